Background: an optimization exercise with open tools, aiming at small area. Do not read the settings as production practice. Only simulation tests tie the RTL to the original design; equivalence was not proved. Runs are listed by start time; runs that overlapped did not see each other's results, and the first one shown may already differ from the original design. Not every run is shown, and edits may drop behaviour that the tests do not exercise. Power figures rest on the tool's default switching activity, not on a simulated workload.

### design/flow/config.mk
export PLATFORM = sky130hd
export DESIGN_NAME = regfile_sb
export DESIGN_NICKNAME = regfile_sb
export VERILOG_FILES = /design/flow/design.v
export SDC_FILE = /design/flow/constraint.sdc
export NUM_CORES = 4
export LEC_CHECK = 0
export CAP_MARGIN = 20
export CORE_MARGIN = 2
export CORE_UTILIZATION = 25
export PLACE_DENSITY = 0.45
export SETUP_SLACK_MARGIN = 0.5
export SLEW_MARGIN = 20
### design/flow/constraint.sdc
create_clock -name core_clock -period 8.0 [get_ports {clk}]
set_input_delay 1.6000 -clock core_clock [delete_from_list [all_inputs] [get_ports {clk}]]
set_output_delay 1.6000 -clock core_clock [all_outputs]
set_load 0.01 [all_outputs]
### design/flow/design.v
module regfile_sb #(
  parameter int DATA_W   = 32,
  parameter int ADDR_W   = 5,
  parameter int ZERO_REG = 1
) (
  input  logic                  clk,
  input  logic                  reset,
  input  logic [ADDR_W-1:0]     ra1,
  input  logic [ADDR_W-1:0]     ra2,
  output logic [DATA_W-1:0]     rd1,
  output logic [DATA_W-1:0]     rd2,
  output logic                  rbusy1,
  output logic                  rbusy2,
  input  logic                  wea,
  input  logic                  web,
  input  logic [ADDR_W-1:0]     waa,
  input  logic [ADDR_W-1:0]     wab,
  input  logic [DATA_W-1:0]     wda,
  input  logic [DATA_W-1:0]     wdb,
  input  logic [DATA_W/8-1:0]   bea,
  input  logic [DATA_W/8-1:0]   beb,
  input  logic                  iss_en,
  input  logic [ADDR_W-1:0]     iss_addr,
  output logic [2**ADDR_W-1:0]  busy_vec
);
  localparam int NREG = 2**ADDR_W;
  localparam int NB   = DATA_W/8;
  logic [DATA_W-1:0] regs [NREG];
  logic [NREG-1:0]   busy;
  assign busy_vec = busy;
  function automatic logic [DATA_W-1:0] merged(input logic [DATA_W-1:0] cur,
                                               input logic [ADDR_W-1:0] r);
    logic [DATA_W-1:0] v;
    v = cur;
    for (int k = 0; k < NB; k++) begin
      if (web && (wab == r) && beb[k])
        v[8*k +: 8] = wdb[8*k +: 8];
      else if (wea && (waa == r) && bea[k])
        v[8*k +: 8] = wda[8*k +: 8];
    end
    merged = v;
  endfunction
  function automatic logic clears(input logic [ADDR_W-1:0] r);
    logic wr_hit;
    wr_hit = (wea && (waa == r) && (|bea)) || (web && (wab == r) && (|beb));
    clears = wr_hit && !(iss_en && (iss_addr == r));
  endfunction
  function automatic logic is_zero(input logic [ADDR_W-1:0] r);
    is_zero = (ZERO_REG != 0) && (r == '0);
  endfunction
  always_comb begin
    rd1    = is_zero(ra1) ? '0 : merged(regs[ra1], ra1);
    rd2    = is_zero(ra2) ? '0 : merged(regs[ra2], ra2);
    rbusy1 = !is_zero(ra1) && busy[ra1] && !clears(ra1);
    rbusy2 = !is_zero(ra2) && busy[ra2] && !clears(ra2);
  end
  always_ff @(posedge clk) begin
    if (reset) begin
      for (int i = 0; i < NREG; i++)
        regs[i] <= '0;
      busy <= '0;
    end else begin
      for (int i = 0; i < NREG; i++) begin
        if (!is_zero(ADDR_W'(i))) begin
          regs[i] <= merged(regs[i], ADDR_W'(i));
          if (iss_en && (iss_addr == ADDR_W'(i)))
            busy[i] <= 1'b1;
          else if (clears(ADDR_W'(i)))
            busy[i] <= 1'b0;
        end
      end
    end
  end
endmodule
### design/flow/run.sh
#!/bin/bash
# synth_recipe.tcl (not shown) runs the flow's synth.tcl, then flattens the netlist and writes it again
# the make line also repeats each setting of config.mk as NAME=value (left out here)
make -C /OpenROAD-flow-scripts/flow DESIGN_CONFIG=/design/flow/config.mk WORK_HOME=/design/flow/orfs CLKGATE_MAP_FILE= SYNTH_SCRIPT=/design/flow/synth_recipe.tcl finish
==> impl_metrics.json, run 1 <==
{
  "status": "finished clean",
  "async_reset_ff_share_pct": 0,
  "hold_buffers": 0,
  "grt_max_degree": 185,
  "synthXorXnorAreaFrac_pct": 0.293,
  "peakVddDrop_mv": 0.246,
  "slowest_stage": "nor3_1",
  "grt_pass1_vias": 73378,
  "rows": 183,
  "drc": 0,
  "synth_warnings": 2,
  "timing.critical_path.mode_cell": "buf_4",
  "core_area_um2": 249000,
  "place_hpwl_um": 406000,
  "clock_sinks": 1023,
  "numCtsBuffers": 136,
  "ys_seq_area_share_pct": 32.6,
  "synth_area_per_cell_um2": 7.24,
  "cp_data_arrival_time_ns": 6.17,
  "fmax_ghz": 0.129,
  "place_inst": 11573,
  "finalWirelength_um": 566000,
  "fp.dieW_um": 505,
  "nNetsFinal": 8493,
  "ys_ff_latch": 1023,
  "cts_tree": "built",
  "grt_first_pass_wirelength_um": 731000,
  "ys.flop_type": "dfxtp_1",
  "io_pins": 200,
  "finalSetupViolations": 0,
  "required_ns": 6.40,
  "synth_comb_area_leader": "simple AND/OR/NAND/NOR gates",
  "die_h_um": 505,
  "clk_path_buf_depth": 3,
  "viasPerCell": 7.04,
  "place_worst_setup_slack_ns": 0.224,
  "slew_headroom_pct": 9.00,
  "leakage_nw": 23.7,
  "synthDistinctLibCells": 79,
  "num_vias": 83662,
  "pwr_density_cell_nw_per_um2": 181,
  "cp_top_family": "buffers and inverters",
  "cap_violations": 0,
  "synth_compound_area_share_pct": 27.3,
  "synthAdderAreaFrac_pct": 0,
  "track_usage_pct": 42.1,
  "fin_setup_tns_ns": 0,
  "hold_class": "flop to flop",
  "grtUsageMet3_pct": 16.2,
  "cpPeakStageDelay_ns": 0.95,
  "grtUsageMet2_pct": 58.1,
  "muxShareOfSynthArea_pct": 0.959,
  "path_clk_slew_ns": 0.06,
  "period_needed_ns": 7.77,
  "syn_inst": 8668,
  "fin_util_pct": 29.7,
  "crit_type": "input pin to output port",
  "cts_max_level": 4,
  "worst-path-buf-inv": 5,
  "rsz0062_at_grt": "yes",
  "synth_area_um2": 62800,
  "whs_ns": 0.506,
  "worstMarginPinSlew_ns": 1.35,
  "synth_nets": 8770,
  "nFillCells": 26916,
  "cp_max_fo": 16,
  "busiest_layer": "met2",
  "yosys.area_share.simple_pct": 32.1,
  "grt_use_met1_pct": 53.7,
  "synth_edf_count": 0,
  "antenna_found_initial": 93,
  "clk_latency_ns": 0.85,
  "drv_slew": 0,
  "drt-pass1-iter-count": 7,
  "crit_path_end_kind": "output port",
  "grt_overflow": 0,
  "fin_crit_sh_pct": 97.2,
  "drtIter0Drc": 15630,
  "clock-root-buffer": "clkbuf_16",
  "fin_cells": 11888,
  "drive_gt1_share_pct": 11.1,
  "start_util_pct": 25.2,
  "hold_violations": 0,
  "crit_path_cell_trace": "buf_2 -> buf_4 -> inv_1 -> o221ai_1 -> nor3_1 -> buf_4 -> nand3_1 -> mux2_2 -> o32ai_1 -> clkdlybuf4s50_1",
  "skew_ns": 0,
  "gp_congestion": 1.10,
  "start_kind": "input pin",
  "syn2layout_area_growth_pct": 18.0,
  "fp.dieArea_um2": 255000,
  "wl_per_cell_um": 47.6,
  "numPortBuffers": 198,
  "setup_slack_ns": 0.228,
  "drtAntennaViolNets": 0
}
-- logic make-up (layout without fill, tap and decap cells) --
kind of cell    Yosys count  in the layout
simple gates           4419           4419
other cells               1             63
xor+xnor                 21             21
mux                      38             38
flops                  1023           1023
buf+inv                1063            891
compound gates         2103           2103
-- cells in the mapped netlist, drive strengths merged, types with 17 or more instances --
master / instances / area share (%)
clkbuf: 852 / 5.1
nand2b: 23 / 0.23
nand3: 1157 / 9.2
nor3: 24 / 0.25
o32ai: 19 / 0.27
nand4: 137 / 1.4
nor2: 1189 / 7.2
dfxtp: 1023 / 33
and3: 358 / 3.6
nand2: 1339 / 8.0
a22oi: 691 / 8.3
o221ai: 34 / 0.47
buf: 189 / 1.5
o22ai: 53 / 0.53
nand3b: 20 / 0.25
mux4: 17 / 0.61
a31oi: 21 / 0.21
a221oi: 24 / 0.33
nor2b: 17 / 0.17
inv: 22 / 0.13
a2111oi: 108 / 1.5
a311oi: 992 / 14
a21oi: 53 / 0.42
nor4: 69 / 0.76
-- tightest hold or removal path: stages (launching register included) --
cell      delay, ns
dfxtp_1        0.32
nand2_1        0.06
a311oi_1       0.08
-- per-stage QoR --
stage / power (mW) / instance area, um^2
finish: 13.4 / 74000
CTS: 13.3 / 73700
floorplan: 5.97 / 62800
detailed placement: 6.85 / 69000
global route: 13.6 / 73900
global placement: 6.85 / 68900
-- layout by cell type (no fill, tap or decap), types with 19 or more instances in the layout --
cell type | netlist | layout
a2111oi_0 | 106 | 99
a21oi_1 | 53 | 53
a221oi_1 | 24 | 24
a22oi_1 | 691 | 691
a311oi_1 | 992 | 992
a31oi_1 | 21 | 21
and3_1 | 358 | 356
buf_12 | 0 | 38
buf_2 | 104 | 73
buf_4 | 12 | 385
clkbuf_1 | 852 | 25
clkbuf_16 | 0 | 138
clkbuf_8 | 0 | 31
clkdlybuf4s50_1 | 0 | 117
dfxtp_1 | 1023 | 1023
diode_2 | 0 | 62
inv_1 | 22 | 22
nand2_1 | 1339 | 1338
nand2b_1 | 23 | 23
nand3_1 | 1157 | 1157
nand3b_1 | 19 | 19
nand4_1 | 136 | 136
nor2_1 | 1179 | 1074
nor2_4 | 0 | 99
nor4_1 | 65 | 57
o221ai_1 | 34 | 34
o22ai_1 | 53 | 53
-- report_power, final --
group,switching [mW],internal (mW)
logic,1.27,0.300
registers,0.127,5.15
clock network,2.77,3.77
total,4.17,9.23
-- path summary, 6_finish.rpt --
check / startpoint / to / slack, ns / cells after the start
hold reg to reg: regs[7][11] / regs[7][11] / 0.51 / 2
setup / recovery: ra2[1] / rd2[12] / 0.23 / 10
setup reg to reg: regs[16][31] / regs[16][31] / 6.68 / 3
hold / removal: regs[7][11] / regs[7][11] / 0.51 / 2
-- area by class of cell --
class                   count  area (um^2)  share of cell area (%)
multi-input cells        6582        39100                    52.8
flip-flops and latches   1023        20500                    27.7
repair buffers            626         5450                    7.37
well taps                3330         4170                    5.63
clock buffers             194         3970                    5.37
clock inverters            49          636                   0.858
diodes                     62          155                   0.210
inverters                  22         82.6                   0.112
-- flip-flops by register name (all words and copies together) (netlist names) --
name  cells
regs    992
busy     31
-- timing repair --
| action | in CTS | in global routing |
|---|---|---|
| setup buffers | 1 | 3 |
| pin swaps | 1 | 0 |
| resized for setup | 4 | 4 |
| setup endpoints to repair | 2 | 7 |
-- metal layers --
metal,up-vias,part of all wire (%),routed length [um]
li1,32309,-,-
met1,42137,39,223000
met2,7362,40,225000
met3,1816,13,74100
met4,38,7.8,43800
met5,-,0.084,475
==> run 2, diff against run 1 <==
==> design/flow/design.v (replaced) <==
module regfile_sb_lsel (
  input  logic reset,
  input  logic nb_r,
  input  logic nb_k,
  input  logic na_r,
  input  logic na_k,
  output logic sb,
  output logic sa,
  output logic sh
);
  assign sb = ~(nb_r | nb_k);
  assign sa = ~(na_r | na_k);
  assign sh = ~(reset | sb | sa);
endmodule
module regfile_sb_lane (
  input  logic       clk,
  input  logic       sb,
  input  logic       sa,
  input  logic       sh,
  input  logic [7:0] wdb,
  input  logic [7:0] wda,
  output logic [7:0] q
);
  always_ff @(posedge clk)
    q <= ({8{sb}} & wdb) | ({8{sa}} & wda) | ({8{sh}} & q);
endmodule
module regfile_sb_ao3n (
  input  logic [2:0] s,
  input  logic [2:0] d,
  output logic       y
);
  assign y = ~|(s & d);
endmodule
module regfile_sb_nand2 (input logic a, input logic b, output logic y);
  assign y = ~(a & b);
endmodule
module regfile_sb_nand3 (input logic a, input logic b, input logic c, output logic y);
  assign y = ~(a & b & c);
endmodule
module regfile_sb_nand4 (input logic a, input logic b, input logic c, input logic d,
                         output logic y);
  assign y = ~(a & b & c & d);
endmodule
module regfile_sb_rdout (
  input  logic [2:0] p,
  input  logic       byb,
  input  logic       bya,
  input  logic       byp,
  input  logic       wb,
  input  logic       wa,
  output logic       o
);
  logic nm, t;
  assign nm = ~|p;
  assign t  = ~((byb & wb) | (bya & wa));
  assign o  = ~(t & (nm | byp));
endmodule
module regfile_sb_rdbit (
  input  logic [30:0] sel,
  input  logic [30:0] d,
  input  logic        byb,
  input  logic        bya,
  input  logic        byp,
  input  logic        wb,
  input  logic        wa,
  output logic        o
);
  logic [10:0] l;
  logic [2:0]  p;
  genvar i;
  for (i = 0; i < 10; i++) begin : g_leaf
    regfile_sb_ao3n u_ao (.s(sel[3*i +: 3]), .d(d[3*i +: 3]), .y(l[i]));
  end
  regfile_sb_nand2 u_n30 (.a(sel[30]), .b(d[30]), .y(l[10]));
  regfile_sb_nand4 u_p0 (.a(l[0]), .b(l[1]), .c(l[2]), .d(l[3]), .y(p[0]));
  regfile_sb_nand4 u_p1 (.a(l[4]), .b(l[5]), .c(l[6]), .d(l[7]), .y(p[1]));
  regfile_sb_nand3 u_p2 (.a(l[8]), .b(l[9]), .c(l[10]), .y(p[2]));
  regfile_sb_rdout u_out (.p(p), .byb(byb), .bya(bya), .byp(byp), .wb(wb), .wa(wa), .o(o));
endmodule
module regfile_sb #(
  parameter int DATA_W   = 32,
  parameter int ADDR_W   = 5,
  parameter int ZERO_REG = 1
) (
  input  logic                  clk,
  input  logic                  reset,
  input  logic [ADDR_W-1:0]     ra1,
  input  logic [ADDR_W-1:0]     ra2,
  output logic [DATA_W-1:0]     rd1,
  output logic [DATA_W-1:0]     rd2,
  output logic                  rbusy1,
  output logic                  rbusy2,
  input  logic                  wea,
  input  logic                  web,
  input  logic [ADDR_W-1:0]     waa,
  input  logic [ADDR_W-1:0]     wab,
  input  logic [DATA_W-1:0]     wda,
  input  logic [DATA_W-1:0]     wdb,
  input  logic [DATA_W/8-1:0]   bea,
  input  logic [DATA_W/8-1:0]   beb,
  input  logic                  iss_en,
  input  logic [ADDR_W-1:0]     iss_addr,
  output logic [2**ADDR_W-1:0]  busy_vec
);
  localparam int NREG = 2**ADDR_W;
  localparam int NB   = DATA_W/8;
  localparam int R0   = (ZERO_REG != 0) ? 1 : 0;
  localparam int NS   = NREG - R0;    
  logic [NREG-1:0] decA, decB, decI, dec1, dec2;
  always_comb begin
    for (int r = 0; r < NREG; r++) begin
      decA[r] = wea    && (waa      == ADDR_W'(r));
      decB[r] = web    && (wab      == ADDR_W'(r));
      decI[r] = iss_en && (iss_addr == ADDR_W'(r));
      dec1[r] = (ra1 == ADDR_W'(r));
      dec2[r] = (ra2 == ADDR_W'(r));
    end
  end
  logic anyA, anyB;
  assign anyA = |bea;
  assign anyB = |beb;
  logic          same;
  logic [NB-1:0] ea;
  assign same = web && (waa == wab);
  assign ea   = bea & ~({NB{same}} & beb);
  logic [DATA_W-1:0] q [NS];
  logic [NS-1:0]     busy;
  genvar gr, gk;
  generate
    for (gr = 0; gr < NS; gr++) begin : g_reg
      localparam int R = gr + R0;
      for (gk = 0; gk < NB; gk++) begin : g_lane
        logic sb, sa, sh;
        regfile_sb_lsel u_sel (
          .reset (reset),
          .nb_r  (~(decB[R] & ~reset)),
          .nb_k  (~beb[gk]),
          .na_r  (~(decA[R] & ~reset)),
          .na_k  (~ea[gk]),
          .sb    (sb),
          .sa    (sa),
          .sh    (sh)
        );
        regfile_sb_lane u_lane (
          .clk (clk),
          .sb  (sb),
          .sa  (sa),
          .sh  (sh),
          .wdb (wdb[8*gk +: 8]),
          .wda (wda[8*gk +: 8]),
          .q   (q[gr][8*gk +: 8])
        );
      end
      always_ff @(posedge clk)
        busy[gr] <= ~reset & (decI[R] |
                    (busy[gr] & ~((decA[R] & anyA) | (decB[R] & anyB))));
    end
  endgenerate
  if (R0 != 0) begin : g_bz
    assign busy_vec = {busy, 1'b0};
  end else begin : g_bnz
    assign busy_vec = busy;
  end
  logic [NS-1:0] s1, s2;
  assign s1 = dec1[NREG-1:R0];
  assign s2 = dec2[NREG-1:R0];
  logic nz1, nz2, hA1, hB1, hA2, hB2, hI1, hI2;
  assign nz1 = (R0 == 0) || (ra1 != '0);
  assign nz2 = (R0 == 0) || (ra2 != '0);
  assign hA1 = nz1 && wea && (waa == ra1);
  assign hB1 = nz1 && web && (wab == ra1);
  assign hA2 = nz2 && wea && (waa == ra2);
  assign hB2 = nz2 && web && (wab == ra2);
  assign hI1 = iss_en && (iss_addr == ra1);
  assign hI2 = iss_en && (iss_addr == ra2);
  logic [NB-1:0] byb1, bya1, byp1, byb2, bya2, byp2;
  assign byb1 = {NB{hB1}} & beb;
  assign bya1 = {NB{hA1}} & ea;
  assign byp1 = byb1 | bya1;
  assign byb2 = {NB{hB2}} & beb;
  assign bya2 = {NB{hA2}} & ea;
  assign byp2 = byb2 | bya2;
  genvar gb;
  generate
    for (gb = 0; gb < DATA_W; gb++) begin : g_bit
      logic [NS-1:0] col;
      for (gr = 0; gr < NS; gr++) begin : g_col
        assign col[gr] = q[gr][gb];
      end
      regfile_sb_rdbit u_rd1 (
        .sel(s1), .d(col), .byb(byb1[gb/8]), .bya(bya1[gb/8]), .byp(byp1[gb/8]),
        .wb(wdb[gb]), .wa(wda[gb]), .o(rd1[gb]));
      regfile_sb_rdbit u_rd2 (
        .sel(s2), .d(col), .byb(byb2[gb/8]), .bya(bya2[gb/8]), .byp(byp2[gb/8]),
        .wb(wdb[gb]), .wa(wda[gb]), .o(rd2[gb]));
    end
  endgenerate
  assign rbusy1 = |(s1 & busy) && !(((hA1 && anyA) || (hB1 && anyB)) && !hI1);
  assign rbusy2 = |(s2 & busy) && !(((hA2 && anyA) || (hB2 && anyB)) && !hI2);
endmodule
--- a/design/flow/config.mk
+++ b/design/flow/config.mk
@@ -10,2 +10,5 @@
 export CORE_UTILIZATION = 25
+export CTS_BUF_LIST = sky130_fd_sc_hd__clkbuf_4 sky130_fd_sc_hd__clkbuf_8
+export CTS_CLUSTER_DIAMETER = 40
+export CTS_CLUSTER_SIZE = 12
 export PLACE_DENSITY = 0.45
@@ -13 +16,3 @@
 export SLEW_MARGIN = 20
+export SYNTH_HIERARCHICAL = 1
+export SYNTH_MINIMUM_KEEP_SIZE = 0
==> run 2 against run 1 <==
  * Die area down 18%
  * Synthesized cell count down 38%
  * Still clean on timing, DRC and antenna
  * Combinational power shrank 39%
  * Largest power group unchanged
  * Worst hold slack worse by 0.011 ns
  * Non-clock buffer count down 243
  * Power down 8.1%
  * Setup slack improved by 0.30 ns
==> impl_metrics.json, run 2 <==
{
  "status": "finished clean",
  "synthDistinctLibCells": 71,
  "largestRegisters": "g.g_lane.u_lane.q: 992 flops, busy: 31 flops",
  "cts_tree": "built",
  "cp_data_arrival_time_ns": 5.87,
  "grt_overflow": 0,
  "clk_latency_ns": 0.98,
  "numCtsBuffers": 186,
  "nNetsFinal": 5654,
  "slew_headroom_pct": 15.9,
  "synth_top_area_share_pct": 39.9,
  "clock-root-buffer": "clkbuf_8",
  "largest_register_ffs": 992,
  "internal_power_mw": 8.76,
  "rsz0062_at_grt": "yes",
  "largest_register": "g.g_lane.u_lane.q",
  "pwr-share-clk_pct": 50.1,
  "r2r_start": "busy[23]",
  "drc": 0,
  "reg2reg_depth": 4,
  "crit_path_end_kind": "output port",
  "fmax_ghz": 0.134,
  "holdPathEnd": "g_reg[28].g_lane[2].u_lane.q[3]",
  "whs_ns": 0.495,
  "ys_ff_latch": 1023,
  "syn_inst": 5412,
  "yosysMostFrequentCell": "a222oi_1",
  "synth_area_per_cell_um2": 9.49,
  "start_kind": "input pin",
  "switchingPower_mw": 3.56,
  "start_util_pct": 25.1,
  "layout_commonest_cell": "a222oi_1",
  "numPortBuffers": 198,
  "ff2ff_setup_slack_ns": 6.53,
  "worstMarginPinSlew_ns": 1.26,
  "io_pins": 200,
  "hold_buffers": 0,
  "track_usage_pct": 28.4,
  "drtAntennaViolNets": 0,
  "synth_area_um2": 51400,
  "synth_nets": 5514,
  "fin_crit_sh_pct": 93.4,
  "synth_edf_count": 0,
  "drv_slew": 0,
  "min_path_cells": 2,
  "power_frac_seq_pct": 42.1,
  "finalWirelength_um": 315000,
  "wl_per_cell_um": 37.4,
  "required_ns": 6.40,
  "worstHoldStart": "g_reg[28].g_lane[2].u_lane.q[3]",
  "viasPerCell": 6.73,
  "pwr_density_cell_nw_per_um2": 204,
  "drive_gt1_share_pct": 16.3,
  "syn2layout_area_growth_pct": 17.5,
  "antenna_found_initial": 27,
  "peakVddDrop_mv": 0.143,
  "path_clk_slew_ns": 0.06,
  "fp.dieW_um": 457,
  "ys_top_cells_by_area": "dfxtp_1, a222oi_1, inv_1",
  "cts_max_level": 4,
  "synth_warnings": 9,
  "worstReg2RegEnd": "busy[23]",
  "finalSetupViolations": 0,
  "clock_sinks": 1023,
  "swShare_pct": 28.9,
  "hold_violations": 0,
  "crit_type": "input pin to output port",
  "mostFrequentLayoutCells": "a222oi_1, dfxtp_1, inv_1, clkbuf_8, nor2_1",
  "core_area_um2": 204000,
  "place_hpwl_um": 209000,
  "cp_max_fo": 32,
  "fp.dieArea_um2": 209000,
  "leakage_nw": 27.2,
  "skew_ns": 0,
  "ys_top_cells_by_count": "a222oi_1, dfxtp_1, inv_1",
  "async_reset_ff_share_pct": 0,
  "period_needed_ns": 7.47,
  "num_vias": 56660,
  "grt_pass1_vias": 51045,
  "cap_violations": 0,
  "clk_path_buf_depth": 3,
  "hold_class": "flop to flop",
  "rows": 166,
  "cts_setup_buffers": 0,
  "grt_max_degree": 92,
  "power_frac_comb_pct": 7.8,
  "ys_seq_area_share_pct": 39.9,
  "drtIter0Drc": 18752,
  "ys.flop_type": "dfxtp_1",
  "die_h_um": 457,
  "drt-pass1-iter-count": 17,
  "power.total_mw": 12.3,
  "place_area_um2": 55600,
  "yosysTopAreaCell": "dfxtp_1",
  "gp_congestion": 0.999,
  "grt_first_pass_wirelength_um": 423000,
  "final_cell_area_um2": 60400,
  "fin_setup_tns_ns": 0
}
[run 2: changes by cell type after synthesis, sizes merged, moves of 189 or more]
cell and delta:
and3 -353, inv +983, a22oi -589, nand3 -1070, a311oi -991, nand2 -1192, nor2 -824, clkbuf -572
a222oi +1628, nor3 +189
[run 2: worst max-delay path by stage]
stage          startpoint       to  slack, ns  cells past startpoint
3_5_place_dp       ra2[2]   rd2[0]       0.59                     10
2_1_floorplan      beb[0]   rd1[0]       1.15                      5
3_3_place_gp       ra2[2]   rd2[0]       0.47                     10
5_1_grt            ra1[0]  rd1[23]       0.45                     10
6_report           ra1[0]  rd1[22]       0.53                     10
4_1_cts            ra2[2]   rd2[0]       0.58                     10
[run 2: repair_timing]
item                                   4_1_cts  5_1_grt
endpoints found under the hold margin        0        0
setup endpoints to repair                    0        9
resized for setup                            0        1
[run 2: cell type report]
class                   count  area, um^2
diodes                     15        37.5
clock buffers             225        2990
clock inverters           127        1590
fillers                 21612      144000
inverters                1005        3770
multi-input cells        2953       24800
flip-flops and latches   1023       20500
well taps                2688        3360
repair buffers            383        3360
[run 2: through the flow]
stage / instances / worst slack [ns] / utilization (%)
floorplan: 5412 / 1.15 / -
global placement: 8045 / 0.474 / 27.2
detailed placement: 8046 / 0.587 / 27.2
CTS: 8398 / 0.584 / 29.4
global route: 8413 / 0.454 / 29.5
finish: 8419 / 0.527 / 29.5
[run 2: power groups by stage]
stage / sequential [mW] / combinational [mW] / clock, mW
final: 5.18 / 0.958 / 6.17
after global routing: 5.18 / 0.963 / 6.47
after CTS: 5.18 / 0.912 / 6.26
after detailed placement: 5.30 / 0.911 / 0
after global placement: 5.30 / 0.911 / 0
after floorplan: 5.27 / 0.333 / 0
[run 2: logic make-up (layout without fill, tap and decap cells)]
family | count (synthesis) | in the layout | share of synthesized area (%)
other | 1 | 16 | 0.00730
AOI/OAI and AO/OA | 1864 | 1864 | 34.9
xor gates and xnor gates | 35 | 35 | 0.597
DFF | 1023 | 1023 | 39.9
and+or+nand+nor | 1041 | 1041 | 11.4
buffers and inverters | 1436 | 1740 | 13.0
muxes | 12 | 12 | 0.246
[run 2: per-module statistics from Yosys, one instance, submodules excluded, a selection]
| module | cells | copies in the design | area, um^2 |
|---|---|---|---|
| regfile_sb_nand3 | 1 | 64 | 5.00 |
| regfile_sb_nand4 | 1 | 128 | 6.26 |
| regfile_sb_ao3n | 1 | 640 | 10.0 |
| regfile_sb_lane | 27 | 124 | 292 |
| regfile_sb_lsel | 3 | 124 | 20.0 |
| regfile_sb_nand2 | 1 | 64 | 3.75 |
| regfile_sb | 604 | 1 | 3860 |
| regfile_sb_rdout | 3 | 64 | 17.5 |
[run 2: layer usage]
| metal | GRT usage [%] | up-vias | wire length [um] |
|---|---|---|---|
| met5 | 0 | - | 65 |
| met4 | 21.6 | 8 | 27300 |
| met3 | 8.05 | 889 | 40600 |
| met2 | 42.0 | 4866 | 133000 |
| met1 | 34.9 | 27793 | 114000 |
| li1 | - | 23104 | - |
[run 2: worst max-delay path, stage by stage]
cell,delay (ns)
clkdlybuf4s50_1,0.82
buf_4,0.26
nor2b_1,0.24
nand2_1,0.30
nor2_4,0.98
a222oi_1,0.39
nand4_1,0.20
nor3_1,0.07
o21ai_1,0.35
clkdlybuf4s50_1,0.63
==> run 3, diff against run 2 <==
--- a/design/flow/design.v
+++ b/design/flow/design.v
@@ -1,14 +1,10 @@
-module regfile_sb_lsel (
+module regfile_sb_lhold (
   input  logic reset,
-  input  logic nb_r,
-  input  logic nb_k,
-  input  logic na_r,
-  input  logic na_k,
-  output logic sb,
-  output logic sa,
+  input  logic db,
+  input  logic eb,
+  input  logic da,
+  input  logic ea,
   output logic sh
 );
-  assign sb = ~(nb_r | nb_k);
-  assign sa = ~(na_r | na_k);
-  assign sh = ~(reset | sb | sa);
+  assign sh = ~((db & eb) | (da & ea) | reset);
 endmodule
@@ -19,4 +15,4 @@
   input  logic       sh,
-  input  logic [7:0] wdb,
-  input  logic [7:0] wda,
+  input  logic [7:0] xb,
+  input  logic [7:0] xa,
   output logic [7:0] q
@@ -24,3 +20,3 @@
   always_ff @(posedge clk)
-    q <= ({8{sb}} & wdb) | ({8{sa}} & wda) | ({8{sh}} & q);
+    q <= ~(({8{sb}} & xb) | ({8{sa}} & xa) | ({8{sh}} & q));
 endmodule
@@ -45,2 +41,3 @@
   input  logic [2:0] p,
+  input  logic       pp,
   input  logic       byb,
@@ -53,3 +50,3 @@
   logic nm, t;
-  assign nm = ~|p;
+  assign nm = ~((|p) ^ pp);
   assign t  = ~((byb & wb) | (bya & wa));
@@ -63,2 +60,3 @@
   input  logic        byp,
+  input  logic        pp,
   input  logic        wb,
@@ -77,3 +75,3 @@
   regfile_sb_nand3 u_p2 (.a(l[8]), .b(l[9]), .c(l[10]), .y(p[2]));
-  regfile_sb_rdout u_out (.p(p), .byb(byb), .bya(bya), .byp(byp), .wb(wb), .wa(wa), .o(o));
+  regfile_sb_rdout u_out (.p(p), .pp(pp), .byb(byb), .bya(bya), .byp(byp), .wb(wb), .wa(wa), .o(o));
 endmodule
@@ -125,2 +123,19 @@
   assign ea   = bea & ~({NB{same}} & beb);
+  logic ph;
+  always_ff @(posedge clk)
+    ph <= reset | ~ph;
+  logic [DATA_W-1:0] xb, xa;
+  always_comb begin
+    for (int b = 0; b < DATA_W; b++) begin
+      xb[b] = beb[b/8] & (wdb[b] ^ ph);
+      xa[b] = ea[b/8]  & (wda[b] ^ ph);
+    end
+  end
+  logic [NS-1:0] hb, ha;
+  always_comb begin
+    for (int r = 0; r < NS; r++) begin
+      hb[r] = decB[r + R0] & ~reset;
+      ha[r] = decA[r + R0] & ~reset;
+    end
+  end
   logic [DATA_W-1:0] q [NS];
@@ -132,11 +147,9 @@
       for (gk = 0; gk < NB; gk++) begin : g_lane
-        logic sb, sa, sh;
-        regfile_sb_lsel u_sel (
+        logic sh;
+        regfile_sb_lhold u_hold (
           .reset (reset),
-          .nb_r  (~(decB[R] & ~reset)),
-          .nb_k  (~beb[gk]),
-          .na_r  (~(decA[R] & ~reset)),
-          .na_k  (~ea[gk]),
-          .sb    (sb),
-          .sa    (sa),
+          .db    (hb[gr]),
+          .eb    (beb[gk]),
+          .da    (ha[gr]),
+          .ea    (ea[gk]),
           .sh    (sh)
@@ -145,7 +158,7 @@
           .clk (clk),
-          .sb  (sb),
-          .sa  (sa),
+          .sb  (hb[gr]),
+          .sa  (ha[gr]),
           .sh  (sh),
-          .wdb (wdb[8*gk +: 8]),
-          .wda (wda[8*gk +: 8]),
+          .xb  (xb[8*gk +: 8]),
+          .xa  (xa[8*gk +: 8]),
           .q   (q[gr][8*gk +: 8])
@@ -175,2 +188,5 @@
   assign hI2 = iss_en && (iss_addr == ra2);
+  logic pp1, pp2;
+  assign pp1 = ph & nz1;
+  assign pp2 = ph & nz2;
   logic [NB-1:0] byb1, bya1, byp1, byb2, bya2, byp2;
@@ -190,6 +206,6 @@
       regfile_sb_rdbit u_rd1 (
-        .sel(s1), .d(col), .byb(byb1[gb/8]), .bya(bya1[gb/8]), .byp(byp1[gb/8]),
+        .sel(s1), .d(col), .byb(byb1[gb/8]), .bya(bya1[gb/8]), .byp(byp1[gb/8]), .pp(pp1),
         .wb(wdb[gb]), .wa(wda[gb]), .o(rd1[gb]));
       regfile_sb_rdbit u_rd2 (
-        .sel(s2), .d(col), .byb(byb2[gb/8]), .bya(bya2[gb/8]), .byp(byp2[gb/8]),
+        .sel(s2), .d(col), .byb(byb2[gb/8]), .bya(bya2[gb/8]), .byp(byp2[gb/8]), .pp(pp2),
         .wb(wdb[gb]), .wa(wda[gb]), .o(rd2[gb]));
==> design/flow/flow/run.sh (new file) <==
#!/bin/bash
set -euo pipefail
bash standard.sh \
  "BUFFER_PORTS_ARGS=-buffer_cell sky130_fd_sc_hd__buf_1" \
  "CTS_ARGS=-sink_clustering_enable -repair_clock_nets -dont_use_dummy_load -buf_list sky130_fd_sc_hd__clkbuf_8 -sink_clustering_size 20 -sink_clustering_max_diameter 50" \
  RECOVER_POWER=100 \
  finish > flow_make.log 2>&1
==> design/flow/standard.sh (new file) <==
#!/bin/bash
# synth_recipe.tcl (not shown) runs the flow's synth.tcl, then flattens the netlist and writes it again
# the make line also repeats each setting of config.mk as NAME=value (left out here)
make -C /OpenROAD-flow-scripts/flow DESIGN_CONFIG=/design/flow/config.mk WORK_HOME=/design/flow/orfs CLKGATE_MAP_FILE= SYNTH_SCRIPT=/design/flow/synth_recipe.tcl "${@:-finish}"
--- a/design/flow/config.mk
+++ b/design/flow/config.mk
@@ -8,7 +8,6 @@
 export CAP_MARGIN = 20
+export CELL_PAD_IN_SITES_DETAIL_PLACEMENT = 1
+export CELL_PAD_IN_SITES_GLOBAL_PLACEMENT = 1
 export CORE_MARGIN = 2
 export CORE_UTILIZATION = 25
-export CTS_BUF_LIST = sky130_fd_sc_hd__clkbuf_4 sky130_fd_sc_hd__clkbuf_8
-export CTS_CLUSTER_DIAMETER = 40
-export CTS_CLUSTER_SIZE = 12
 export PLACE_DENSITY = 0.45
removed: design/flow/run.sh
==> run 3 against run 2 <==
  * The layout now fails its checks (capacitance limit, slew limit)
  * Clock skew increased by 0.075 ns
  * Non-clock buffer count up 167
  * Setup slack worse by 0.20 ns
  * Synthesized area fell by 4.8%
  * Largest power group is now registers
  * Critical path type unchanged
  * Sequential cell count up 1
  * Sequential share of layout area rose by 3.4 points
  * Wire length rose by 3.8%
==> impl_metrics.json, run 3 <==
{
  "status": "finished with violations",
  "check-failures": "capacitance limit, slew limit",
  "crit_path_cell_trace": "clkbuf_1 -> nand2_1 -> nor2_2 -> buf_4 -> a222oi_1 -> nand3_1 -> nor4_1 -> o31ai_1 -> buf_1",
  "fmax_ghz": 0.130,
  "synth_nets": 4511,
  "required_ns": 6.40,
  "clk_path_buf_depth": 3,
  "core_area_um2": 195000,
  "crit_path_end_kind": "output port",
  "slew_headroom_pct": -97.4,
  "cts_tree": "built",
  "grt_pass1_vias": 52204,
  "fin_util_pct": 28.2,
  "viasPerCell": 7.62,
  "drt-pass1-iter-count": 14,
  "fp.dieArea_um2": 199000,
  "numCtsBuffers": 145,
  "nNetsFinal": 4757,
  "pwr_density_cell_nw_per_um2": 212,
  "cp_data_arrival_time_ns": 6.07,
  "synth_top_area_share_pct": 41.9,
  "yosysMostFrequentCell": "a222oi_1",
  "syn_inst": 4409,
  "grt_overflow": 0,
  "drtAntennaViolNets": 0,
  "cts_setup_buffers": 0,
  "ys.flop_type": "dfxtp_1",
  "grt_max_degree": 48,
  "ff2ff_setup_slack_ns": 4.82,
  "ys_seq_area_share_pct": 41.9,
  "io_pins": 200,
  "fin_setup_tns_ns": 0,
  "peakVddDrop_mv": 0.173,
  "die_h_um": 446,
  "finalSetupViolations": 0,
  "rsz0062_at_grt": "no",
  "cts_max_level": 4,
  "cap_violations": 40,
  "clock-root-buffer": "clkbuf_8",
  "finalWirelength_um": 326000,
  "layout_commonest_cell": "a222oi_1",
  "track_usage_pct": 31.1,
  "ys_ff_latch": 1024,
  "numPortBuffers": 198,
  "fp.dieW_um": 446,
  "cp_max_fo": 17,
  "largest_register_ffs": 992,
  "place_hpwl_um": 224000,
  "drive_gt1_share_pct": 14.6,
  "min_path_cells": 1,
  "synth_edf_count": 0,
  "clk_latency_ns": 0.98,
  "yosysTopAreaCell": "dfxtp_1",
  "reg2reg_depth": 5,
  "antenna_found_initial": 27,
  "crit_type": "input pin to output port",
  "num_vias": 54946,
  "start_util_pct": 25.1,
  "cpPeakStageDelay_ns": 1.42,
  "path_clk_slew_ns": 0.06,
  "cp_top_family": "simple AND/OR/NAND/NOR gates",
  "skew_ns": 0.0752,
  "worst-path-buf-inv": 3,
  "start_kind": "input pin",
  "fin_crit_sh_pct": 95.9,
  "synth_area_per_cell_um2": 11.1,
  "whs_ns": 0.471,
  "synth_warnings": 9,
  "ys_top_cells_by_area": "dfxtp_1, a222oi_1, a221oi_2",
  "hold_violations": 0,
  "async_reset_ff_share_pct": 0,
  "drtIter0Drc": 15827,
  "synthDistinctLibCells": 69,
  "syn2layout_area_growth_pct": 12.3,
  "final_cell_area_um2": 54900,
  "synth_area_um2": 48900,
  "largestRegisters": "g.g_lane.u_lane.q: 992 flops, busy: 31 flops, ph: 1 flops",
  "cts_repair_resize_count": 0,
  "power.total_mw": 11.6,
  "largest_register": "g.g_lane.u_lane.q",
  "gp_congestion": 0.948,
  "slowest_stage": "nor2_2",
  "place_area_um2": 53800,
  "drv_slew": 808,
  "leakage_nw": 18.5,
  "drc": 0,
  "period_needed_ns": 7.67,
  "ys_top_cells_by_count": "a222oi_1, dfxtp_1, clkbuf_2",
  "clock_sinks": 1024,
  "cp_num_cells": 9,
  "worstMarginPinSlew_ns": 2.95,
  "hold_buffers": 0,
  "hold_class": "flop to flop",
  "rows": 162,
  "grt_first_pass_wirelength_um": 441000,
  "mostFrequentLayoutCells": "a222oi_1, dfxtp_1, buf_4, buf_1, clkbuf_8",
  "wl_per_cell_um": 45.3
}
==> run 3: cell types whose count changed in the layout (fill, tap and decap cells not counted), moves of 63 or more <==
cell and change:
a221oi_1 +109, buf_1 +189, buf_4 +117, clkbuf_8 -63, clkdlybuf4s50_1 -148, inv_1 -986
nor2_1 -101, nor3_2 -127, nor4_1 +63, o21ai_1 -65, o31a_1 +64, o31ai_1 +63
xnor2_1 +70
==> run 3: kinds of logic (layout without fill, tap and decap cells) <==
| group | after synthesis | in the layout | synth area share [%] |
|---|---|---|---|
| flip-flops | 1024 | 1024 | 41.9 |
| AND/OR/NAND/NOR | 751 | 751 | 7.78 |
| multiplexers | 10 | 10 | 0.243 |
| AO/OA/AOI/OAI | 2055 | 2055 | 42.0 |
| other | 1 | 14 | 0.00767 |
| buffers and inverters | 469 | 713 | 6.29 |
| XOR/XNOR | 99 | 99 | 1.77 |
==> run 3: through the flow <==
step	worst slack [ns]	instances
6_report	0.332	7208
5_1_grt	0.469	7201
4_1_cts	0.877	7190
3_5_place_dp	0.878	7045
3_3_place_gp	0.925	7040
2_1_floorplan	1.46	4409
==> run 3: area by class of cell <==
| class | count | area [um^2] |
|---|---|---|
| tap | 2542 | 3180 |
| sequential | 1024 | 20500 |
| antenna | 13 | 32.5 |
| clock buffer | 145 | 2000 |
| fill | 21670 | 140000 |
| multi-input combinational | 2916 | 25500 |
| timing repair buffer | 550 | 3580 |
| inverter | 18 | 67.6 |
==> run 3: per-module statistics from Yosys, one instance, submodules excluded, excerpt <==
module	flip-flops and latches	copies in the design	cell area [um^2]	cells inside
regfile_sb_lane	8	124	262	19
regfile_sb_nand4	0	128	6.26	1
regfile_sb_lhold	0	124	15.0	1
regfile_sb	32	1	4920	777
regfile_sb_nand2	0	64	3.75	1
regfile_sb_nand3	0	64	5.00	1
regfile_sb_rdout	0	64	30.0	4
regfile_sb_ao3n	0	640	10.0	1
==> run 3: metal layers <==
metal | routed length (um) | up-vias | part of all wire [%] | global-route usage (%)
met5 | 105 | - | 0.032 | 0
met1 | 129000 | 28251 | 39 | 41.5
met2 | 136000 | 4406 | 42 | 45.1
met4 | 19500 | 16 | 6.0 | 17.0
li1 | - | 21520 | - | -
met3 | 42000 | 753 | 13 | 8.60
==> run 3: path summary, 6_finish.rpt <==
| check | to | startpoint |
|---|---|---|
| setup / recovery | rd1[12] | ra1[3] |
| hold / removal | g_reg[4].g_lane[2].u_lane.q[5] | g_reg[4].g_lane[2].u_lane.q[5] |
| setup reg to reg | g_reg[16].g_lane[3].u_lane.q[2] | ph |
| hold reg to reg | g_reg[4].g_lane[2].u_lane.q[5] | g_reg[4].g_lane[2].u_lane.q[5] |
==> run 3: report_power, final <==
group	total [mW]	internal (mW)	switching (mW)	leakage (nW)
Sequential	5.86	5.51	0.356	8.60
Combinational	2.07	0.618	1.45	8.88
Clock	3.69	1.60	2.09	1.04
==> run 4, diff against run 3 <==
==> design/flow/run.sh (new file) <==
#!/bin/bash
# synth_recipe.tcl (not shown) runs the flow's synth.tcl, then flattens the netlist and writes it again
# the make line also repeats each setting of config.mk as NAME=value (left out here)
make -C /OpenROAD-flow-scripts/flow DESIGN_CONFIG=/design/flow/config.mk WORK_HOME=/design/flow/orfs CLKGATE_MAP_FILE= SYNTH_SCRIPT=/design/flow/synth_recipe.tcl finish
--- a/design/flow/config.mk
+++ b/design/flow/config.mk
@@ -12,3 +12,6 @@
 export CORE_UTILIZATION = 25
-export PLACE_DENSITY = 0.45
+export CTS_BUF_LIST = sky130_fd_sc_hd__clkbuf_8
+export CTS_CLUSTER_DIAMETER = 50
+export CTS_CLUSTER_SIZE = 20
+export PLACE_DENSITY = 0.4
 export SETUP_SLACK_MARGIN = 0.5
removed: design/flow/flow/run.sh
removed: design/flow/standard.sh
==> run 4 against run 3 <==
  * Now clean on timing, DRC and antenna
  * Utilization grew 2.4 points
  * Synthesized area is the same
  * Critical endpoint is now rd2[24]
  * Largest power group unchanged
  * Final cell count grew 2.8%
==> impl_metrics.json, run 4 <==
{
  "status": "finished clean",
  "fp.dieArea_um2": 199000,
  "numPortBuffers": 198,
  "pwr_density_cell_nw_per_um2": 229,
  "hold_class": "flop to flop",
  "io_pins": 200,
  "cts_max_level": 4,
  "synth_top_area_share_pct": 41.9,
  "setup_slack_ns": 0.479,
  "place_hpwl_um": 234000,
  "drv_slew": 0,
  "yosysTopAreaCell": "dfxtp_1",
  "ys_top_cells_by_area": "dfxtp_1, a222oi_1, a221oi_2",
  "drtIter0Drc": 15473,
  "peakVddDrop_mv": 0.112,
  "min_path_cells": 1,
  "ys_ff_latch": 1024,
  "layout_commonest_cell": "a222oi_1",
  "fin_util_pct": 30.6,
  "regArea_um2": 20500,
  "clock-root-buffer": "clkbuf_8",
  "ys.flop_type": "dfxtp_1",
  "finalSetupViolations": 0,
  "synth_area_um2": 48900,
  "numCtsBuffers": 159,
  "grt_max_degree": 65,
  "fin_setup_tns_ns": 0,
  "wl_per_cell_um": 46.8,
  "nFillCells": 21309,
  "grt_pass1_vias": 52838,
  "path_clk_slew_ns": 0.08,
  "hold_buffers": 0,
  "slew_headroom_pct": 18.4,
  "grtUsageMet2_pct": 49.8,
  "largestRegisters": "g.g_lane.u_lane.q: 992 flops, busy: 31 flops, ph: 1 flops",
  "mostFrequentLayoutCells": "a222oi_1, dfxtp_1, buf_4, clkdlybuf4s50_1, clkbuf_8",
  "grt_use_met1_pct": 43.9,
  "place_worst_setup_slack_ns": 0.576,
  "rsz0062_at_grt": "yes",
  "die_h_um": 446,
  "num_vias": 55958,
  "synth_edf_count": 0,
  "reg2reg_depth": 5,
  "crit_type": "input pin to output port",
  "worstMarginPinSlew_ns": 1.22,
  "cp_max_fo": 17,
  "synth_area_per_cell_um2": 11.1,
  "cap_violations": 0,
  "multiInputGateArea_um2": 26500,
  "drt-pass1-iter-count": 14,
  "syn2layout_area_growth_pct": 21.9,
  "cts_tree": "built",
  "antenna_found_initial": 17,
  "drive_gt1_share_pct": 21.6,
  "fp.dieW_um": 446,
  "grtUsageMet3_pct": 8.46,
  "synth_nets": 4511,
  "largest_register_ffs": 992,
  "clk_path_buf_depth": 3,
  "async_reset_ff_share_pct": 0,
  "viasPerCell": 7.55,
  "syn_inst": 4409,
  "clock_sinks": 1024,
  "fmax_ghz": 0.133,
  "drtAntennaViolNets": 0,
  "core_area_um2": 195000,
  "drc": 0,
  "synth_warnings": 9,
  "gp_congestion": 0.886,
  "leakage_nw": 20.8,
  "clk_latency_ns": 0.99,
  "start_kind": "input pin",
  "finalWirelength_um": 347000,
  "crit_path_end_kind": "output port",
  "grt_first_pass_wirelength_um": 463000,
  "grt_overflow": 0,
  "rows": 162,
  "busiest_layer": "met2",
  "period_needed_ns": 7.52,
  "synthDistinctLibCells": 69,
  "ys_top_cells_by_count": "a222oi_1, dfxtp_1, clkbuf_2",
  "yosysMostFrequentCell": "a222oi_1",
  "skew_ns": 0.0440,
  "start_util_pct": 25.1,
  "largest_register": "g.g_lane.u_lane.q",
  "ys_seq_area_share_pct": 41.9,
  "nNetsFinal": 4825,
  "fin_crit_sh_pct": 94.0,
  "track_usage_pct": 33.1,
  "hold_violations": 0,
  "required_ns": 6.40,
  "cp_data_arrival_time_ns": 5.92
}
## run 4: cell counts after synthesis
No cell type changed its count.
## run 4: final timing paths
path                                                         to                       startpoint  slack (ns)
worst max register to register  g_reg[17].g_lane[0].u_lane.q[0]                               ph        4.62
worst min-delay path            g_reg[16].g_lane[3].u_lane.q[7]  g_reg[16].g_lane[3].u_lane.q[7]        0.47
worst max-delay path                                    rd2[24]                           ra2[3]        0.48
worst min register to register  g_reg[16].g_lane[3].u_lane.q[7]  g_reg[16].g_lane[3].u_lane.q[7]        0.47
## run 4: logic make-up (layout without fill, tap and decap cells)
| logic type | count (synthesis) | count (layout) | share of synthesized area, % |
|---|---|---|---|
| xor+xnor | 99 | 99 | 1.77 |
| mux | 10 | 10 | 0.243 |
| buf+inv | 469 | 918 | 6.29 |
| simple gates | 751 | 751 | 7.78 |
| compound gates | 2055 | 2055 | 42.0 |
| other cells | 1 | 9 | 0.00767 |
| flops | 1024 | 1024 | 41.9 |
## run 4: layout make-up
| class | count | area share [%] |
|---|---|---|
| clock inverter | 118 | 2.27 |
| multi-input combinational | 2916 | 44.4 |
| antenna | 8 | 0.0336 |
| clock buffer | 178 | 4.11 |
| inverter | 18 | 0.113 |
| sequential | 1024 | 34.4 |
| timing repair buffer | 604 | 9.37 |
| tap | 2542 | 5.34 |
## run 4: repair_timing
item / CTS / global route
setup endpoints to repair: 0 / 11
resized for setup: 0 / 3
setup buffers: 0 / 27
## run 4: power breakdown
part,internal [mW],switching (mW),total (mW)
clock,2.75,2.76,5.51
sequential,5.50,0.367,5.87
combinational,0.774,1.52,2.30
## run 4: layer usage
layer / vias to the layer above / wire length (um)
met5: - / 40
met4: 6 / 16300
met3: 704 / 38500
met2: 4270 / 150000
met1: 29120 / 142000
li1: 21858 / -
## run 4: per-module statistics from Yosys, one instance, submodules excluded, a selection
module,flip-flops and latches,copies in the design,cell area (um^2)
regfile_sb,32,1,4920
regfile_sb_lane,8,124,262
regfile_sb_rdout,0,64,30.0
regfile_sb_lhold,0,124,15.0
regfile_sb_ao3n,0,640,10.0
regfile_sb_nand4,0,128,6.26
regfile_sb_nand3,0,64,5.00
regfile_sb_nand2,0,64,3.75
## run 4: per-stage QoR
| stage | instance area (um^2) | hold WS (ns) | std cells | power [mW] |
|---|---|---|---|---|
| 2_1_floorplan | 48900 | 0.438 | 4409 | 6.94 |
| 3_3_place_gp | 55300 | 0.450 | 7069 | 8.18 |
| 3_5_place_dp | 55400 | 0.458 | 7073 | 8.19 |
| 4_1_cts | 59200 | 0.471 | 7369 | 13.7 |
| 5_1_grt | 59600 | 0.482 | 7401 | 14.1 |
| 6_report | 59600 | 0.472 | 7408 | 13.7 |
## run 4: critical path, cell delays in order
cell and delay (ns):
clkdlybuf4s50_1 0.62, or3_4 0.54, nor2_4 0.76, buf_4 0.50, a222oi_1 0.21, nand4_1 0.39
nor4_1 0.10, o31ai_1 0.36, buf_4 0.20, clkdlybuf4s50_1 0.58
==> run 5, diff against run 4 <==
==> design/flow/flow/run.sh (new file) <==
#!/bin/bash
set -euo pipefail
bash standard.sh \
  "BUFFER_PORTS_ARGS=-buffer_cell sky130_fd_sc_hd__buf_1" \
  "CTS_ARGS=-sink_clustering_enable -repair_clock_nets -dont_use_dummy_load -buf_list sky130_fd_sc_hd__clkbuf_8 -sink_clustering_size 20 -sink_clustering_max_diameter 50" \
  finish > flow_make.log 2>&1
==> design/flow/standard.sh (new file) <==
#!/bin/bash
# synth_recipe.tcl (not shown) runs the flow's synth.tcl, then flattens the netlist and writes it again
# the make line also repeats each setting of config.mk as NAME=value (left out here)
make -C /OpenROAD-flow-scripts/flow DESIGN_CONFIG=/design/flow/config.mk WORK_HOME=/design/flow/orfs CLKGATE_MAP_FILE= SYNTH_SCRIPT=/design/flow/synth_recipe.tcl "${@:-finish}"
--- a/design/flow/config.mk
+++ b/design/flow/config.mk
@@ -12,6 +12,3 @@
 export CORE_UTILIZATION = 25
-export CTS_BUF_LIST = sky130_fd_sc_hd__clkbuf_8
-export CTS_CLUSTER_DIAMETER = 50
-export CTS_CLUSTER_SIZE = 20
-export PLACE_DENSITY = 0.4
+export PLACE_DENSITY = 0.45
 export SETUP_SLACK_MARGIN = 0.5
removed: design/flow/run.sh
==> run 5 against run 4 <==
  * Clock skew is 0.026 ns higher
  * Utilization is 1.9 points lower
  * Critical endpoint is now rd2[31]
  * Synthesized cell count stayed put
  * Die area stayed put
==> impl_metrics.json, run 5 <==
{
  "clk_latency_ns": 0.99,
  "rows": 162,
  "die_h_um": 446,
  "fmax_ghz": 0.140,
  "ys_top_cells_by_area": "dfxtp_1, a222oi_1, a221oi_2",
  "worst-path-buf-inv": 3,
  "hold_violations": 0,
  "cp_max_fo": 18,
  "hold_buffers": 0,
  "finalSetupViolations": 0,
  "synth_area_um2": 48900,
  "clk_path_buf_depth": 3,
  "clock_sinks": 1024,
  "syn_inst": 4409,
  "wl_per_cell_um": 45.3,
  "ys.flop_type": "dfxtp_1",
  "num_vias": 55073,
  "peakVddDrop_mv": 0.177,
  "synth_nets": 4511,
  "fin_crit_sh_pct": 89.6,
  "track_usage_pct": 31.1,
  "drv_slew": 0,
  "viasPerCell": 7.64,
  "largest_register": "g.g_lane.u_lane.q",
  "synth_top_area_share_pct": 41.9,
  "grt_max_degree": 48,
  "skew_ns": 0.0705,
  "period_needed_ns": 7.16,
  "slowest_stage": "a222oi_1",
  "drtAntennaViolNets": 0,
  "cts_max_level": 4,
  "fp.dieW_um": 446,
  "drtIter0Drc": 16045,
  "ys_ff_latch": 1024,
  "finalWirelength_um": 327000,
  "largestRegisters": "g.g_lane.u_lane.q: 992 flops, busy: 31 flops, ph: 1 flops",
  "fin_util_pct": 28.8,
  "wl_met1_um": 131000,
  "cp_top_family": "compound AO/OA/AOI/OAI gates",
  "drc": 0,
  "synth_warnings": 9,
  "mostFrequentLayoutCells": "a222oi_1, dfxtp_1, buf_4, buf_1, clkbuf_8",
  "pwr_density_cell_nw_per_um2": 208,
  "crit_path_cell_trace": "buf_1 -> nand2b_1 -> nor2_4 -> buf_4 -> a222oi_1 -> nand4_1 -> o31a_1 -> o31ai_1 -> buf_1",
  "numPortBuffers": 198,
  "layout_commonest_cell": "a222oi_1",
  "ys_top_cells_by_count": "a222oi_1, dfxtp_1, clkbuf_2",
  "timing.critical_path.mode_cell": "buf_1",
  "drive_gt1_share_pct": 18.3,
  "cp_data_arrival_time_ns": 5.56,
  "cts_tree": "built",
  "leakage_nw": 19.1,
  "synthDistinctLibCells": 69,
  "cap_violations": 0,
  "hold_class": "flop to flop",
  "fp.dieArea_um2": 199000,
  "cpPeakStageDelay_ns": 0.81,
  "start_kind": "input pin",
  "gp_congestion": 0.948,
  "fin_setup_tns_ns": 0,
  "grt_overflow": 0,
  "nNetsFinal": 4757,
  "async_reset_ff_share_pct": 0,
  "drt-pass1-iter-count": 13,
  "clock-root-buffer": "clkbuf_8",
  "topRoutingLayerUsed": "met5",
  "met2WireLength_um": 137000,
  "antenna_found_initial": 27,
  "yosysTopAreaCell": "dfxtp_1",
  "crit_path_end_kind": "output port",
  "synth_area_per_cell_um2": 11.1,
  "grt_first_pass_wirelength_um": 441000,
  "cts_setup_buffers": 0,
  "slew_headroom_pct": 15.8,
  "synth_edf_count": 0,
  "fin_cells": 7209,
  "required_ns": 6.40,
  "yosysMostFrequentCell": "a222oi_1",
  "power.total_mw": 11.7,
  "grt_pass1_vias": 52204,
  "io_pins": 200,
  "worstMarginPinSlew_ns": 1.26,
  "start_util_pct": 25.1,
  "place_inst": 7045,
  "cts_repair_resize_count": 0,
  "core_area_um2": 195000,
  "rsz0062_at_grt": "no",
  "place_hpwl_um": 224000,
  "crit_type": "input pin to output port",
  "status": "finished clean",
  "wl_met3_um": 39800,
  "ys_seq_area_share_pct": 41.9,
  "numCtsBuffers": 145,
  "syn2layout_area_growth_pct": 14.4,
  "largest_register_ffs": 992,
  "path_clk_slew_ns": 0.06
}
run 5: worst paths after layout:
kind / start / end / slack (ns) / cells past startpoint
setup / recovery: ra2[4] / rd2[31] / 0.84 / 9
hold reg to reg: g_reg[4].g_lane[2].u_lane.q[5] / g_reg[4].g_lane[2].u_lane.q[5] / 0.47 / 1
setup reg to reg: ph / g_reg[13].g_lane[3].u_lane.q[2] / 4.90 / 5
hold / removal: g_reg[4].g_lane[2].u_lane.q[5] / g_reg[4].g_lane[2].u_lane.q[5] / 0.47 / 1
run 5: metrics by stage:
step	worst slack (ns)	area, um^2	hold slack, ns
after floorplan	1.46	48900	0.438
after CTS	0.877	55800	0.469
after global placement	0.925	53800	0.449
after global routing	0.727	55900	0.485
final	0.835	56000	0.471
after detailed placement	0.878	53800	0.459
run 5: routing by layer:
metal  track usage [%]  vias to the layer above
li1                  -                    21537
met1              41.5                    28476
met2              45.1                     4310
met3              8.60                      734
met4              17.0                       16
met5                 0                        -
run 5: where the power goes:
part	leakage [nW]	internal, mW	switching, mW
logic	9.43	0.628	1.47
clock network	1.04	1.60	2.10
registers	8.60	5.51	0.356
total	19.1	7.73	3.93
run 5: final cells by class:
type	count	area, um^2
Tap cell	2542	3180
Antenna cell	14	35.0
Timing Repair Buffer	550	3730
Clock buffer	145	2000
Fill cell	21520	139000
Sequential cell	1024	20500
Multi-Input combinational cell	2916	26400
Inverter	18	67.6
run 5: per-module statistics from Yosys (local to each module, per instance), a selection:
module	area (um^2)	cells inside
regfile_sb	4920	777
regfile_sb_ao3n	10.0	1
regfile_sb_lane	262	19
regfile_sb_lhold	15.0	1
regfile_sb_nand2	3.75	1
regfile_sb_nand3	5.00	1
regfile_sb_nand4	6.26	1
regfile_sb_rdout	30.0	4
run 5: cells by family (layout without fill, tap and decap cells):
family / Yosys count / in the layout / synth area share, %
AND/OR/NAND/NOR: 751 / 751 / 7.78
XOR/XNOR: 99 / 99 / 1.77
buffers and inverters: 469 / 713 / 6.29
other: 1 / 15 / 0.00767
multiplexers: 10 / 10 / 0.243
flip-flops: 1024 / 1024 / 41.9
AO/OA/AOI/OAI: 2055 / 2055 / 42.0
run 5: worst register-to-register path: cells and delay by family, from the launching register on:
family	cells	cell delay [ns]
buffers and inverters	2	1.03
and+or+nand+nor	1	0.79
AOI/OAI and AO/OA	1	0.14
DFF	1	0.74
xor gates and xnor gates	1	0.22
==> run 6, diff against run 5 <==
--- a/design/flow/config.mk
+++ b/design/flow/config.mk
@@ -12,3 +12,3 @@
 export CORE_UTILIZATION = 25
-export PLACE_DENSITY = 0.45
+export PLACE_DENSITY = 0.4
 export SETUP_SLACK_MARGIN = 0.5
==> run 6 against run 5 <==
  * Critical path depth stayed put
  * Largest cell class unchanged
  * Setup slack better by 0.0028 ns
  * Largest power group unchanged
  * Wire length is 5.9% higher
  * Maximum frequency hardly changed
  * Non-clock buffer count is 2 higher
  * Global-route usage is 2.0 points higher
  * Power is 2.6% higher
  * Highest routed layer is now met4
==> impl_metrics.json, run 6 <==
{
  "status": "finished clean",
  "drt-pass1-iter-count": 11,
  "leakage_nw": 19.2,
  "syn2layout_area_growth_pct": 14.6,
  "synth_top_area_share_pct": 41.9,
  "clock-root-buffer": "clkbuf_8",
  "grt_overflow": 0,
  "wl_per_cell_um": 48.0,
  "required_ns": 6.40,
  "layout_commonest_cell": "a222oi_1",
  "cp_max_fo": 17,
  "ys_seq_area_share_pct": 41.9,
  "cts_max_level": 4,
  "hold_class": "flop to flop",
  "grt_max_degree": 91,
  "wl_met1_um": 144000,
  "viasPerCell": 7.65,
  "path_clk_slew_ns": 0.05,
  "ys.flop_type": "dfxtp_1",
  "fp.dieW_um": 446,
  "nNetsFinal": 4774,
  "yosysMostFrequentCell": "a222oi_1",
  "ys_top_cells_by_area": "dfxtp_1, a222oi_1, a221oi_2",
  "drc": 0,
  "io_pins": 200,
  "drv_slew": 0,
  "clk_path_buf_depth": 3,
  "ys_ff_latch": 1024,
  "cts_repair_resize_count": 0,
  "num_vias": 55233,
  "topRoutingLayerUsed": "met4",
  "track_usage_pct": 33.1,
  "largestRegisters": "g.g_lane.u_lane.q: 992 flops, busy: 31 flops, ph: 1 flops",
  "finalWirelength_um": 346000,
  "drtAntennaViolNets": 0,
  "gp_congestion": 0.890,
  "fmax_ghz": 0.140,
  "synthDistinctLibCells": 69,
  "cts_setup_buffers": 0,
  "peakVddDrop_mv": 0.132,
  "crit_type": "input pin to output port",
  "numCtsBuffers": 160,
  "largest_register": "g.g_lane.u_lane.q",
  "fin_util_pct": 28.8,
  "hold_violations": 0,
  "mostFrequentLayoutCells": "a222oi_1, dfxtp_1, buf_4, buf_1, clkbuf_8",
  "clock_sinks": 1024,
  "finalSetupViolations": 0,
  "die_h_um": 446,
  "worstMarginPinSlew_ns": 1.21,
  "synth_edf_count": 0,
  "numPortBuffers": 198,
  "final_cell_area_um2": 56000,
  "place_area_um2": 53800,
  "fin_crit_sh_pct": 89.5,
  "crit_path_end_kind": "output port",
  "core_area_um2": 195000,
  "setup_slack_ns": 0.838,
  "antenna_found_initial": 23,
  "rsz0062_at_grt": "no",
  "skew_ns": 0.0801,
  "grt_first_pass_wirelength_um": 462000,
  "start_util_pct": 25.1,
  "fin_setup_tns_ns": 0,
  "hold_buffers": 0,
  "wl_met3_um": 38300,
  "min_path_cells": 1,
  "reg2reg_depth": 5,
  "drtIter0Drc": 15775,
  "cap_violations": 0,
  "synth_nets": 4511,
  "rows": 162,
  "async_reset_ff_share_pct": 0,
  "drive_gt1_share_pct": 18.5,
  "synth_area_um2": 48900,
  "pwr_density_cell_nw_per_um2": 213,
  "power.total_mw": 12.0,
  "synth_area_per_cell_um2": 11.1,
  "yosysTopAreaCell": "dfxtp_1",
  "cts_tree": "built",
  "synth_warnings": 9,
  "period_needed_ns": 7.16,
  "place_worst_setup_slack_ns": 1.02,
  "clk_latency_ns": 0.99,
  "start_kind": "input pin",
  "place_hpwl_um": 235000,
  "fp.dieArea_um2": 199000,
  "grt_pass1_vias": 52306,
  "largest_register_ffs": 992,
  "ys_top_cells_by_count": "a222oi_1, dfxtp_1, clkbuf_2",
  "met2WireLength_um": 147000,
  "cp_data_arrival_time_ns": 5.56,
  "syn_inst": 4409,
  "slew_headroom_pct": 19.2
}
-- run 6: cell counts after synthesis --
Identical to the previous run, type by type.
-- run 6: final timing paths --
| kind | slack [ns] | end | startpoint |
|---|---|---|---|
| min reg2reg | 0.47 | g_reg[4].g_lane[1].u_lane.q[2] | g_reg[4].g_lane[1].u_lane.q[2] |
| max reg2reg | 5.11 | g_reg[23].g_lane[0].u_lane.q[3] | ph |
| min | 0.47 | g_reg[4].g_lane[1].u_lane.q[2] | g_reg[4].g_lane[1].u_lane.q[2] |
| max | 0.84 | rd2[22] | ra2[4] |
-- run 6: metrics by stage --
| stage | cells | hold slack, ns |
|---|---|---|
| 6_report | 7218 | 0.469 |
| 5_1_grt | 7216 | 0.484 |
| 4_1_cts | 7210 | 0.469 |
| 3_5_place_dp | 7050 | 0.458 |
| 3_3_place_gp | 7039 | 0.450 |
| 2_1_floorplan | 4409 | 0.438 |
-- run 6: worst max-delay path: stages --
cell	delay (ns)
buf_1	0.49
nand2_1	0.64
nor2_4	0.79
buf_4	0.45
a222oi_1	0.21
nand4_1	0.23
nor4_1	0.09
o31ai_1	0.78
buf_1	0.22
-- run 6: cell type report --
type / count / area, um^2
Antenna cell: 6 / 15.0
Clock buffer: 160 / 2200
Fill cell: 21553 / 139000
Inverter: 18 / 67.6
Multi-Input combinational cell: 2916 / 26400
Sequential cell: 1024 / 20500
Tap cell: 2542 / 3180
Timing Repair Buffer: 552 / 3620
-- run 6: kinds of logic after synthesis --
logic type	share of synthesized area (%)
AO/OA/AOI/OAI	42.0
XOR/XNOR	1.77
buffers and inverters	6.29
flip-flops	41.9
multiplexers	0.243
other	0.00767
AND/OR/NAND/NOR	7.78
-- run 6: per-module statistics from Yosys, one instance, submodules excluded, a selection --
module	cells inside	flops+latches
regfile_sb_nand3	1	0
regfile_sb_nand4	1	0
regfile_sb_lane	19	8
regfile_sb_rdout	4	0
regfile_sb_ao3n	1	0
regfile_sb_nand2	1	0
regfile_sb	777	32
regfile_sb_lhold	1	0
-- run 6: power breakdown --
part           internal [mW]  total (mW)  leakage [nW]  switching [mW]
clock                   1.76        3.94          1.15            2.18
sequential              5.51        5.87          8.60           0.356
combinational          0.627        2.15          9.41            1.52
total                   7.89        12.0          19.2            4.06
-- run 6: metal layers --
metal  up-vias  global-route usage [%]
li1      21562                       -
met1     28836                    45.5
met2      4199                    49.4
met3       636                    7.19
met4         0                    14.4
met5         -                  0.0977
==> run 7, diff against run 6 <==
--- a/design/flow/config.mk
+++ b/design/flow/config.mk
@@ -7,3 +7,3 @@
 export LEC_CHECK = 0
-export CAP_MARGIN = 20
+export CAP_MARGIN = 10
 export CELL_PAD_IN_SITES_DETAIL_PLACEMENT = 1
@@ -12,5 +12,5 @@
 export CORE_UTILIZATION = 25
-export PLACE_DENSITY = 0.4
+export PLACE_DENSITY = 0.45
 export SETUP_SLACK_MARGIN = 0.5
-export SLEW_MARGIN = 20
+export SLEW_MARGIN = 10
 export SYNTH_HIERARCHICAL = 1
==> run 7 against run 6 <==
  * Still clean on timing, DRC and antenna
  * Sequential power is essentially flat
  * Worst hold slack better by 0.0021 ns
  * Count of clock-buffer cells in the layout is 9 lower
  * Wire length shrank 5.7%
  * Global-route usage is 1.9 points lower
  * Clock skew is 0.029 ns lower
  * Power is 1.8% lower
  * Highest routed layer is now met5
==> impl_metrics.json, run 7 <==
{
  "drtAntennaViolNets": 0,
  "track_usage_pct": 31.2,
  "drc": 0,
  "muxShareOfSynthArea_pct": 0.243,
  "num_vias": 55020,
  "synth_top_area_share_pct": 41.9,
  "clock-root-buffer": "clkbuf_8",
  "r2r_start": "ph",
  "rows": 162,
  "cp_data_arrival_time_ns": 5.59,
  "rsz0062_at_grt": "no",
  "crit_type": "input pin to output port",
  "required_ns": 6.40,
  "cap_violations": 0,
  "die_h_um": 446,
  "numPortBuffers": 198,
  "clock_sinks": 1024,
  "largestRegisters": "g.g_lane.u_lane.q: 992 flops, busy: 31 flops, ph: 1 flops",
  "fmax_ghz": 0.139,
  "worstMarginPinSlew_ns": 1.38,
  "drive_gt1_share_pct": 18.2,
  "gp_congestion": 0.948,
  "grt_max_degree": 48,
  "core_area_um2": 195000,
  "nFillCells": 21475,
  "clk_latency_ns": 0.98,
  "synth_nets": 4511,
  "finalSetupViolations": 0,
  "synth_warnings": 9,
  "wl_per_cell_um": 45.4,
  "finalWirelength_um": 327000,
  "clk_path_buf_depth": 3,
  "fp.dieArea_um2": 199000,
  "layout_commonest_cell": "a222oi_1",
  "drtIter0Drc": 15440,
  "synth_area_um2": 48900,
  "grt_pass1_vias": 52476,
  "hold_class": "flop to flop",
  "cp-endpoint": "rd2[31]",
  "grt_overflow": 0,
  "grt_first_pass_wirelength_um": 442000,
  "ys_seq_area_share_pct": 41.9,
  "worstReg2RegEnd": "g_reg[24].g_lane[2].u_lane.q[0]",
  "regArea_um2": 20500,
  "hold_violations": 0,
  "cts_max_level": 4,
  "hold_buffers": 0,
  "viasPerCell": 7.64,
  "whs_ns": 0.471,
  "antenna_found_initial": 21,
  "crit_path_end_kind": "output port",
  "mostFrequentLayoutCells": "a222oi_1, dfxtp_1, buf_4, buf_1, clkbuf_8",
  "largest_register_ffs": 992,
  "synth_edf_count": 0,
  "status": "finished clean",
  "start_kind": "input pin",
  "fp.dieW_um": 446,
  "numCtsBuffers": 151,
  "ys.flop_type": "dfxtp_1",
  "async_reset_ff_share_pct": 0,
  "cts_repair_resize_count": 0,
  "synth_area_per_cell_um2": 11.1,
  "yosys.area_share.simple_pct": 7.78,
  "cts_tree": "built",
  "synthAdderAreaFrac_pct": 0,
  "path_clk_slew_ns": 0.05,
  "reg2reg_depth": 5,
  "synth_compound_area_share_pct": 42.0,
  "pwr_density_cell_nw_per_um2": 210,
  "nNetsFinal": 4754,
  "ff2ff_setup_slack_ns": 4.87,
  "fin_setup_tns_ns": 0,
  "drt-pass1-iter-count": 15,
  "fin_crit_sh_pct": 89.8,
  "synthXorXnorAreaFrac_pct": 1.77,
  "leakage_nw": 19.1,
  "startpoint": "ra2[4]",
  "cts_setup_buffers": 0,
  "synth_comb_area_leader": "compound AO/OA/AOI/OAI gates",
  "largest_register": "g.g_lane.u_lane.q",
  "synthDistinctLibCells": 69,
  "syn2layout_area_growth_pct": 14.3,
  "drv_slew": 0,
  "skew_ns": 0.0515,
  "ys_top_cells_by_area": "dfxtp_1, a222oi_1, a221oi_2",
  "ys_ff_latch": 1024,
  "period_needed_ns": 7.19,
  "start_util_pct": 25.1,
  "place_hpwl_um": 223000,
  "slew_headroom_pct": 8.24,
  "yosysMostFrequentCell": "a222oi_1",
  "peakVddDrop_mv": 0.181,
  "multiInputGateArea_um2": 26400,
  "yosysTopAreaCell": "dfxtp_1",
  "ys_top_cells_by_count": "a222oi_1, dfxtp_1, clkbuf_2",
  "syn_inst": 4409,
  "io_pins": 200,
  "cp_max_fo": 18
}
run 7: logic make-up (layout without fill, tap and decap cells):
kind of cell              after synthesis  after routing
AOI/OAI and AO/OA                    2055           2055
DFF                                  1024           1024
and+or+nand+nor                       751            751
buffers and inverters                 469            710
xor gates and xnor gates               99             99
muxes                                  10             10
other                                   1              8
run 7: worst min-delay path by stage:
stage | cells after the start | to | from | slack [ns]
floorplan | 1 | g_reg[0].g_lane[0].u_lane.q[0] | g_reg[0].g_lane[0].u_lane.q[0] | 0.44
global placement | 1 | g_reg[18].g_lane[2].u_lane.q[1] | g_reg[18].g_lane[2].u_lane.q[1] | 0.45
detailed placement | 1 | g_reg[30].g_lane[1].u_lane.q[1] | g_reg[30].g_lane[1].u_lane.q[1] | 0.46
CTS | 1 | g_reg[1].g_lane[1].u_lane.q[5] | g_reg[1].g_lane[1].u_lane.q[5] | 0.47
global route | 1 | g_reg[30].g_lane[1].u_lane.q[1] | g_reg[30].g_lane[1].u_lane.q[1] | 0.48
finish | 1 | g_reg[7].g_lane[1].u_lane.q[7] | g_reg[7].g_lane[1].u_lane.q[7] | 0.47
run 7: worst max-delay path, stage by stage:
cell	delay [ns]
buf_1	0.52
nand2b_1	0.69
nor2_4	0.26
buf_4	0.32
a222oi_1	0.84
nand4_1	0.26
o31a_1	0.34
o31ai_1	0.47
buf_1	0.24
run 7: layer usage:
metal,GRT usage [%],up-vias,wire length [um]
li1,-,21519,-
met1,41.3,28363,130000
met2,45.1,4363,136000
met3,8.94,759,41200
met4,17.4,16,19700
met5,0,-,120
run 7: layout make-up:
cell class                 instances  area share, %
antenna                            7         0.0313
clock buffer                     151           3.72
inverter                          18          0.121
multi-input combinational       2916           47.3
sequential                      1024           36.7
tap                             2542           5.69
timing repair buffer             541           6.47
run 7: power breakdown:
part	internal [mW]	switching (mW)	total, mW
combinational	0.626	1.47	2.10
clock	1.66	2.12	3.78
sequential	5.51	0.357	5.87
total	7.79	3.95	11.7
run 7: Yosys stat by module (local to each module, per instance), excerpt:
| module | cell area, um^2 | flip-flops and latches | times used |
|---|---|---|---|
| regfile_sb_nand3 | 5.00 | 0 | 64 |
| regfile_sb_ao3n | 10.0 | 0 | 640 |
| regfile_sb_lane | 262 | 8 | 124 |
| regfile_sb_lhold | 15.0 | 0 | 124 |
| regfile_sb | 4920 | 32 | 1 |
| regfile_sb_nand4 | 6.26 | 0 | 128 |
| regfile_sb_rdout | 30.0 | 0 | 64 |
| regfile_sb_nand2 | 3.75 | 0 | 64 |
run 7: metrics by stage:
stage,setup slack [ns],area [um^2],std cells,total power [mW],utilization (%)
after floorplan,1.46,48900,4409,6.94,-
after global placement,0.925,53800,7040,7.96,27.6
after detailed placement,0.890,53800,7040,7.98,27.6
after CTS,0.878,55900,7191,11.7,28.7
after global routing,0.742,55900,7195,12.1,28.7
final,0.814,55900,7199,11.7,28.7

## what the ideal ports hide
How much do the figures lean on ideal ports? The routed layouts below were timed once more, with nothing changed but the port constraints. Step 1: set_driving_cell puts a clkbuf_16 on clk and a buf_2 on each other input, an assumption about the parent block. Step 2 also shifts input and output timing later by t, the mid clock arrival at the registers, as if the neighbouring blocks saw the same clock. a / b / c = no drivers / after step 1 / after step 2; a / b = the first two.
| run | t (ns) | setup WS [ns] | slew at the worst register clock pin (ns) |
|---|---|---|---|
| run 1 | 0.968 | 0.228 / 0.209 / 0.209 | 0.07 / 0.07 |
| run 2 | 1.044 | 0.527 / 0.499 / 0.499 | 0.08 / 0.08 |
| run 3 | 1.007 | 0.332 / 0.268 / -0.395 | 0.09 / 0.09 |
| run 4 | 1.067 | 0.479 / 0.415 / 0.415 | 0.11 / 0.11 |
| run 5 | 1.014 | 0.835 / 0.809 / 0.809 | 0.09 / 0.09 |
| run 6 | 1.020 | 0.838 / 0.812 / 0.812 | 0.09 / 0.09 |
| run 7 | 1.014 | 0.814 / 0.776 / 0.776 | 0.10 / 0.10 |
The setup slack of run 3, which loses most, moves by -0.064 ns with the drivers and by -0.727 ns with both steps.
